What follows belongs to an exercise in optimizing a design on an open flow for small area, a short achievable clock period and few clock cycles per item; a production flow would make more cautious choices. The RTL was checked by simulation tests, not by an equivalence proof against the original design. Runs are listed by start time; runs that overlapped did not see each other's results, and the first one shown may already differ from the original design. The series may have gaps, and a smaller design here may also do less where the tests do not look. The flow treats the clock pin as an ideal source, which a real chip does not have. Power is estimated from default activity; no workload was simulated.

## flow/run.sh

```bash
#!/bin/bash
# synth_recipe.tcl (not shown) runs the flow's synth.tcl, then flattens the netlist and writes it again
# the make line also repeats each setting of config.mk as NAME=value (left out here)
make -C /OpenROAD-flow-scripts/flow DESIGN_CONFIG=/design/flow/config.mk WORK_HOME=/design/flow/orfs CLKGATE_MAP_FILE= SYNTH_SCRIPT=/design/flow/synth_recipe.tcl finish
```

## flow/config.mk

```make
export PLATFORM = sky130hd
export DESIGN_NAME = bitmap_page_allocator_top
export DESIGN_NICKNAME = bitmap_page_allocator_top
export VERILOG_FILES = /design/flow/design.v
export SDC_FILE = /design/flow/constraint.sdc
export NUM_CORES = 4
export LEC_CHECK = 0
export CAP_MARGIN = 20
export CORE_MARGIN = 2
export CORE_UTILIZATION = 35
export SLEW_MARGIN = 20
export SYNTH_MEMORY_MAX_BITS = 8192
```

## flow/constraint.sdc

```tcl
create_clock -name core_clock -period 8.0 [get_ports {clk}]
set_input_delay 1.6000 -clock core_clock [delete_from_list [all_inputs] [get_ports {clk}]]
set_output_delay 1.6000 -clock core_clock [all_outputs]
set_load 0.01 [all_outputs]
```

## flow/design.v

```verilog
package bpa_pkg;
    localparam int NUM_PAGES = 4096;
    localparam int PAGE_W    = 12;              
    localparam int CNT_W     = PAGE_W + 1;      
    localparam int WORD_BITS = 64;              
    localparam int BIT_W     = 6;               
    localparam int ROWS      = NUM_PAGES / WORD_BITS;
    localparam int ROW_W     = PAGE_W - BIT_W;
    localparam int GROUP_BITS = 8;              
    localparam int GROUPS    = WORD_BITS / GROUP_BITS;
    localparam int GROUP_W   = 3;
    localparam int SUB_W     = 3;
    localparam logic [CNT_W-1:0] PAGE_LIMIT = CNT_W'(NUM_PAGES);
    typedef enum logic [1:0] {
        CMD_MARK  = 2'd0,
        CMD_ALLOC = 2'd1,
        CMD_FREE  = 2'd2
    } cmd_t;
    typedef enum logic [3:0] {
        S_IDLE,
        S_RD,
        S_WR,
        S_FIND_ROW,
        S_ARD,
        S_ASTART,
        S_AFIND,
        S_AWR,
        S_DONE
    } state_t;
    typedef struct packed {
        logic             done;
        logic [BIT_W-1:0] index;
    } ffs_status_t;
endpackage
module bpa_ffs (
    input  logic                            clk,
    input  logic                            rst_n,
    input  logic                            start,
    input  logic [bpa_pkg::WORD_BITS-1:0]   word,
    output bpa_pkg::ffs_status_t            status
);
    logic [bpa_pkg::WORD_BITS-1:0]  word_reg;
    logic [bpa_pkg::GROUP_W-1:0]    group_reg;
    logic                           busy_reg;
    logic                           done_reg;
    logic [bpa_pkg::BIT_W-1:0]      index_reg;
    logic [bpa_pkg::GROUP_BITS-1:0] slice;
    logic [bpa_pkg::SUB_W-1:0]      sub_bit;
    assign slice = word_reg[group_reg*bpa_pkg::GROUP_BITS +: bpa_pkg::GROUP_BITS];
    always_comb
    begin
        sub_bit = '0;
        for (int j = bpa_pkg::GROUP_BITS - 1; j >= 0; j--)
        begin
            if (slice[j])
            begin
                sub_bit = bpa_pkg::SUB_W'(j);
            end
        end
    end
    always_ff @(posedge clk or negedge rst_n)
    begin
        if (!rst_n)
        begin
            busy_reg  <= 1'b0;
            done_reg  <= 1'b0;
            group_reg <= '0;
        end
        else
        begin
            done_reg <= 1'b0;
            if (start)
            begin
                busy_reg  <= 1'b1;
                group_reg <= '0;
            end
            else if (busy_reg)
            begin
                if (slice != '0)
                begin
                    busy_reg <= 1'b0;
                    done_reg <= 1'b1;
                end
                else
                begin
                    group_reg <= group_reg + 1'b1;
                end
            end
        end
    end
    always_ff @(posedge clk)
    begin
        if (start)
        begin
            word_reg <= word;
        end
        if (busy_reg && !start && slice != '0)
        begin
            index_reg <= {group_reg, sub_bit};
        end
    end
    assign status.done  = done_reg;
    assign status.index = index_reg;
endmodule
module bitmap_page_allocator_top (
    input  logic                            clk,
    input  logic                            rst_n,
    input  logic                            cfg_we,
    input  logic [bpa_pkg::CNT_W-1:0]       cfg_wdata,
    input  logic                            s_tvalid,
    output logic                            s_tready,
    input  logic [31:0]                     s_tdata,    
    output logic                            m_tvalid,
    input  logic                            m_tready,
    output logic [15:0]                     m_tdata     
);
    bpa_pkg::state_t                state_reg, state_next;
    logic [bpa_pkg::CNT_W-1:0]      reserved_reg;
    logic [bpa_pkg::CNT_W-1:0]      lo_reg, lo_next;
    logic [bpa_pkg::CNT_W-1:0]      hi_reg, hi_next;
    logic [bpa_pkg::ROW_W-1:0]      row_reg, row_next;
    logic [bpa_pkg::ROW_W-1:0]      last_row_reg, last_row_next;
    logic [bpa_pkg::BIT_W-1:0]      bit_reg, bit_next;
    logic [bpa_pkg::PAGE_W-1:0]     res_index_reg, res_index_next;
    logic                           res_found_reg, res_found_next;
    logic [bpa_pkg::ROWS-1:0]       valid_reg;
    logic [bpa_pkg::ROWS-1:0]       summary_reg;
    logic [bpa_pkg::WORD_BITS-1:0]  rdata_reg;
    logic                           out_valid_reg, out_valid_next;
    logic [15:0]                    out_data_reg, out_data_next;
    logic [bpa_pkg::WORD_BITS-1:0]  bitmap_mem [bpa_pkg::ROWS];
    logic                           rd_en, wr_en;
    logic [bpa_pkg::WORD_BITS-1:0]  wr_data;
    logic                           ffs_start;
    logic [bpa_pkg::WORD_BITS-1:0]  ffs_word;
    bpa_pkg::ffs_status_t           ffs_st;
    logic [1:0]                     in_cmd;
    logic [bpa_pkg::CNT_W-1:0]      in_first;
    logic [bpa_pkg::CNT_W-1:0]      in_end;
    logic [bpa_pkg::CNT_W-1:0]      mark_lo, mark_hi, last_page;
    logic [bpa_pkg::WORD_BITS-1:0]  range_mask;
    logic [bpa_pkg::WORD_BITS-1:0]  row_word;
    logic [bpa_pkg::WORD_BITS-1:0]  bit_mask;
    assign in_cmd   = s_tdata[1:0];
    assign in_first = {1'b0, s_tdata[13:2]};
    assign in_end   = s_tdata[26:14];
    assign mark_lo   = (in_first >= reserved_reg) ? in_first : reserved_reg;
    assign mark_hi   = (in_end > bpa_pkg::PAGE_LIMIT) ? bpa_pkg::PAGE_LIMIT : in_end;
    always_comb
    begin
        logic [bpa_pkg::CNT_W-1:0] page;
        for (int j = 0; j < bpa_pkg::WORD_BITS; j++)
        begin
            page = {1'b0, row_reg, bpa_pkg::BIT_W'(j)};
            range_mask[j] = (page >= lo_reg) && (page < hi_reg);
        end
    end
    assign row_word = valid_reg[row_reg] ? rdata_reg : '0;
    assign bit_mask = bpa_pkg::WORD_BITS'(1) << bit_reg;
    bpa_ffs u_ffs (
        .clk    (clk),
        .rst_n  (rst_n),
        .start  (ffs_start),
        .word   (ffs_word),
        .status (ffs_st)
    );
    always_comb
    begin
        state_next     = state_reg;
        lo_next        = lo_reg;
        hi_next        = hi_reg;
        row_next       = row_reg;
        last_row_next  = last_row_reg;
        last_page      = '0;
        bit_next       = bit_reg;
        res_index_next = res_index_reg;
        res_found_next = res_found_reg;
        out_valid_next = out_valid_reg && !m_tready;
        out_data_next  = out_data_reg;
        s_tready       = 1'b0;
        rd_en          = 1'b0;
        wr_en          = 1'b0;
        wr_data        = row_word | range_mask;
        ffs_start      = 1'b0;
        ffs_word       = summary_reg;
        unique case (state_reg)
            bpa_pkg::S_IDLE:
            begin
                s_tready = 1'b1;
                if (s_tvalid)
                begin
                    res_index_next = '0;
                    res_found_next = 1'b0;
                    state_next     = bpa_pkg::S_DONE;
                    case (in_cmd)
                        bpa_pkg::CMD_MARK, bpa_pkg::CMD_FREE:
                        begin
                            if (in_cmd == bpa_pkg::CMD_MARK)
                            begin
                                lo_next = mark_lo;
                                hi_next = mark_hi;
                            end
                            else
                            begin
                                lo_next = in_first;
                                hi_next = in_first + 1'b1;
                            end
                            last_page     = hi_next - 1'b1;
                            row_next      = lo_next[bpa_pkg::PAGE_W-1:bpa_pkg::BIT_W];
                            last_row_next = last_page[bpa_pkg::PAGE_W-1:bpa_pkg::BIT_W];
                            if (lo_next < hi_next)
                            begin
                                state_next = bpa_pkg::S_RD;
                            end
                        end
                        bpa_pkg::CMD_ALLOC:
                        begin
                            if (summary_reg != '0)
                            begin
                                ffs_start  = 1'b1;
                                state_next = bpa_pkg::S_FIND_ROW;
                            end
                        end
                        default:
                        begin
                            state_next = bpa_pkg::S_DONE;
                        end
                    endcase
                end
            end
            bpa_pkg::S_RD:
            begin
                rd_en      = 1'b1;
                state_next = bpa_pkg::S_WR;
            end
            bpa_pkg::S_WR:
            begin
                wr_en   = 1'b1;
                wr_data = row_word | range_mask;
                if (row_reg == last_row_reg)
                begin
                    state_next = bpa_pkg::S_DONE;
                end
                else
                begin
                    row_next   = row_reg + 1'b1;
                    state_next = bpa_pkg::S_RD;
                end
            end
            bpa_pkg::S_FIND_ROW:
            begin
                if (ffs_st.done)
                begin
                    row_next   = ffs_st.index;
                    state_next = bpa_pkg::S_ARD;
                end
            end
            bpa_pkg::S_ARD:
            begin
                rd_en      = 1'b1;
                state_next = bpa_pkg::S_ASTART;
            end
            bpa_pkg::S_ASTART:
            begin
                ffs_start  = 1'b1;
                ffs_word   = row_word;
                state_next = bpa_pkg::S_AFIND;
            end
            bpa_pkg::S_AFIND:
            begin
                ffs_word = row_word;
                if (ffs_st.done)
                begin
                    bit_next   = ffs_st.index;
                    state_next = bpa_pkg::S_AWR;
                end
            end
            bpa_pkg::S_AWR:
            begin
                wr_en          = 1'b1;
                wr_data        = row_word & ~bit_mask;
                res_index_next = {row_reg, bit_reg};
                res_found_next = 1'b1;
                state_next     = bpa_pkg::S_DONE;
            end
            bpa_pkg::S_DONE:
            begin
                if (!out_valid_reg || m_tready)
                begin
                    out_valid_next = 1'b1;
                    out_data_next  = {3'b000, res_found_reg, res_index_reg};
                    state_next     = bpa_pkg::S_IDLE;
                end
            end
            default:
            begin
                state_next = bpa_pkg::S_IDLE;
            end
        endcase
    end
    always_ff @(posedge clk or negedge rst_n)
    begin
        if (!rst_n)
        begin
            state_reg     <= bpa_pkg::S_IDLE;
            reserved_reg  <= '0;
            valid_reg     <= '0;
            summary_reg   <= '0;
            out_valid_reg <= 1'b0;
        end
        else
        begin
            state_reg     <= state_next;
            out_valid_reg <= out_valid_next;
            if (cfg_we)
            begin
                reserved_reg <= cfg_wdata;
            end
            if (wr_en)
            begin
                valid_reg[row_reg]   <= 1'b1;
                summary_reg[row_reg] <= |wr_data;
            end
        end
    end
    always_ff @(posedge clk)
    begin
        lo_reg        <= lo_next;
        hi_reg        <= hi_next;
        row_reg       <= row_next;
        last_row_reg  <= last_row_next;
        bit_reg       <= bit_next;
        res_index_reg <= res_index_next;
        res_found_reg <= res_found_next;
        out_data_reg  <= out_data_next;
    end
    always_ff @(posedge clk)
    begin
        if (wr_en)
        begin
            bitmap_mem[row_reg] <= wr_data;
        end
        if (rd_en)
        begin
            rdata_reg <= bitmap_mem[row_reg];
        end
    end
    assign m_tvalid = out_valid_reg;
    assign m_tdata  = out_data_reg;
endmodule
```

==> results of run 1 <==
[cell type report]
type                       count  area, um2
inverter                      62        233
clock inverter               243       2410
fill                       41372     281000
clock buffer                 509      10900
sequential                  4451     133000
tap                         6223       7790
antenna                       13       32.5
multi-input combinational   4281      31700
timing repair buffer         405       4060
[report_power, final]
| group | switching, mW | total, mW | internal [mW] |
|---|---|---|---|
| Sequential | 0.737 | 32.1 | 31.3 |
| Clock | 8.64 | 19.5 | 10.8 |
| Combinational | 13.0 | 16.8 | 3.83 |
| Total | 22.3 | 68.4 | 46.0 |
[placed cells by master (no fill, tap or decap), drive strengths merged, types with 13 or more instances in the layout]
cell type / instances
a41oi: 240
nor4: 113
a22oi: 1696
mux2i: 20
a21oi: 161
a22o: 184
diode: 13
or2: 22
dfrtp: 151
o21ai: 218
and2: 25
a21o: 20
or3: 16
a31oi: 194
inv: 75
bufinv: 36
nor2b: 14
mux4: 26
nand2b: 60
nor2: 183
clkinv: 181
xor2: 16
nor3: 28
edfxtp: 4300
clkbuf: 509
nand4: 114
buf: 347
mux2: 33
clkdlybuf4s50: 58
nand2: 325
ha: 45
a32o: 48
clkinvlp: 13
xnor2: 19
a221oi: 184
nand3: 86
o22ai: 31
[final timing paths]
kind	start	to	slack, ns	cells after the start
worst max-delay path	row_reg[3]$_DFFE_PP_	summary_reg[4]$_DFFE_PN0P_	1.86	15
worst min-delay path	res_index_reg[3]$_SDFFCE_PN0P_	out_data_reg[3]$_DFFE_PP_	0.42	0
worst max register to register	row_reg[3]$_DFFE_PP_	summary_reg[4]$_DFFE_PN0P_	1.86	15
worst min register to register	res_index_reg[3]$_SDFFCE_PN0P_	out_data_reg[3]$_DFFE_PP_	0.42	0
max in group asynchronous	rst_n	valid_reg[26]$_DFFE_PN0P_	5.97	2
min in group asynchronous	rst_n	reserved_reg[9]$_DFFE_PN0P_	0.62	1
[critical path: cells and delay by family (launching register included)]
family,cells,cell delay [ns]
flip-flops,1,0.70
AO/OA/AOI/OAI,4,0.70
buffers and inverters,5,2.09
AND/OR/NAND/NOR,5,1.77
multiplexers,1,0.38
[layer usage]
metal  GRT usage  vias up
met2       0.367     7518
met4       0.100       14
met3      0.0498     1366
met5           0        -
met1       0.310    52630
li1            -    39976
[logic make-up after synthesis]
logic type                 after synthesis
DFF                                   4451
AOI/OAI and AO/OA                     3076
and+or+nand+nor                       1043
buffers and inverters                  710
muxes                                   79
adders and majority gates               45
xor gates and xnor gates                35
other                                    1
[through the flow]
step           worst slack, ns  hold WS (ns)  instances
2_1_floorplan             1.46         0.400       9442
3_3_place_gp             0.544         0.408      15415
3_5_place_dp              1.11         0.411      15421
4_1_cts                   1.95         0.428      16173
5_1_grt                   1.76         0.436      16177
6_report                  1.86         0.419      16187
==> impl_metrics.py, run 1 <==
metrics = {
    "sta": {
        "timing.fmax_ghz": 0.163,
        "relSlewSlack": 0.158,
        "fin_skew_ns": 0.0814,
        "finalCriticalPeriod_ns": 6.14,
        "rsz0062_at_grt": "false",
        "tns_ns": 0,
        "finalCritPeriodShare": 0.767,
        "hold_viol_final": 0,
        "setup_violations": 0,
        "worst_pin_slew_ns": 1.26,
        "slew_viol_final": 0,
    },
    "clock_tree": {
        "clock_path_buffers": 4,
        "cts_sinks": 4451,
        "cts_tree": "done",
        "cts.reportedPaths.clkPinSlew_ns": 0.06,
        "post_cts_buffers": 0,
        "htree_num_levels": 5,
        "post_cts_resized": 0,
        "clkLatencyLatePin_ns": 1.07,
        "holdBufCountCts": 0,
        "clockRootBuffer": "clkbuf_16",
        "numCtsBuffers": 415,
    },
    "worst_setup_path": {
        "slowest_delay_ns": 0.71,
        "crit_top_cell": "buf_4",
        "required_ns": 8.91,
        "path_cells": "buf_4 -> nand3b_1 -> buf_4 -> o221ai_1 -> o31ai_1 -> a32oi_1 -> nor4_2 -> buf_12 -> o32ai_4 -> buf_4 -> nor4_1 -> nand2_1 -> or4_2 -> buf_4 -> mux2_2",
        "cp_slowest_cell": "or4_2",
        "path_class": "register to register",
        "cp_max_fo": 65,
        "endpoint_kind": "register",
        "critical_path_arrival_ns": 7.04,
        "cp-start-kind": "register",
    },
    "detailed_routing": {
        "drc_errors": 0,
        "routed_wirelength_mm": 578,
        "dr.first_iter.drc_count": 16000,
        "drtPass1Iterations": 6,
        "routed-via-count": 101504,
        "wl_met1_mm": 215,
        "dr_wl_met2_mm": 266,
        "wl_met3_mm": 68.0,
        "wl_per_cell_um": 35.7,
        "maxUsedRoutingLayer": "met5",
        "vias_per_cell": 6.27,
        "ant_nets": 0,
    },
    "pwr": {
        "vdd_drop_max_mv": 0.294,
        "power.total_mw": 68.4,
        "powerDensity_nw_per_um2": 360,
        "p_leak_nw": 57.4,
    },
    "placement": {
        "port_buffers": 59,
        "gp_routability_congestion": 0.942,
        "placed_cell_area_um2": 177000,
        "hpwl_mm": 302,
    },
    "die": {
        "die_h_um": 692,
        "core_region_area_um2": 471000,
        "fp.dieArea_um2": 479000,
        "fp.dieW_um": 692,
        "start_util": 0.352,
        "pin_count": 68,
        "rows": 252,
    },
    "synthesis": {
        "ys_seq_area_frac": 0.801,
        "synthSimpleGateAreaFrac": 0.0318,
        "async_reset_ff_frac": 0.0339,
        "synth_edf_count": 4300,
        "yosysUniqueCellTypes": 81,
        "synth_top_area_share": 0.778,
        "post-synth-top-count-cell": "edfxtp_1",
        "ys.flop_type": "edfxtp_1",
        "synth_seq_cells": 4451,
        "synth-compound-area-share": 0.138,
        "synth_comb_area_leader": "compound AO/OA/AOI/OAI gates",
        "synth_xor_xnor_area_share": 0.00185,
        "yosys_warnings": 2,
        "yosys-top-cells-area": "edfxtp_1 78%, a22oi_1 7.7%, dfrtp_1 2.3%",
        "synth_area_leader_cell": "edfxtp_1",
        "synthAdderAreaFrac": 0.00339,
        "synth_area_um2": 166000,
        "ys_top_cells_by_count": "4300 x edfxtp_1, 1696 x a22oi_1, 573 x clkbuf_1",
        "syn_inst": 9440,
        "synth.area.mux_share": 0.00725,
        "synth.avg_cell_area_um2": 17.6,
    },
    "worst_hold_path": {
        "min_path_type": "register to register",
    },
    "finish": {
        "drive_above_1_share": 0.118,
        "finalInstanceArea_um2": 190000,
        "area_delta_synth_final_pct": 14.6,
        "post-route-util": 0.403,
        "top_register": "bitmap_mem",
        "largest_reg_flops": 4096,
        "num-nets-final": 9711,
    },
    "global_routing": {
        "grt_pass1_wl_mm": 787,
        "grt-ovfl-total": 0,
        "antenna_found_initial": 36,
        "grt_max_degree": 102,
        "grtUsageTotal": 0.232,
        "first_global_vias": 96006,
    },
    "flow_run": {
        "cap_viol_max_count": 0,
    },
    "status": {
        "status": "finished clean",
    },
}
Testbench counts, summed over its fixed seeds: cycles 138,201, items 16,000.
==> run 2, diff against run 1 <==
==> flow/design.v (replaced) <==
package bpa_pkg;
    localparam int NUM_PAGES = 4096;
    localparam int PAGE_W    = 12;              
    localparam int CNT_W     = PAGE_W + 1;      
    localparam int WORD_BITS = 64;              
    localparam int BIT_W     = 6;               
    localparam int ROWS      = NUM_PAGES / WORD_BITS;
    localparam logic [CNT_W-1:0] PAGE_LIMIT = CNT_W'(NUM_PAGES);
    typedef enum logic [1:0] {
        CMD_MARK  = 2'd0,
        CMD_ALLOC = 2'd1,
        CMD_FREE  = 2'd2
    } cmd_t;
    localparam logic [1:0] OP_NOP   = 2'd0;
    localparam logic [1:0] OP_ALLOC = 2'd1;
    localparam logic [1:0] OP_SET   = 2'd2;
endpackage
module bpa_ffs (
    input  logic [63:0] word,
    output logic [63:0] first,
    output logic        multi,
    output logic [5:0]  index
);
    logic [7:0] g_any;       
    logic [7:0] g_multi;     
    logic [7:0] g_below;     
    logic [7:0] g_first;     
    logic [7:0] l_below [8];
    logic [2:0] g_idx, l_idx;
    logic [7:0] l_sel;
    always_comb
    begin
        for (int g = 0; g < 8; g++)
        begin
            logic [7:0] w;
            w        = word[8*g +: 8];
            g_any[g] = |w;
            for (int j = 0; j < 8; j++)
            begin
                l_below[g][j] = (j == 0) ? 1'b0 : |(w & ((8'd1 << j) - 8'd1));
            end
            g_multi[g] = |(w & l_below[g]);
        end
        for (int g = 0; g < 8; g++)
        begin
            g_below[g] = (g == 0) ? 1'b0 : |(g_any & ((8'd1 << g) - 8'd1));
        end
        g_first = g_any & ~g_below;
        multi   = |g_multi || |(g_any & g_below);
        for (int g = 0; g < 8; g++)
        begin
            for (int j = 0; j < 8; j++)
            begin
                first[8*g + j] = word[8*g + j] && !l_below[g][j] && g_first[g];
            end
        end
    end
    always_comb
    begin
        g_idx = '0;
        l_sel = '0;
        for (int g = 0; g < 8; g++)
        begin
            if (g_first[g])
            begin
                g_idx = g_idx | 3'(g);
                l_sel = l_sel | word[8*g +: 8];
            end
        end
        l_idx = '0;
        for (int j = 7; j >= 0; j--)
        begin
            if (l_sel[j])
            begin
                l_idx = 3'(j);
            end
        end
    end
    assign index = {g_idx, l_idx};
endmodule
module bitmap_page_allocator_top (
    input  logic                            clk,
    input  logic                            rst_n,
    input  logic                            cfg_we,
    input  logic [bpa_pkg::CNT_W-1:0]       cfg_wdata,
    input  logic                            s_tvalid,
    output logic                            s_tready,
    input  logic [31:0]                     s_tdata,    
    output logic                            m_tvalid,
    input  logic                            m_tready,
    output logic [15:0]                     m_tdata     
);
    localparam int R  = bpa_pkg::ROWS;
    localparam int W  = bpa_pkg::WORD_BITS;
    localparam int NB = 4;                       
    localparam int AW = 2 + 2 * bpa_pkg::CNT_W;  
    logic                           init_q;          
    logic [bpa_pkg::CNT_W-1:0]      reserved_q;
    logic                           ready_q;         
    logic [1:0]                     a_cnt;
    logic [AW-1:0]                  a0, a1;
    logic                           e_v;
    logic                           e_alloc, e_set;
    logic [R-1:0]                   e_sel;           
    logic [NB-1:0]                  e_bankl, e_bankh;
    logic [5:0]                     e_lmlo, e_lmhi;  
    logic [5:0]                     e_hmhi;          
    logic [5:0]                     e_rh;
    logic                           e_p1;            
    logic [6:0]                     e_fa, e_fe;      
    logic [5:0]                     e_nlo, e_nhi;    
    logic                           e_al, e_ah;      
    logic                           e_bx;            
    logic                           o0_v, o1_v;
    logic [15:0]                    o0_d, o1_d;
    logic [W-1:0]                   bm [R];
    logic [R-1:0]                   full_q;
    logic [R-1:0]                   ne_q;
    logic [R-1:0]                   p1_q, p2_q;
    logic [6:0]                     i1_q, i2_q;
    logic [W-1:0]                   c1_q;
    logic fire, e_done, e_take, push, pop, a_take, a_acc;
    logic [1:0] a_cnt_n;
    assign e_done = fire && !e_p1;
    assign e_take = !e_v || e_done;
    assign a_take = (a_cnt != 2'd0) && e_take;
    assign a_acc  = ready_q && s_tvalid;
    assign pop    = o0_v && m_tready;
    assign push   = e_done;
    assign a_cnt_n = a_cnt + 2'(a_acc) - 2'(a_take);
    logic [AW-1:0] a_in;
    always_comb
    begin
        logic [bpa_pkg::CNT_W-1:0] first, last_end, lo, hi;
        first    = {1'b0, s_tdata[13:2]};
        last_end = s_tdata[26:14];
        lo       = first;
        hi       = first + 1'b1;
        if (s_tdata[1:0] == bpa_pkg::CMD_MARK)
        begin
            lo = (first >= reserved_q) ? first : reserved_q;
            hi = (last_end > bpa_pkg::PAGE_LIMIT) ? bpa_pkg::PAGE_LIMIT : last_end;
        end
        case (s_tdata[1:0])
            bpa_pkg::CMD_ALLOC:                  a_in = {2'd1, lo, hi};
            bpa_pkg::CMD_MARK, bpa_pkg::CMD_FREE: a_in = {2'd2, lo, hi};
            default:                             a_in = {2'd0, lo, hi};
        endcase
    end
    logic                           d_alloc, d_set, d_p1, d_al, d_ah, d_bx;
    logic [R-1:0]                   d_sel;
    logic [NB-1:0]                  d_bankl, d_bankh;
    logic [5:0]                     d_lmlo, d_lmhi, d_hmhi, d_rh, d_nlo, d_nhi;
    logic [6:0]                     d_fa, d_fe;
    always_comb
    begin
        logic [1:0]                kind;
        logic [bpa_pkg::CNT_W-1:0] lo, hi, last;
        logic                      a_part, b_part, wl, wh, same;
        logic [5:0]                rlo, blo, rlast, blast, rdiff;
        {kind, lo, hi} = a0;
        last   = hi - 1'b1;
        rlo    = lo[11:6];
        blo    = lo[5:0];
        rlast  = last[11:6];
        blast  = last[5:0];
        rdiff  = rlast - rlo;
        a_part = (blo != 6'd0);
        b_part = (blast != 6'd63);
        same   = (rlo == rlast);
        d_alloc = (a_cnt != 2'd0) && (kind == 2'd1);
        d_set   = (a_cnt != 2'd0) && (kind == 2'd2) && (lo < hi);
        d_lmlo  = blo;
        d_lmhi  = same ? blast : 6'd63;
        d_hmhi  = blast;
        d_rh    = rlast;
        d_fa    = {1'b0, rlo} + 7'(a_part);
        d_fe    = {1'b0, rlast} + 7'(!b_part);
        d_nlo   = rlo;
        d_p1    = 1'b0;
        if (same)
        begin
            wl    = a_part || b_part;
            wh    = 1'b0;
            d_nhi = rlo;
            d_al  = wl;
            d_bx  = 1'b0;
        end
        else
        begin
            wl    = a_part;
            wh    = b_part;
            d_p1  = a_part && b_part && (rdiff[1:0] == 2'd0);
            d_nhi = d_p1 ? rlast - 1'b1 : rlast;
            d_al  = a_part;
            d_bx  = 1'b1;
        end
        d_ah = 1'b0;
        d_p1 = d_p1 && d_set;
        for (int r = 0; r < R; r++)
        begin
            d_sel[r] = (wl && rlo == 6'(r)) || (wh && !d_p1 && rlast == 6'(r));
        end
        for (int k = 0; k < NB; k++)
        begin
            d_bankl[k] = wl && (rlo[1:0] == 2'(k));
            d_bankh[k] = wh && !d_p1 && (rlast[1:0] == 2'(k));
        end
    end
    logic [R-1:0]   p3;          
    logic [5:0]     p3_idx;
    logic           p3_none;
    logic [R-1:0]   rsel, we_row, fset, nset, a_oh, b_oh;
    logic [W-1:0]   lmask, hmask, first_bit, adata, rowdata, data_l, data_h, data_a;
    logic [W-1:0]   bdata [NB];      
    logic [W-1:0]   dcol  [NB];      
    logic           multi, found;
    logic [5:0]     col_idx;
    logic [15:0]    result;
    assign found   = !i1_q[6];
    bpa_ffs u_row_ffs (
        .word  (ne_q & ~p1_q & ~p2_q),
        .first (p3),
        .multi (),
        .index (p3_idx)
    );
    assign p3_none = !(|(ne_q & ~p1_q & ~p2_q));
    bpa_ffs u_col_ffs (
        .word  (c1_q),
        .first (first_bit),
        .multi (multi),
        .index (col_idx)
    );
    assign adata = c1_q & ~first_bit;
    assign fire  = e_v && !o1_v && !init_q;
    always_comb
    begin
        for (int r = 0; r < R; r++)
        begin
            fset[r] = (7'(r) >= e_fa) && (7'(r) < e_fe);
            nset[r] = (6'(r) >= e_nlo) && (6'(r) <= e_nhi);
            a_oh[r] = (e_nlo == 6'(r));
            b_oh[r] = (e_nlo + 6'd1 == 6'(r));
        end
        for (int b = 0; b < W; b++)
        begin
            lmask[b] = (6'(b) >= e_lmlo) && (6'(b) <= e_lmhi);
            hmask[b] = (6'(b) <= e_hmhi);
        end
    end
    assign rsel = e_set ? e_sel : p2_q;
    always_comb
    begin
        for (int k = 0; k < NB; k++)
        begin
            logic f;
            bdata[k] = '0;
            f        = 1'b0;
            for (int j = 0; j < R / NB; j++)
            begin
                bdata[k] = bdata[k] | (bm[j*NB+k] & {W{rsel[j*NB+k]}});
                f        = f | (full_q[j*NB+k] & rsel[j*NB+k]);
            end
            bdata[k] = bdata[k] | {W{f}};
        end
        rowdata = bdata[0] | bdata[1] | bdata[2] | bdata[3];
    end
    always_comb
    begin
        data_l = '0;
        data_h = '0;
        for (int k = 0; k < NB; k++)
        begin
            if (init_q)
                dcol[k] = '0;
            else if (e_alloc)
                dcol[k] = adata;
            else if (e_bankl[k])
                dcol[k] = bdata[k] | lmask;
            else
                dcol[k] = bdata[k] | hmask;
            data_l = data_l | (bdata[k] & {W{e_bankl[k]}});
            data_h = data_h | (bdata[k] & {W{e_bankh[k]}});
        end
        data_l = data_l | lmask;
        data_h = data_h | hmask;
        data_a = e_al ? data_l : (e_ah ? data_h : '1);
    end
    always_comb
    begin
        for (int r = 0; r < R; r++)
        begin
            we_row[r] = init_q || (fire && ((e_alloc && p1_q[r]) || (e_set && e_sel[r])));
        end
    end
    assign result = (e_alloc && found) ? {3'b000, 1'b1, i1_q[5:0], col_idx} : 16'h0000;
    logic [R-1:0]   p1_n, p2_n;
    logic [6:0]     i1_n, i2_n;
    logic [W-1:0]   c1_n;
    logic           upd;
    always_comb
    begin
        logic [6:0] a7, b7;
        logic       lt, eq;
        upd   = 1'b0;
        p1_n  = p1_q;
        p2_n  = p2_q;
        i1_n  = i1_q;
        i2_n  = i2_q;
        c1_n  = c1_q;
        a7 = {1'b0, e_nlo};
        b7 = {1'b0, e_nlo} + 7'd1;
        lt = (i1_q < a7);
        eq = (i1_q == a7);
        if (init_q)
        begin
            upd   = 1'b1;
            p1_n  = '0;
            p2_n  = '0;
            i1_n  = 7'd64;
            i2_n  = 7'd64;
            c1_n  = '0;
        end
        else if (fire && e_alloc && found)
        begin
            upd = 1'b1;
            if (multi)
            begin
                c1_n = adata;
            end
            else
            begin
                p1_n = p2_q;
                i1_n = i2_q;
                c1_n = rowdata;
                p2_n = p3;
                i2_n = p3_none ? 7'd64 : {1'b0, p3_idx};
            end
        end
        else if (fire && e_set)
        begin
            upd = 1'b1;
            if (lt)
            begin
                if (i2_q >= a7)
                begin
                    p2_n = a_oh;
                    i2_n = a7;
                end
            end
            else
            begin
                p1_n = a_oh;
                i1_n = a7;
                c1_n = data_a;
                if (e_bx)
                begin
                    p2_n = b_oh;
                    i2_n = b7;
                end
                else if (!eq)
                begin
                    p2_n = p1_q;
                    i2_n = i1_q;
                end
            end
        end
    end
    always_ff @(posedge clk or negedge rst_n)
    begin
        if (!rst_n)
        begin
            init_q     <= 1'b1;
            reserved_q <= '0;
            ready_q    <= 1'b1;
            a_cnt      <= 2'd0;
            e_v        <= 1'b0;
            o0_v       <= 1'b0;
            o1_v       <= 1'b0;
        end
        else
        begin
            init_q <= 1'b0;
            if (cfg_we)
            begin
                reserved_q <= cfg_wdata;
            end
            ready_q <= (a_cnt_n != 2'd2);
            a_cnt   <= a_cnt_n;
            if (e_take)
            begin
                e_v <= (a_cnt != 2'd0);
            end
            o0_v <= pop ? (o1_v || push) : (o0_v || push);
            o1_v <= pop ? 1'b0 : (push ? o0_v : o1_v);
        end
    end
    always_ff @(posedge clk)
    begin
        if (a_take)
        begin
            a0 <= (a_cnt == 2'd2) ? a1 : a_in;
        end
        else if (a_cnt == 2'd0)
        begin
            a0 <= a_in;
        end
        if ((a_cnt == 2'd1 && !a_take) || (a_cnt == 2'd2 && a_take))
        begin
            a1 <= a_in;
        end
        if (e_take)
        begin
            e_alloc <= d_alloc;
            e_set   <= d_set;
            e_sel   <= d_sel;
            e_bankl <= d_bankl;
            e_bankh <= d_bankh;
            e_lmlo  <= d_lmlo;
            e_lmhi  <= d_lmhi;
            e_hmhi  <= d_hmhi;
            e_rh    <= d_rh;
            e_p1    <= d_p1;
            e_fa    <= d_fa;
            e_fe    <= d_fe;
            e_nlo   <= d_nlo;
            e_nhi   <= d_nhi;
            e_al    <= d_al;
            e_ah    <= d_ah;
            e_bx    <= d_bx;
        end
        else if (fire)
        begin
            for (int r = 0; r < R; r++)
            begin
                e_sel[r] <= (e_rh == 6'(r));
            end
            for (int k = 0; k < NB; k++)
            begin
                e_bankh[k] <= (e_rh[1:0] == 2'(k));
            end
            e_bankl <= '0;
            e_p1    <= 1'b0;
            e_fa    <= 7'd0;
            e_fe    <= 7'd0;
            e_nlo   <= e_rh;
            e_nhi   <= e_rh;
            e_al    <= 1'b0;
            e_ah    <= 1'b1;
            e_bx    <= 1'b0;
        end
        if (pop)
        begin
            o0_d <= o1_v ? o1_d : result;
        end
        else if (!o0_v)
        begin
            o0_d <= result;
        end
        if (push && o0_v && !pop)
        begin
            o1_d <= result;
        end
    end
    always_ff @(posedge clk)
    begin
        for (int r = 0; r < R; r++)
        begin
            if (init_q || we_row[r])
            begin
                full_q[r] <= 1'b0;
            end
            else if (fire && e_set && fset[r])
            begin
                full_q[r] <= 1'b1;
            end
            if (init_q)
            begin
                ne_q[r] <= 1'b0;
            end
            else if (fire && e_alloc && found && !multi && p1_q[r])
            begin
                ne_q[r] <= 1'b0;
            end
            else if (fire && e_set && nset[r])
            begin
                ne_q[r] <= 1'b1;
            end
        end
        if (upd)
        begin
            p1_q  <= p1_n;
            p2_q  <= p2_n;
            i1_q  <= i1_n;
            i2_q  <= i2_n;
            c1_q  <= c1_n;
        end
    end
    for (genvar r = 0; r < R; r++)
    begin : g_row
        always_ff @(posedge clk)
        begin
            if (we_row[r])
            begin
                bm[r] <= dcol[r % NB];
            end
        end
    end
    assign s_tready = ready_q;
    assign m_tvalid = o0_v;
    assign m_tdata  = o0_d;
endmodule
==> flow/flow/run.sh (new file) <==
#!/bin/bash
# The standard ORFS layout (standard.sh), with the setup repair after
# clock-tree synthesis and after global routing aimed below the clock period:
# flow/repair.tcl redefines ORFS's repair_timing_helper for those two steps
# to use a setup margin and an iteration cap. Each step's output goes to a
# log file of its own here; ORFS's own logs stay under orfs/logs.
set -euo pipefail
HERE=$(pwd)
export REPAIR_SETUP_MARGIN=${REPAIR_SETUP_MARGIN:-4.5}
export REPAIR_TNS=${REPAIR_TNS:-5}
export REPAIR_MAX_ITER=${REPAIR_MAX_ITER:-2000}
export PRE_CTS_TCL=$HERE/flow/repair.tcl
export PRE_GLOBAL_ROUTE_TCL=$HERE/flow/repair.tcl
bash standard.sh synth     > synth.log 2>&1
bash standard.sh floorplan > floorplan.log 2>&1
bash standard.sh place     > place.log 2>&1
bash standard.sh cts       > cts.log 2>&1
bash standard.sh route     > route.log 2>&1
bash standard.sh finish    > finish.log 2>&1
==> flow/flow/repair.tcl (new file) <==
# Sourced by ORFS's cts.tcl and global_route.tcl before they repair timing:
# aim the setup repair at a period below the clock period, and cap its
# iterations so that paths it cannot shorten do not keep it busy.
proc repair_timing_helper { args } {
  set extra [list \
    -setup_margin $::env(REPAIR_SETUP_MARGIN) \
    -repair_tns $::env(REPAIR_TNS) \
    -max_iterations $::env(REPAIR_MAX_ITER)]
  log_cmd repair_timing {*}$extra {*}$args -verbose
}
==> flow/standard.sh (new file) <==
#!/bin/bash
# synth_recipe.tcl (not shown) runs the flow's synth.tcl, then flattens the netlist and writes it again
# the make line also repeats each setting of config.mk as NAME=value (left out here)
make -C /OpenROAD-flow-scripts/flow DESIGN_CONFIG=/design/flow/config.mk WORK_HOME=/design/flow/orfs CLKGATE_MAP_FILE= SYNTH_SCRIPT=/design/flow/synth_recipe.tcl "${@:-finish}"
--- a/flow/config.mk
+++ b/flow/config.mk
@@ -5,8 +5,9 @@
 export SDC_FILE = /design/flow/constraint.sdc
 export NUM_CORES = 4
 export LEC_CHECK = 0
+export ABC_CLOCK_PERIOD_IN_PS = 2500
 export CAP_MARGIN = 20
 export CORE_MARGIN = 2
-export CORE_UTILIZATION = 35
+export CORE_UTILIZATION = 40
 export SLEW_MARGIN = 20
 export SYNTH_MEMORY_MAX_BITS = 8192
removed: flow/run.sh
==> impl_metrics.py, run 2 <==
metrics = {
    "status": {
        "status": "finished clean",
    },
    "die": {
        "rows": 252,
        "pin_count": 68,
        "die_h_um": 692,
        "fp.dieW_um": 692,
        "fp.dieArea_um2": 479000,
        "start_util": 0.402,
        "core_region_area_um2": 471000,
    },
    "global_routing": {
        "first_global_vias": 123720,
        "grt_max_degree": 108,
        "antenna_found_initial": 55,
        "grt_pass1_wl_mm": 1080,
        "grtUsageTotal": 0.327,
        "grt-ovfl-total": 0,
    },
    "detailed_routing": {
        "drc_errors": 0,
        "drtPass1Iterations": 14,
        "wl_per_cell_um": 41.3,
        "dr.first_iter.drc_count": 23720,
        "routed-via-count": 136969,
        "routed_wirelength_mm": 817,
        "ant_nets": 0,
        "vias_per_cell": 6.93,
    },
    "finish": {
        "finalInstanceArea_um2": 223000,
        "most-common-layout-cells": "4511 x edfxtp_1, 805 x a221oi_1, 804 x a22o_1, 798 x buf_4, 602 x a22oi_1",
        "drive_above_1_share": 0.174,
        "post-route-util": 0.474,
        "layout_commonest_cell": "edfxtp_1",
        "area_delta_synth_final_pct": 17.9,
        "num-nets-final": 13220,
        "top_register": "bm",
        "instances_no_fill": 19765,
        "largest_reg_flops": 4096,
    },
    "synthesis": {
        "synth_area_um2": 189000,
        "yosys_warnings": 6,
        "ys_top_cells_by_count": "4511 x edfxtp_1, 826 x a221oi_1, 809 x a22o_1",
        "synth.avg_cell_area_um2": 15.2,
        "post-synth-top-count-cell": "edfxtp_1",
        "synthAdderAreaFrac": 0.00394,
        "yosys-top-cells-area": "edfxtp_1 72%, a221oi_1 3.8%, a22o_1 3.7%",
        "synth.area.mux_share": 0.00961,
        "synth_xor_xnor_area_share": 0.00183,
        "ys_seq_area_frac": 0.732,
        "syn_inst": 12423,
        "synth_area_leader_cell": "edfxtp_1",
        "yosysUniqueCellTypes": 89,
        "synth_top_area_share": 0.716,
        "synth-compound-area-share": 0.168,
        "synth_edf_count": 4511,
        "ys.flop_type": "edfxtp_1",
        "synth_seq_cells": 4660,
        "async_reset_ff_frac": 0.00429,
        "synthSimpleGateAreaFrac": 0.0647,
        "synth_comb_area_leader": "compound AO/OA/AOI/OAI gates",
    },
    "worst_setup_path": {
        "cp-start-kind": "register",
        "crit_end": "c1_q[57]$_SDFFCE_PP0P_",
        "r2r_end": "c1_q[57]$_SDFFCE_PP0P_",
        "path_class": "register to register",
        "required_ns": 8.76,
        "endpoint_kind": "register",
        "critical_path_arrival_ns": 4.77,
        "crit_start": "e_set$_DFFE_PN_",
        "ff2ff_setup_slack_ns": 3.99,
        "reg2regPathDepth": 14,
        "cp_max_fo": 15,
        "r2r-start": "e_set$_DFFE_PN_",
    },
    "placement": {
        "dp.cells": 18222,
        "port_buffers": 59,
        "placed_cell_area_um2": 199000,
        "dp_slack_ns": 2.28,
        "hpwl_mm": 469,
        "gp_routability_congestion": 1.05,
    },
    "pwr": {
        "vdd_drop_max_mv": 0.367,
        "switching_power_mw": 42.7,
        "p_leak_nw": 77.1,
        "switching_share": 0.413,
        "power_frac_seq": 0.390,
        "powerDensity_nw_per_um2": 464,
        "internal-power_mw": 60.8,
        "power.total_mw": 104,
        "pwr-share-comb": 0.405,
        "clockPowerShare": 0.205,
    },
    "clock_tree": {
        "cts_sinks": 4660,
        "cts.reportedPaths.clkPinSlew_ns": 0.07,
        "holdBufCountCts": 0,
        "cts_tree": "done",
        "numCtsBuffers": 464,
        "clkLatencyLatePin_ns": 1.12,
    },
    "sta": {
        "worst_pin_slew_ns": 1.36,
        "finalCritPeriodShare": 0.501,
        "rsz0062_at_grt": "true",
        "relSlewSlack": 0.0703,
        "timing.fmax_ghz": 0.249,
        "finalCriticalPeriod_ns": 4.01,
        "fin_ws_ns": 3.99,
        "tns_ns": 0,
        "setup_violations": 0,
        "hold_slack_ns": 0.476,
        "hold_viol_final": 0,
        "fin_skew_ns": 0.161,
        "slew_viol_final": 0,
    },
    "flow_run": {
        "cap_viol_max_count": 0,
    },
    "worst_hold_path": {
        "min_path_type": "register to register",
    },
}
## run 2: worst min path at each step
stage                             from                 endpoint  depth (start not counted)
5_1_grt        full_q[42]$_SDFFE_PP0P_  full_q[42]$_SDFFE_PP0P_                          2
3_3_place_gp   full_q[35]$_SDFFE_PP0P_  full_q[35]$_SDFFE_PP0P_                          2
2_1_floorplan  full_q[10]$_SDFFE_PP0P_  full_q[10]$_SDFFE_PP0P_                          2
4_1_cts        full_q[31]$_SDFFE_PP0P_  full_q[31]$_SDFFE_PP0P_                          2
6_report         ne_q[25]$_SDFFE_PP0P_    ne_q[25]$_SDFFE_PP0P_                          2
3_5_place_dp   full_q[31]$_SDFFE_PP0P_  full_q[31]$_SDFFE_PP0P_                          2
## run 2: area by class of cell
type	count	area (um2)
flip-flops and latches	4660	139000
repair buffers	1100	10900
inverters	80	315
diodes	43	108
fillers	40415	248000
repair inverters	1	5.00
multi-input cells	6805	50900
clock buffers	598	12200
well taps	6223	7790
clock inverters	255	2350
## run 2: logic make-up (layout without fill, tap and decap cells)
logic type | count (synthesis) | after routing
DFF | 4660 | 4660
AOI/OAI and AO/OA | 4113 | 4118
and+or+nand+nor | 2390 | 2402
buffers and inverters | 994 | 2034
muxes | 167 | 183
adders and majority gates | 60 | 60
xor gates and xnor gates | 38 | 38
other | 1 | 47
## run 2: power groups by stage
| stage | Clock (mW) | Sequential [mW] | Combinational, mW |
|---|---|---|---|
| 5_1_grt | 22.2 | 41.0 | 42.2 |
| 2_1_floorplan | 0 | 40.0 | 18.3 |
| 4_1_cts | 21.3 | 40.3 | 38.9 |
| 6_report | 21.3 | 40.4 | 41.9 |
| 3_3_place_gp | 0 | 40.5 | 34.6 |
| 3_5_place_dp | 0 | 40.8 | 34.7 |
## run 2: routing by layer
layer  GRT usage  share of wire  vias to the layer above
met5     0.00680        0.00093                        -
met4       0.204          0.078                       36
met3       0.120           0.14                     2320
met2       0.462           0.41                    10815
met1       0.426           0.36                    70386
li1            -              -                    53412
## run 2: what timing repair did
action / 4_1_cts / 5_1_grt
endpoints found under the setup margin: 6467 / 5217
gates resized for setup: 580 / 223
setup buffers: 452 / 120
gates cloned: 59 / 16
pin swaps: 214 / 87
## run 2: critical path: stages (launching register included)
cell	delay (ns)
edfxtp_1	0.41
buf_12	0.19
buf_16	0.17
mux2_4	0.48
a22o_1	0.28
a221oi_4	0.28
buf_12	0.21
and4_4	0.29
buf_12	0.18
clkbuf_16	0.22
nand4_1	0.27
a222oi_1	0.31
nand4_1	0.15
nand2_1	0.13
o211ai_1	0.09
Testbench counts for the RTL of run 2, summed over its fixed seeds: cycles 16,029, items 16,000.
==> run 3, diff against run 2 <==
==> flow/run.sh (new file) <==
#!/bin/bash
# synth_recipe.tcl (not shown) runs the flow's synth.tcl, then flattens the netlist and writes it again
# the make line also repeats each setting of config.mk as NAME=value (left out here)
make -C /OpenROAD-flow-scripts/flow DESIGN_CONFIG=/design/flow/config.mk WORK_HOME=/design/flow/orfs CLKGATE_MAP_FILE= SYNTH_SCRIPT=/design/flow/synth_recipe.tcl finish
removed: flow/flow/run.sh
removed: flow/flow/repair.tcl
removed: flow/standard.sh
==> impl_metrics.py, run 3 <==
metrics = {
    "status": {
        "status": "finished clean",
    },
    "placement": {
        "port_buffers": 59,
        "gp_routability_congestion": 1.05,
        "hpwl_mm": 469,
        "dp_slack_ns": 2.28,
    },
    "die": {
        "start_util": 0.402,
        "core_region_area_um2": 471000,
        "fp.dieW_um": 692,
        "die_h_um": 692,
        "pin_count": 68,
        "fp.dieArea_um2": 479000,
        "rows": 252,
    },
    "clock_tree": {
        "post_cts_buffers": 0,
        "numCtsBuffers": 464,
        "cts_tree": "done",
        "post_cts_resized": 0,
        "cts_sinks": 4660,
        "clock_path_buffers": 4,
        "clkLatencyLatePin_ns": 1.15,
        "htree_num_levels": 5,
        "clockRootBuffer": "clkbuf_16",
        "holdBufCountCts": 0,
        "cts.reportedPaths.clkPinSlew_ns": 0.07,
    },
    "worst_setup_path": {
        "path_class": "register to register",
        "cp_top_family": "simple AND/OR/NAND/NOR gates",
        "cp_slowest_cell": "nor4_4",
        "cp-start-kind": "register",
        "path_cells": "or4_1 -> o31ai_1 -> o21ai_0 -> a2111oi_0 -> nand4_1 -> nor4_4 -> and2_4 -> buf_4 -> o41ai_1 -> o211ai_1",
        "required_ns": 8.84,
        "slowest_delay_ns": 0.97,
        "endpoint_kind": "register",
        "cp_num_buf_inv": 1,
        "critical_path_arrival_ns": 7.00,
        "cp_max_fo": 33,
    },
    "flow_run": {
        "cap_viol_max_count": 0,
    },
    "synthesis": {
        "synth_seq_cells": 4660,
        "ys_top_cells_by_count": "4511 x edfxtp_1, 826 x a221oi_1, 809 x a22o_1",
        "async_reset_ff_frac": 0.00429,
        "ys.flop_type": "edfxtp_1",
        "synth_area_leader_cell": "edfxtp_1",
        "syn_inst": 12423,
        "synth_edf_count": 4511,
        "yosys_warnings": 6,
        "yosys-top-cells-area": "edfxtp_1 72%, a221oi_1 3.8%, a22o_1 3.7%",
        "yosysUniqueCellTypes": 89,
        "synth_area_um2": 189000,
        "synth_top_area_share": 0.716,
        "post-synth-top-count-cell": "edfxtp_1",
        "synth.avg_cell_area_um2": 15.2,
        "ys_seq_area_frac": 0.732,
    },
    "global_routing": {
        "grt-ovfl-total": 0,
        "grt_max_degree": 108,
        "antenna_found_initial": 34,
        "grt_pass1_wl_mm": 1030,
        "first_global_vias": 120495,
        "grtUsageTotal": 0.307,
    },
    "finish": {
        "top_register": "bm",
        "drive_above_1_share": 0.105,
        "num-nets-final": 12573,
        "layout_commonest_cell": "edfxtp_1",
        "post-route-util": 0.453,
        "most-common-layout-cells": "4511 x edfxtp_1, 826 x a221oi_1, 809 x a22o_1, 605 x a22oi_1, 593 x nand2_1",
        "largest_reg_flops": 4096,
        "area_delta_synth_final_pct": 12.8,
    },
    "pwr": {
        "vdd_drop_max_mv": 0.305,
        "p_leak_nw": 72.5,
        "powerDensity_nw_per_um2": 459,
    },
    "sta": {
        "finalCritPeriodShare": 0.770,
        "hold_viol_final": 0,
        "fin_ws_ns": 1.84,
        "setup_violations": 0,
        "tns_ns": 0,
        "relSlewSlack": 0.0992,
        "fin_skew_ns": 0.152,
        "worst_pin_slew_ns": 1.35,
        "finalCriticalPeriod_ns": 6.16,
        "hold_slack_ns": 0.473,
        "slew_viol_final": 0,
        "rsz0062_at_grt": "false",
        "timing.fmax_ghz": 0.162,
    },
    "detailed_routing": {
        "dr.first_iter.drc_count": 22294,
        "wl_per_cell_um": 40.0,
        "vias_per_cell": 6.88,
        "routed-via-count": 131330,
        "drc_errors": 0,
        "routed_wirelength_mm": 764,
        "ant_nets": 0,
        "drtPass1Iterations": 14,
    },
    "worst_hold_path": {
        "min_path_type": "register to register",
    },
}
==> run 3: cell counts after synthesis <==
Identical to the previous run, type by type.
==> run 3: routing by layer <==
layer	track usage	part of all wire	up-vias
met5	0.0101	0.0016	-
met4	0.160	0.063	32
met3	0.0952	0.13	1805
met2	0.450	0.43	9355
met1	0.411	0.38	68120
li1	-	-	52018
==> run 3: path summary, 6_finish.rpt <==
| kind | startpoint | to | slack, ns | depth (start not counted) |
|---|---|---|---|---|
| max | c1_q[24]$_SDFFCE_PP0P_ | c1_q[63]$_SDFFCE_PP0P_ | 1.84 | 10 |
| min | full_q[31]$_SDFFE_PP0P_ | full_q[31]$_SDFFE_PP0P_ | 0.47 | 2 |
| max reg2reg | c1_q[24]$_SDFFCE_PP0P_ | c1_q[63]$_SDFFCE_PP0P_ | 1.84 | 10 |
| min reg2reg | full_q[31]$_SDFFE_PP0P_ | full_q[31]$_SDFFE_PP0P_ | 0.47 | 2 |
| max in group asynchronous | rst_n | ready_q$_DFF_PN1_ | 7.13 | 1 |
| min in group asynchronous | rst_n | reserved_q[0]$_DFFE_PN0P_ | 0.49 | 1 |
==> run 3: cell type report <==
type                       count  area, um2
multi-input combinational   6772      48100
clock buffer                 598      12200
inverter                      80        300
sequential                  4660     139000
fill                       41169     258000
tap                         6223       7790
clock inverter               255       2350
antenna                       24       60.1
timing repair buffer         487       4090
==> run 3: cells by family after synthesis <==
kind of cell / Yosys count / share of synthesized area
AO/OA/AOI/OAI: 4113 / 0.168
XOR/XNOR: 38 / 0.00183
adder cells (fa/ha/maj): 60 / 0.00394
buffers and inverters: 994 / 0.0201
flip-flops: 4660 / 0.732
multiplexers: 167 / 0.00961
other: 1 / 0.0000198
AND/OR/NAND/NOR: 2390 / 0.0647
==> run 3: report_power, final <==
| part | total [mW] | internal (mW) | switching [mW] |
|---|---|---|---|
| registers | 40.4 | 37.4 | 3.04 |
| logic | 36.3 | 8.87 | 27.4 |
| clock network | 21.2 | 11.6 | 9.60 |
| total | 97.9 | 57.8 | 40.1 |
==> run 3: worst min-delay path, cell delays in order, from the launching register on <==
cell     delay (ns)
dfxtp_1        0.33
a21oi_1        0.04
nor2_1         0.07
==> run 3: metrics by stage <==
| stage | total power [mW] | area (um2) | std cells |
|---|---|---|---|
| final | 97.9 | 213000 | 19099 |
| after global routing | 100 | 213000 | 19077 |
| after CTS | 96.4 | 213000 | 19075 |
| after detailed placement | 75.5 | 199000 | 18222 |
| after global placement | 75.1 | 199000 | 18221 |
| after floorplan | 58.3 | 189000 | 12426 |
==> run 4, diff against run 3 <==
--- a/flow/design.v
+++ b/flow/design.v
@@ -28,6 +28,12 @@
     logic [7:0] l_below [8];
     logic [2:0] g_idx, l_idx;
     logic [7:0] l_sel;
+    function automatic logic two4(input logic [3:0] w);
+        two4 = ((w[0] | w[1]) & (w[2] | w[3])) | (w[0] & w[1]) | (w[2] & w[3]);
+    endfunction
+    function automatic logic two8(input logic [7:0] w);
+        two8 = ((|w[3:0]) & (|w[7:4])) | two4(w[3:0]) | two4(w[7:4]);
+    endfunction
     always_comb
     begin
         for (int g = 0; g < 8; g++)
@@ -39,14 +45,14 @@
             begin
                 l_below[g][j] = (j == 0) ? 1'b0 : |(w & ((8'd1 << j) - 8'd1));
             end
-            g_multi[g] = |(w & l_below[g]);
+            g_multi[g] = two8(w);
         end
         for (int g = 0; g < 8; g++)
         begin
             g_below[g] = (g == 0) ? 1'b0 : |(g_any & ((8'd1 << g) - 8'd1));
         end
         g_first = g_any & ~g_below;
-        multi   = |g_multi || |(g_any & g_below);
+        multi   = |g_multi || two8(g_any);
         for (int g = 0; g < 8; g++)
         begin
             for (int j = 0; j < 8; j++)
@@ -97,11 +103,11 @@
     logic                           init_q;          
     logic [bpa_pkg::CNT_W-1:0]      reserved_q;
     logic                           ready_q;         
-    logic [1:0]                     a_cnt;
-    logic [AW-1:0]                  a0, a1;
+    logic                           a_v;
+    logic [AW-1:0]                  a0;
     logic                           e_v;
     logic                           e_alloc, e_set;
-    logic [R-1:0]                   e_sel;           
+    logic [R-1:0]                   rsel_q;          
     logic [NB-1:0]                  e_bankl, e_bankh;
     logic [5:0]                     e_lmlo, e_lmhi;  
     logic [5:0]                     e_hmhi;          
@@ -120,14 +126,13 @@
     logic [6:0]                     i1_q, i2_q;
     logic [W-1:0]                   c1_q;
     logic fire, e_done, e_take, push, pop, a_take, a_acc;
-    logic [1:0] a_cnt_n;
+    logic a_v_n, e_v_n, e_p1_n, o1_v_n;
     assign e_done = fire && !e_p1;
     assign e_take = !e_v || e_done;
-    assign a_take = (a_cnt != 2'd0) && e_take;
+    assign a_take = a_v && e_take;
     assign a_acc  = ready_q && s_tvalid;
     assign pop    = o0_v && m_tready;
     assign push   = e_done;
-    assign a_cnt_n = a_cnt + 2'(a_acc) - 2'(a_take);
     logic [AW-1:0] a_in;
     always_comb
     begin
@@ -168,8 +173,8 @@
         a_part = (blo != 6'd0);
         b_part = (blast != 6'd63);
         same   = (rlo == rlast);
-        d_alloc = (a_cnt != 2'd0) && (kind == 2'd1);
-        d_set   = (a_cnt != 2'd0) && (kind == 2'd2) && (lo < hi);
+        d_alloc = a_v && (kind == 2'd1);
+        d_set   = a_v && (kind == 2'd2) && (lo < hi);
         d_lmlo  = blo;
         d_lmhi  = same ? blast : 6'd63;
         d_hmhi  = blast;
@@ -210,7 +215,7 @@
     logic [R-1:0]   p3;          
     logic [5:0]     p3_idx;
     logic           p3_none;
-    logic [R-1:0]   rsel, we_row, fset, nset, a_oh, b_oh;
+    logic [R-1:0]   rsel_n, we_row, fset, nset, a_oh, b_oh;
     logic [W-1:0]   lmask, hmask, first_bit, adata, rowdata, data_l, data_h, data_a;
     logic [W-1:0]   bdata [NB];      
     logic [W-1:0]   dcol  [NB];      
@@ -248,7 +253,6 @@
             hmask[b] = (6'(b) <= e_hmhi);
         end
     end
-    assign rsel = e_set ? e_sel : p2_q;
     always_comb
     begin
         for (int k = 0; k < NB; k++)
@@ -258,8 +262,8 @@
             f        = 1'b0;
             for (int j = 0; j < R / NB; j++)
             begin
-                bdata[k] = bdata[k] | (bm[j*NB+k] & {W{rsel[j*NB+k]}});
-                f        = f | (full_q[j*NB+k] & rsel[j*NB+k]);
+                bdata[k] = bdata[k] | (bm[j*NB+k] & {W{rsel_q[j*NB+k]}});
+                f        = f | (full_q[j*NB+k] & rsel_q[j*NB+k]);
             end
             bdata[k] = bdata[k] | {W{f}};
         end
@@ -290,7 +294,7 @@
     begin
         for (int r = 0; r < R; r++)
         begin
-            we_row[r] = init_q || (fire && ((e_alloc && p1_q[r]) || (e_set && e_sel[r])));
+            we_row[r] = init_q || (fire && ((e_alloc && p1_q[r]) || (e_set && rsel_q[r])));
         end
     end
     assign result = (e_alloc && found) ? {3'b000, 1'b1, i1_q[5:0], col_idx} : 16'h0000;
@@ -366,6 +370,28 @@
             end
         end
     end
+    always_comb
+    begin
+        if (e_take)
+        begin
+            rsel_n = d_set ? d_sel : p2_n;
+        end
+        else if (fire)
+        begin
+            for (int r = 0; r < R; r++)
+            begin
+                rsel_n[r] = (e_rh == 6'(r));
+            end
+        end
+        else
+        begin
+            rsel_n = e_set ? rsel_q : p2_n;
+        end
+    end
+    assign a_v_n  = ready_q ? s_tvalid : a_v;
+    assign e_v_n  = e_take ? a_v : e_v;
+    assign e_p1_n = e_take ? d_p1 : (e_p1 && !fire);
+    assign o1_v_n = pop ? 1'b0 : (push ? o0_v : o1_v);
     always_ff @(posedge clk or negedge rst_n)
     begin
         if (!rst_n)
@@ -373,7 +399,7 @@
             init_q     <= 1'b1;
             reserved_q <= '0;
             ready_q    <= 1'b1;
-            a_cnt      <= 2'd0;
+            a_v        <= 1'b0;
             e_v        <= 1'b0;
             o0_v       <= 1'b0;
             o1_v       <= 1'b0;
@@ -385,35 +411,24 @@
             begin
                 reserved_q <= cfg_wdata;
             end
-            ready_q <= (a_cnt_n != 2'd2);
-            a_cnt   <= a_cnt_n;
-            if (e_take)
-            begin
-                e_v <= (a_cnt != 2'd0);
-            end
-            o0_v <= pop ? (o1_v || push) : (o0_v || push);
-            o1_v <= pop ? 1'b0 : (push ? o0_v : o1_v);
+            ready_q <= !a_v_n || !e_v_n || (!o1_v_n && !e_p1_n);
+            a_v     <= a_v_n;
+            e_v     <= e_v_n;
+            o0_v    <= pop ? (o1_v || push) : (o0_v || push);
+            o1_v    <= o1_v_n;
         end
     end
     always_ff @(posedge clk)
     begin
-        if (a_take)
-        begin
-            a0 <= (a_cnt == 2'd2) ? a1 : a_in;
-        end
-        else if (a_cnt == 2'd0)
+        if (ready_q)
         begin
             a0 <= a_in;
         end
-        if ((a_cnt == 2'd1 && !a_take) || (a_cnt == 2'd2 && a_take))
-        begin
-            a1 <= a_in;
-        end
+        rsel_q <= rsel_n;
         if (e_take)
         begin
             e_alloc <= d_alloc;
             e_set   <= d_set;
-            e_sel   <= d_sel;
             e_bankl <= d_bankl;
             e_bankh <= d_bankh;
             e_lmlo  <= d_lmlo;
@@ -431,10 +446,6 @@
         end
         else if (fire)
         begin
-            for (int r = 0; r < R; r++)
-            begin
-                e_sel[r] <= (e_rh == 6'(r));
-            end
             for (int k = 0; k < NB; k++)
             begin
                 e_bankh[k] <= (e_rh[1:0] == 2'(k));
==> flow/flow/run.sh (new file) <==
#!/bin/bash
# The standard ORFS layout (standard.sh), with the setup repair after
# clock-tree synthesis and after global routing aimed below the clock period:
# flow/repair.tcl redefines ORFS's repair_timing_helper for those two steps
# to use a setup margin and an iteration cap. Each step's output goes to a
# log file of its own here; ORFS's own logs stay under orfs/logs.
set -euo pipefail
HERE=$(pwd)
export REPAIR_SETUP_MARGIN=${REPAIR_SETUP_MARGIN:-4.7}
export REPAIR_TNS=${REPAIR_TNS:-5}
export REPAIR_MAX_ITER=${REPAIR_MAX_ITER:-2000}
export PRE_CTS_TCL=$HERE/flow/repair.tcl
export PRE_GLOBAL_ROUTE_TCL=$HERE/flow/repair.tcl
bash standard.sh synth     > synth.log 2>&1
bash standard.sh floorplan > floorplan.log 2>&1
bash standard.sh place     > place.log 2>&1
bash standard.sh cts       > cts.log 2>&1
bash standard.sh route     > route.log 2>&1
bash standard.sh finish    > finish.log 2>&1
==> flow/flow/repair.tcl (new file) <==
# Sourced by ORFS's cts.tcl and global_route.tcl before they repair timing.
# It redefines ORFS's repair_timing_helper so that the setup repair aims at a
# period below the clock period, with an iteration cap so that paths it
# cannot shorten do not keep it busy. Before that repair, the buffers that
# the flow put on the input and output ports become buf_4 cells (the ports
# keep their buffers; only the cell type changes).
proc repair_timing_helper { args } {
  foreach inst [get_cells -quiet {input* output*}] {
    set master [get_property [get_lib_cells -of_objects $inst] name]
    if { [string match "*buf*" $master] && $master != "sky130_fd_sc_hd__buf_4" } {
      replace_cell $inst sky130_fd_sc_hd__buf_4
    }
  }
  set extra [list \
    -setup_margin $::env(REPAIR_SETUP_MARGIN) \
    -repair_tns $::env(REPAIR_TNS) \
    -max_iterations $::env(REPAIR_MAX_ITER)]
  log_cmd repair_timing {*}$extra {*}$args -verbose
}
==> flow/standard.sh (new file) <==
#!/bin/bash
# synth_recipe.tcl (not shown) runs the flow's synth.tcl, then flattens the netlist and writes it again
# the make line also repeats each setting of config.mk as NAME=value (left out here)
make -C /OpenROAD-flow-scripts/flow DESIGN_CONFIG=/design/flow/config.mk WORK_HOME=/design/flow/orfs CLKGATE_MAP_FILE= SYNTH_SCRIPT=/design/flow/synth_recipe.tcl "${@:-finish}"
--- a/flow/config.mk
+++ b/flow/config.mk
@@ -8,6 +8,7 @@
 export ABC_CLOCK_PERIOD_IN_PS = 2500
 export CAP_MARGIN = 20
 export CORE_MARGIN = 2
-export CORE_UTILIZATION = 40
+export CORE_UTILIZATION = 35
+export CTS_CLUSTER_SIZE = 20
 export SLEW_MARGIN = 20
 export SYNTH_MEMORY_MAX_BITS = 8192
removed: flow/run.sh
==> impl_metrics.py, run 4 <==
metrics = {
    "die": {
        "start_util": 0.351,
        "rows": 271,
        "fp.dieW_um": 742,
        "pin_count": 68,
        "die_h_um": 742,
    },
    "synthesis": {
        "synth_area_leader_cell": "edfxtp_1",
        "post-synth-top-count-cell": "edfxtp_1",
        "synth_top_area_share": 0.705,
        "async_reset_ff_frac": 0.00410,
        "yosysUniqueCellTypes": 103,
        "ys.flop_type": "edfxtp_1",
        "yosys-top-cells-area": "edfxtp_1 71%, a22oi_1 4.8%, a221oi_1 2.7%",
        "synth_area_um2": 191000,
        "synth_edf_count": 4483,
        "ys_top_cells_by_count": "4483 x edfxtp_1, 1213 x a22oi_1, 739 x clkbuf_1",
        "yosys_warnings": 6,
        "synth.avg_cell_area_um2": 14.6,
        "synth_seq_cells": 4631,
        "ys_seq_area_frac": 0.721,
        "syn_inst": 13059,
    },
    "status": {
        "error": "[ERROR EST-0104] inconsistent parasitics state",
        "flow.stopped_at": "clock tree synthesis (4_1_cts)",
        "status": "stopped before the end",
    },
    "placement": {
        "placed_cell_area_um2": 202000,
        "gp_routability_congestion": 1.03,
        "hpwl_mm": 516,
        "dp.cells": 19901,
        "port_buffers": 59,
        "dp_slack_ns": 2.60,
    },
    "clock_tree": {
        "cts_sinks": 4631,
        "numCtsBuffers": 467,
    },
}
==> run 4: how the worst max path moves through the flow <==
stage | to | slack, ns | cells after the start
after floorplan | i1_q[0]$_SDFFCE_PP0P_ | 1.59 | 8
after detailed placement | rsel_q[41]$_DFFE_PP_ | 2.60 | 10
after global placement | rsel_q[3]$_DFFE_PP_ | 2.27 | 11
==> run 4: power by group through the flow <==
stage | clock network [mW] | registers [mW] | logic, mW
2_1_floorplan | 0 | 38.6 | 17.5
3_3_place_gp | 0 | 39.5 | 34.3
3_5_place_dp | 0 | 39.7 | 34.4
==> run 4: cell families after synthesis <==
family / count (synthesis) / synth area share
flops: 4631 / 0.721
compound gates: 4305 / 0.170
simple gates: 2838 / 0.0748
buf+inv: 1048 / 0.0209
mux: 143 / 0.00769
fa+ha+maj: 56 / 0.00366
xor+xnor: 37 / 0.00191
other cells: 1 / 0.0000196
Testbench counts for the RTL of run 4, summed over its fixed seeds: cycles 16,029, items 16,000.
==> run 5, diff against run 4 <==
--- a/flow/flow/run.sh
+++ b/flow/flow/run.sh
@@ -9,8 +9,8 @@
 export REPAIR_SETUP_MARGIN=${REPAIR_SETUP_MARGIN:-4.7}
 export REPAIR_TNS=${REPAIR_TNS:-5}
 export REPAIR_MAX_ITER=${REPAIR_MAX_ITER:-2000}
-export PRE_CTS_TCL=$HERE/flow/repair.tcl
-export PRE_GLOBAL_ROUTE_TCL=$HERE/flow/repair.tcl
+export PRE_CTS_TCL=$HERE/flow/repair_cts.tcl
+export PRE_GLOBAL_ROUTE_TCL=$HERE/flow/repair_grt.tcl
 bash standard.sh synth     > synth.log 2>&1
 bash standard.sh floorplan > floorplan.log 2>&1
 bash standard.sh place     > place.log 2>&1
==> flow/flow/repair.tcl (replaced) <==
# Sourced (through repair_cts.tcl / repair_grt.tcl) by ORFS's cts.tcl and
# global_route.tcl before they repair timing. It redefines ORFS's
# repair_timing_helper so that the setup repair aims at a period below the
# clock period, with an iteration cap so that paths it cannot shorten do not
# keep it busy. Before that repair, port buffers that are delay cells become
# buf_4 cells (the ports keep their buffers; only the cell type changes).
proc repair_timing_helper { args } {
  set n 0
  foreach inst [get_cells -quiet {input* output*}] {
    set master [get_property [get_lib_cells -of_objects $inst] name]
    if { [string match "*dly*" $master] } {
      replace_cell $inst sky130_fd_sc_hd__buf_4
      incr n
    }
  }
  if { $n > 0 } {
    puts "Replaced $n port buffers with sky130_fd_sc_hd__buf_4"
    log_cmd estimate_parasitics $::repair_parasitics
  }
  set extra [list \
    -setup_margin $::env(REPAIR_SETUP_MARGIN) \
    -repair_tns $::env(REPAIR_TNS) \
    -max_iterations $::env(REPAIR_MAX_ITER)]
  log_cmd repair_timing {*}$extra {*}$args -verbose
}
==> flow/flow/repair_cts.tcl (new file) <==
# PRE_CTS_TCL: the repair after clock-tree synthesis uses placement parasitics.
set ::repair_parasitics -placement
source [file join [file dirname [info script]] repair.tcl]
==> flow/flow/repair_grt.tcl (new file) <==
# PRE_GLOBAL_ROUTE_TCL: the repair after global routing uses its parasitics.
set ::repair_parasitics -global_routing
source [file join [file dirname [info script]] repair.tcl]
--- a/flow/config.mk
+++ b/flow/config.mk
@@ -9,6 +9,5 @@
 export CAP_MARGIN = 20
 export CORE_MARGIN = 2
 export CORE_UTILIZATION = 35
-export CTS_CLUSTER_SIZE = 20
 export SLEW_MARGIN = 20
 export SYNTH_MEMORY_MAX_BITS = 8192
==> impl_metrics.py, run 5 <==
metrics = {
    "status": {
        "status": "finished clean",
    },
    "synthesis": {
        "synth.avg_cell_area_um2": 14.6,
        "yosysUniqueCellTypes": 103,
        "syn_inst": 13059,
        "ys.flop_type": "edfxtp_1",
        "yosys_warnings": 6,
        "async_reset_ff_frac": 0.00410,
        "post-synth-top-count-cell": "edfxtp_1",
        "synth_seq_cells": 4631,
        "synth_area_leader_cell": "edfxtp_1",
        "yosys-top-cells-area": "edfxtp_1 71%, a22oi_1 4.8%, a221oi_1 2.7%",
        "synth_edf_count": 4483,
        "synth_top_area_share": 0.705,
        "ys_top_cells_by_count": "4483 x edfxtp_1, 1213 x a22oi_1, 739 x clkbuf_1",
        "ys_seq_area_frac": 0.721,
        "synth_area_um2": 191000,
    },
    "pwr": {
        "powerDensity_nw_per_um2": 449,
        "p_leak_nw": 77.2,
        "vdd_drop_max_mv": 0.303,
    },
    "detailed_routing": {
        "wl_per_cell_um": 41.2,
        "dr.first_iter.drc_count": 26269,
        "vias_per_cell": 6.74,
        "drtPass1Iterations": 14,
        "routed_wirelength_mm": 883,
        "ant_nets": 0,
        "drc_errors": 0,
        "routed-via-count": 144327,
    },
    "die": {
        "fp.dieW_um": 742,
        "core_region_area_um2": 544000,
        "die_h_um": 742,
        "fp.dieArea_um2": 551000,
        "rows": 271,
        "start_util": 0.351,
        "pin_count": 68,
    },
    "finish": {
        "top_register": "bm",
        "most-common-layout-cells": "4483 x edfxtp_1, 1204 x a22oi_1, 878 x buf_4, 643 x nor2_1, 607 x nand2_1",
        "instances_no_fill": 21406,
        "num-nets-final": 13845,
        "area_delta_synth_final_pct": 18.5,
        "largest_reg_flops": 4096,
        "layout_commonest_cell": "edfxtp_1",
        "drive_above_1_share": 0.179,
        "nFillCells": 49496,
    },
    "worst_setup_path": {
        "ff2ff_setup_slack_ns": 3.88,
        "path_cells": "buf_4 -> buf_12 -> buf_12 -> a21oi_1 -> o31a_1",
        "cp_slowest_cell": "a21oi_1",
        "slowest_delay_ns": 1.07,
        "endpoint_kind": "register",
        "r2r_end": "bm[35][9]$_DFFE_PP_",
        "required_ns": 8.75,
        "cp_max_fo": 101,
        "reg2regPathDepth": 5,
        "critical_path_arrival_ns": 4.87,
        "path_class": "register to register",
        "crit_top_cell": "buf_12",
        "crit_start": "init_q$_DFF_PN1_",
        "r2r-start": "init_q$_DFF_PN1_",
        "cp-start-kind": "register",
    },
    "global_routing": {
        "grt_pass1_wl_mm": 1150,
        "grt-ovfl-total": 0,
        "met1_usage": 0.399,
        "grtUsageTotal": 0.300,
        "first_global_vias": 129251,
        "antenna_found_initial": 52,
        "grt_util_met3": 0.106,
        "top_usage_layer": "met2",
        "grt_use_met2": 0.428,
        "grt_max_degree": 156,
    },
    "worst_hold_path": {
        "min_path_type": "input port to async pin",
    },
    "sta": {
        "worst_pin_slew_ns": 1.37,
        "timing.fmax_ghz": 0.243,
        "finalCriticalPeriod_ns": 4.12,
        "finalCritPeriodShare": 0.515,
        "hold_viol_final": 0,
        "fin_skew_ns": 0.172,
        "relSlewSlack": 0.0811,
        "slew_viol_final": 0,
        "setup_violations": 0,
        "fin_ws_ns": 3.88,
        "rsz0062_at_grt": "true",
        "tns_ns": 0,
    },
    "placement": {
        "dp_slack_ns": 2.60,
        "dp.cells": 19901,
        "gp_routability_congestion": 1.03,
        "port_buffers": 59,
        "hpwl_mm": 516,
    },
    "clock_tree": {
        "clkLatencyLatePin_ns": 1.15,
        "cts_tree": "done",
        "cts_sinks": 4631,
        "numCtsBuffers": 467,
        "cts.reportedPaths.clkPinSlew_ns": 0.06,
    },
    "flow_run": {
        "cap_viol_max_count": 0,
    },
}
-- run 5: critical path, delay by kind of cell (launching register included) --
| kind | cells | cell delay [ns] |
|---|---|---|
| buffers and inverters | 3 | 0.84 |
| AOI/OAI and AO/OA | 2 | 2.10 |
| DFF | 1 | 0.49 |
-- run 5: cell type report --
cell class | count | area (um2) | area share
antenna | 44 | 110 | 0.000487
sequential | 4631 | 138000 | 0.609
clock buffer | 587 | 12300 | 0.0544
inverter | 80 | 312 | 0.00138
multi-input combinational | 7432 | 53600 | 0.237
clock inverter | 270 | 2520 | 0.0111
tap | 7234 | 9050 | 0.0400
timing repair buffer | 1128 | 10600 | 0.0470
-- run 5: routing by layer --
layer  wire, um  vias up
met2     368000    11744
li1           -    55802
met4      58200       40
met1     329000    74468
met5        447        -
met3     127000     2273
-- run 5: report_power, final --
part           leakage, nW  total, mW  switching, mW  internal (mW)
combinational         23.3       41.0           30.5           10.5
sequential            46.7       39.1           2.79           36.3
clock                 7.19       21.6           9.80           11.8
-- run 5: how the worst max path moves through the flow --
stage	to	depth (start not counted)
floorplan	i1_q[0]$_SDFFCE_PP0P_	8
global placement	rsel_q[3]$_DFFE_PP_	11
detailed placement	rsel_q[41]$_DFFE_PP_	10
CTS	bm[44][33]$_DFFE_PP_	6
global route	rsel_q[20]$_DFFE_PP_	16
finish	bm[35][9]$_DFFE_PP_	5
-- run 5: timing repair --
action,4_1_cts,5_1_grt
hold buffers,0,0
pin swaps,149,103
setup buffers,296,223
gates cloned,48,35
endpoints found under the setup margin,8121,7494
gates resized for setup,592,322
-- run 5: metrics by stage --
| step | instance area [um2] | hold slack (ns) | power (mW) | utilization |
|---|---|---|---|---|
| 3_3_place_gp | 202000 | 0.454 | 73.8 | 0.372 |
| 3_5_place_dp | 202000 | 0.460 | 74.1 | 0.372 |
| 2_1_floorplan | 191000 | 0.437 | 56.1 | - |
| 4_1_cts | 222000 | 0.365 | 97.7 | 0.409 |
| 6_report | 226000 | 0.398 | 102 | 0.416 |
| 5_1_grt | 226000 | 0.407 | 103 | 0.416 |
-- run 5: logic make-up (layout without fill, tap and decap cells) --
kind of cell,count (synthesis),in the layout,synth area share
compound gates,4305,4348,0.170
xor+xnor,37,37,0.00191
fa+ha+maj,56,56,0.00366
buf+inv,1048,2065,0.0209
flops,4631,4631,0.721
mux,143,143,0.00769
other cells,1,48,0.0000196
simple gates,2838,2844,0.0748
==> run 6, diff against run 5 <==
--- a/flow/config.mk
+++ b/flow/config.mk
@@ -9,5 +9,6 @@
 export CAP_MARGIN = 20
 export CORE_MARGIN = 2
 export CORE_UTILIZATION = 35
+export CTS_BUF_LIST = sky130_fd_sc_hd__clkbuf_8
 export SLEW_MARGIN = 20
 export SYNTH_MEMORY_MAX_BITS = 8192
==> impl_metrics.py, run 6 <==
metrics = {
    "global_routing": {
        "antenna_found_initial": 74,
        "grt_util_met3": 0.123,
        "grt_pass1_wl_mm": 1180,
        "grt_max_degree": 156,
        "top_usage_layer": "met2",
        "met1_usage": 0.402,
        "grtUsageTotal": 0.309,
        "first_global_vias": 132807,
        "grt_use_met2": 0.436,
        "grt-ovfl-total": 0,
    },
    "detailed_routing": {
        "ant_nets": 0,
        "drc_errors": 0,
        "drtPass1Iterations": 14,
        "dr.first_iter.drc_count": 24882,
        "vias_per_cell": 6.69,
        "routed_wirelength_mm": 894,
        "routed-via-count": 146225,
        "wl_per_cell_um": 40.9,
    },
    "worst_setup_path": {
        "path_cells": "buf_4 -> buf_12 -> buf_16 -> a21oi_1 -> o31a_1",
        "slowest_delay_ns": 1.10,
        "critical_path_arrival_ns": 5.23,
        "cp-start-kind": "register",
        "required_ns": 9.04,
        "cp_slowest_cell": "a21oi_1",
        "endpoint_kind": "register",
        "cp_max_fo": 101,
        "path_class": "register to register",
    },
    "pwr": {
        "switching_power_mw": 43.6,
        "p_leak_nw": 78.4,
        "clockPowerShare": 0.191,
        "internal-power_mw": 56.2,
        "power_frac_seq": 0.392,
        "vdd_drop_max_mv": 0.305,
        "power.total_mw": 99.7,
        "powerDensity_nw_per_um2": 440,
        "pwr-share-comb": 0.416,
        "switching_share": 0.437,
    },
    "clock_tree": {
        "clkLatencyLatePin_ns": 1.44,
        "numCtsBuffers": 738,
        "cts_tree": "done",
        "cts_sinks": 4631,
        "holdBufCountCts": 0,
        "cts.reportedPaths.clkPinSlew_ns": 0.06,
    },
    "sta": {
        "rsz0062_at_grt": "true",
        "hold_slack_ns": 0.106,
        "timing.fmax_ghz": 0.239,
        "setup_violations": 0,
        "finalCritPeriodShare": 0.523,
        "fin_skew_ns": 0.194,
        "tns_ns": 0,
        "relSlewSlack": 0.112,
        "finalCriticalPeriod_ns": 4.19,
        "fin_ws_ns": 3.81,
        "worst_pin_slew_ns": 1.33,
        "hold_viol_final": 0,
        "slew_viol_final": 0,
    },
    "synthesis": {
        "ys.flop_type": "edfxtp_1",
        "async_reset_ff_frac": 0.00410,
        "synth.avg_cell_area_um2": 14.6,
        "yosys-top-cells-area": "edfxtp_1 71%, a22oi_1 4.8%, a221oi_1 2.7%",
        "ys_seq_area_frac": 0.721,
        "ys_top_cells_by_count": "4483 x edfxtp_1, 1213 x a22oi_1, 739 x clkbuf_1",
        "syn_inst": 13059,
        "synth_seq_cells": 4631,
        "synth_area_leader_cell": "edfxtp_1",
        "synth_edf_count": 4483,
        "yosysUniqueCellTypes": 103,
        "yosys_warnings": 6,
        "post-synth-top-count-cell": "edfxtp_1",
        "synth_top_area_share": 0.705,
        "synth_area_um2": 191000,
    },
    "finish": {
        "largest_reg_flops": 4096,
        "most-common-layout-cells": "4483 x edfxtp_1, 1203 x a22oi_1, 839 x buf_4, 752 x clkbuf_8, 638 x nor2_1",
        "drive_above_1_share": 0.200,
        "top_register": "bm",
        "layout_commonest_cell": "edfxtp_1",
        "num-nets-final": 14128,
        "instances_no_fill": 21862,
        "area_delta_synth_final_pct": 18.7,
    },
    "placement": {
        "port_buffers": 59,
        "hpwl_mm": 516,
        "dp_slack_ns": 2.60,
        "dp.cells": 19901,
        "gp_routability_congestion": 1.03,
    },
    "die": {
        "fp.dieW_um": 742,
        "core_region_area_um2": 544000,
        "rows": 271,
        "die_h_um": 742,
        "start_util": 0.351,
        "fp.dieArea_um2": 551000,
        "pin_count": 68,
    },
    "status": {
        "status": "finished clean",
    },
    "worst_hold_path": {
        "min_path_type": "input port to async pin",
    },
    "flow_run": {
        "cap_viol_max_count": 0,
    },
}
## run 6: power groups by stage
| stage | clock network (mW) | registers, mW | logic, mW |
|---|---|---|---|
| 2_1_floorplan | 0 | 38.6 | 17.5 |
| 4_1_cts | 19.1 | 39.1 | 38.2 |
| 5_1_grt | 20.1 | 39.7 | 41.5 |
| 3_3_place_gp | 0 | 39.5 | 34.3 |
| 6_report | 19.1 | 39.1 | 41.5 |
| 3_5_place_dp | 0 | 39.7 | 34.4 |
## run 6: logic make-up (layout without fill, tap and decap cells)
family,after synthesis,after routing,share of synthesized area
other cells,1,42,0.0000196
xor+xnor,37,37,0.00191
fa+ha+maj,56,56,0.00366
compound gates,4305,4350,0.170
buf+inv,1048,2523,0.0209
flops,4631,4631,0.721
simple gates,2838,2846,0.0748
mux,143,143,0.00769
## run 6: critical path, delay by kind of cell (launching register included)
kind | cells | cell delay [ns]
DFF | 1 | 0.49
buffers and inverters | 3 | 0.88
AOI/OAI and AO/OA | 2 | 2.10
## run 6: final timing paths
check	to	start	depth (start not counted)	slack, ns
hold reg to reg	ne_q[47]$_SDFFE_PP0P_	ne_q[47]$_SDFFE_PP0P_	2	0.47
max in group asynchronous	init_q$_DFF_PN1_	rst_n	1	7.59
min in group core_clock	reserved_q[12]$_DFFE_PN0P_	cfg_wdata[12]	3	0.41
hold / removal	reserved_q[9]$_DFFE_PN0P_	rst_n	1	0.11
setup / recovery	bm[35][9]$_DFFE_PP_	init_q$_DFF_PN1_	5	3.81
setup reg to reg	bm[35][9]$_DFFE_PP_	init_q$_DFF_PN1_	5	3.81
## run 6: timing repair
item	4_1_cts	5_1_grt
resized for setup	803	390
setup buffers	372	144
gates cloned	86	14
setup endpoints to repair	8258	7429
pin swaps	238	104
## run 6: per-stage QoR
step            util  instance area, um2
3_3_place_gp   0.372              202000
4_1_cts        0.410              223000
6_report       0.417              227000
5_1_grt        0.416              227000
2_1_floorplan      -              191000
3_5_place_dp   0.372              202000
## run 6: area by class of cell
| type | count | area [um2] |
|---|---|---|
| antenna | 38 | 95.1 |
| clock buffer | 751 | 10300 |
| clock inverter | 556 | 3080 |
| fill | 49732 | 317000 |
| inverter | 80 | 315 |
| multi-input combinational | 7436 | 54800 |
| sequential | 4631 | 138000 |
| tap | 7234 | 9050 |
| timing repair buffer | 1136 | 11200 |
## run 6: metal layers
metal	wire (um)	up-vias
met2	369000	12226
met5	955	-
met4	63100	70
li1	-	56484
met1	326000	74768
met3	135000	2677

[separate check: timing with driven ports]
The results above use ideal ports. As a check the final layouts listed here were re-extracted and re-timed, cells and wires unchanged.
Step 1 assumes that a clkbuf_16 drives the clock port and a buf_2 every other input.
Step 2 times the ports against the registers' clock, not the clock port: input delays grow and output delays shrink by t, the midpoint of the rising clock arrivals with the driver on.
Slacks: ideal / step 1 / step 2; pairs: ideal / step 1.
run | t (ns) | setup slack, ns | hold WS [ns] | pins driven straight from the clock port
run 1 | 1.118 | 1.864 / 1.864 / 1.085 | 0.419 / 0.419 / 0.419 | 1
run 2 | 1.161 | 3.991 / 3.991 / 3.674 | 0.476 / 0.424 / 0.476 | 1
run 3 | 1.179 | 1.841 / 1.841 / 1.841 | 0.473 / 0.407 / 0.473 | 1
run 5 | 1.188 | 3.882 / 3.882 / 3.882 | 0.398 / 0.300 / 0.449 | 1
run 6 | 1.472 | 3.813 / 3.813 / 3.813 | 0.106 / -0.001 / 0.474 | 1
After both steps setup and hold are still met in every run listed. The setup slack of run 1, which loses most, moves by 0.000 ns with the drivers and by -0.779 ns with both steps.
